Context: an optimization exercise on an open-source flow, tuned for small area, a short achievable clock period and few clock cycles per item. The choices shown serve that exercise and are no tape-out recipe.
Only simulation tests tie the RTL to the original design; equivalence was not proved.
The runs stand in the order in which they began. Some may have run side by side, so a run need not build on the results above it, and the first need not be the original design.
Not every run is shown, and edits may drop behaviour that the tests do not exercise.
Power and IR drop assume default switching activity.

File: design/flow/config.mk
export PLATFORM = sky130hd
export DESIGN_NAME = light_sensor_lift_drop_detector_top
export DESIGN_NICKNAME = light_sensor_lift_drop_detector_top
export VERILOG_FILES = /design/flow/design.v
export SDC_FILE = /design/flow/constraint.sdc
export NUM_CORES = 4
export LEC_CHECK = 0
export CAP_MARGIN = 20
export CORE_MARGIN = 2
export CORE_UTILIZATION = 40
export SLEW_MARGIN = 20
File: design/flow/constraint.sdc
create_clock -name core_clock -period 10.0 [get_ports {clk}]
set_input_delay 2.0000 -clock core_clock [delete_from_list [all_inputs] [get_ports {clk}]]
set_output_delay 2.0000 -clock core_clock [all_outputs]
set_load 0.01 [all_outputs]
File: design/flow/design.v
module light_sensor_lift_drop_detector_top
(
    input  logic                  clk,
    input  logic                  rst_n,
    input  logic                  cfg_we,
    input  logic [2:0]  cfg_index,
    input  logic [11:0]      cfg_wdata,
    input  logic                  s_axis_tvalid,
    output logic                  s_axis_tready,
    input  logic [15:0]  s_axis_tdata,    
    output logic                  m_axis_tvalid,
    input  logic                  m_axis_tready,
    output logic [39:0] m_axis_tdata     
);
    localparam int HISTORY_DEPTH = 8;
    localparam int BOARD_SQUARES = 64;
    localparam int SQ_IN_W    = 6;
    localparam int RAW_W      = 10;
    localparam int LVL_W      = 8;
    localparam int SLOPE_W    = 9;
    localparam int ICPT_W     = 12;
    localparam int CODE_W     = 2;
    localparam int CFG_W      = 12;
    localparam int CFG_IDX_W  = 3;
    localparam int IN_DATA_W  = 16;
    localparam int OUT_DATA_W = 40;
    localparam int LVL_MAX    = 255;
    localparam int DW           = $clog2(HISTORY_DEPTH);
    localparam int SQ_W         = (BOARD_SQUARES > 1) ? $clog2(BOARD_SQUARES) : 1;
    localparam int HIST_AW      = SQ_W + DW;
    localparam int HIST_ENTRIES = BOARD_SQUARES * (1 << DW);
    localparam int RUN_LEN  = (HISTORY_DEPTH > LVL_W) ? HISTORY_DEPTH : LVL_W;
    localparam int CNT_W    = $clog2(RUN_LEN);
    localparam int DIV_W    = RAW_W + LVL_W;
    localparam int DIV_SH_W = $clog2(LVL_W);
    localparam int XS  = HISTORY_DEPTH * (HISTORY_DEPTH - 1) / 2;
    localparam int X2S = (HISTORY_DEPTH - 1) * HISTORY_DEPTH * (2 * HISTORY_DEPTH - 1) / 6;
    localparam int DEN = HISTORY_DEPTH * X2S - XS * XS;
    localparam int YS_MAX  = LVL_MAX * HISTORY_DEPTH;
    localparam int YS_W    = $clog2(YS_MAX + 1);
    localparam int XYS_MAX = LVL_MAX * XS;
    localparam int XYS_W   = $clog2(XYS_MAX + 1);
    localparam int NUM_MAX = HISTORY_DEPTH * XYS_MAX + XS * YS_MAX;
    localparam int NUM_W   = $clog2(NUM_MAX + 1);
    localparam int SL_MAX  = NUM_MAX / DEN;
    localparam int SL_W    = $clog2(SL_MAX + 1);
    localparam int T_MAX   = YS_MAX + SL_MAX * XS;
    localparam int T_W     = $clog2(T_MAX + 1);
    localparam int IC_MAX  = T_MAX / HISTORY_DEPTH;
    localparam int IC_W    = $clog2(IC_MAX + 1);
    localparam int DEN_LOG = $clog2(DEN);
    localparam int S_SL    = NUM_W + DEN_LOG + 1;
    localparam int MSL_W   = S_SL - DEN_LOG + 2;
    localparam logic [MSL_W-1:0] M_SL =
        MSL_W'(((64'd1 << S_SL) + 64'(DEN) - 64'd1) / 64'(DEN));
    localparam int SLP_W   = NUM_W + MSL_W;
    localparam int S_IC    = T_W + DW + 1;
    localparam int MIC_W   = S_IC - DW + 2;
    localparam logic [MIC_W-1:0] M_IC =
        MIC_W'(((64'd1 << S_IC) + 64'(HISTORY_DEPTH) - 64'd1) / 64'(HISTORY_DEPTH));
    localparam int ICP_W   = T_W + MIC_W;
    localparam logic signed [SLOPE_W-1:0] SLOPE_SAT_MAX = SLOPE_W'(255);
    localparam logic signed [SLOPE_W-1:0] SLOPE_SAT_MIN = SLOPE_W'(-256);
    localparam logic signed [ICPT_W-1:0]  ICPT_SAT_MAX  = ICPT_W'(2047);
    localparam logic signed [ICPT_W-1:0]  ICPT_SAT_MIN  = ICPT_W'(-2048);
    localparam logic [RAW_W-1:0]          FULL_SCALE_RST = RAW_W'(250);
    localparam logic signed [ICPT_W-1:0]  LIFT_LEVEL_RST = ICPT_W'(200);
    localparam logic signed [SLOPE_W-1:0] LIFT_SLOPE_RST = SLOPE_W'(-20);
    localparam logic signed [ICPT_W-1:0]  DROP_LEVEL_RST = ICPT_W'(10);
    localparam logic signed [SLOPE_W-1:0] DROP_SLOPE_RST = SLOPE_W'(20);
    typedef enum logic [CFG_IDX_W-1:0] {
        CFG_FULL_SCALE = 3'd0,
        CFG_LIFT_LEVEL = 3'd1,
        CFG_LIFT_SLOPE = 3'd2,
        CFG_DROP_LEVEL = 3'd3,
        CFG_DROP_SLOPE = 3'd4
    } cfg_idx_t;
    typedef enum logic [CODE_W-1:0] {
        ST_INIT    = 2'd0,
        ST_LIFTED  = 2'd1,
        ST_DROPPED = 2'd2
    } status_t;
    typedef enum logic [CODE_W-1:0] {
        EV_NONE = 2'd0,
        EV_LIFT = 2'd1,
        EV_DROP = 2'd2
    } event_t;
    typedef enum logic [2:0] {
        S_IDLE,
        S_RUN,
        S_NUM,
        S_SLMUL,
        S_SLOPE,
        S_TERM,
        S_ICMUL,
        S_DONE
    } state_t;
    logic [RAW_W-1:0]          full_scale_reg;
    logic signed [ICPT_W-1:0]  lift_level_reg;
    logic signed [SLOPE_W-1:0] lift_slope_reg;
    logic signed [ICPT_W-1:0]  drop_level_reg;
    logic signed [SLOPE_W-1:0] drop_slope_reg;
    state_t            state_reg, state_next;
    logic [CNT_W-1:0]  cnt_reg, cnt_next;
    logic [SQ_W-1:0]         sq_reg;
    logic [DIV_W-1:0]        rem_reg;
    logic [LVL_W-1:0]        quo_reg;
    logic [LVL_W-1:0]        lvl_reg;
    logic [YS_W-1:0]         ys_reg;
    logic [XYS_W-1:0]        xys_reg;
    logic                    num_neg_reg;
    logic [NUM_W-1:0]        num_mag_reg;
    logic [SLP_W-1:0]        slp_prod_reg;
    logic signed [SL_W:0]    slope_reg;
    logic                    t_neg_reg;
    logic [T_W-1:0]          t_mag_reg;
    logic [ICP_W-1:0]        icp_prod_reg;
    logic [LVL_W-1:0]         hist_mem [HIST_ENTRIES];
    logic [LVL_W-1:0]         hist_rd_reg;
    logic [CODE_W-1:0]        stat_mem [BOARD_SQUARES];
    logic [CODE_W-1:0]        stat_rd_reg;
    logic [BOARD_SQUARES-1:0] row_valid_reg;
    logic                  out_valid_reg;
    logic [OUT_DATA_W-1:0] out_data_reg;
    logic                 hist_rd_en;
    logic [HIST_AW-1:0]   hist_rd_addr;
    logic                 hist_wr_en;
    logic [HIST_AW-1:0]   hist_wr_addr;
    logic [LVL_W-1:0]     hist_wr_data;
    logic                 out_load;
    logic [SQ_IN_W-1:0] in_square;
    logic [RAW_W-1:0]   in_raw;
    logic               in_accept;
    logic               in_range;
    assign in_square = s_axis_tdata[SQ_IN_W-1:0];
    assign in_raw    = s_axis_tdata[SQ_IN_W +: RAW_W];
    assign in_accept = s_axis_tvalid && s_axis_tready;
    assign in_range  = 32'(in_square) < BOARD_SQUARES;
    assign s_axis_tready = (state_reg == S_IDLE);
    assign m_axis_tvalid = out_valid_reg;
    assign m_axis_tdata  = out_data_reg;
    logic [RAW_W-1:0] raw_clamped;
    logic [DIV_W-1:0] rem_init;
    assign raw_clamped = (in_raw > full_scale_reg) ? full_scale_reg : in_raw;
    assign rem_init    = DIV_W'(raw_clamped) * DIV_W'(LVL_MAX);
    logic [DIV_SH_W-1:0] div_sh;
    logic [DIV_W-1:0]    div_trial;
    logic                div_fit;
    logic                div_step;
    assign div_step  = int'(cnt_reg) < LVL_W;
    assign div_sh    = DIV_SH_W'(LVL_W - 1 - int'(cnt_reg));
    assign div_trial = DIV_W'(full_scale_reg) << div_sh;
    assign div_fit   = rem_reg >= div_trial;
    logic [LVL_W-1:0] level_c;
    assign level_c = (full_scale_reg == '0) ? LVL_W'(LVL_MAX) : LVL_W'(LVL_MAX) - quo_reg;
    logic [LVL_W-1:0] hist_old;
    logic             acc_step;
    logic [DW-1:0]    acc_age;
    assign hist_old = row_valid_reg[sq_reg] ? hist_rd_reg : '0;
    assign acc_step = (cnt_reg != '0) && (int'(cnt_reg) <= HISTORY_DEPTH - 1);
    assign acc_age  = DW'(HISTORY_DEPTH - int'(cnt_reg));
    logic [YS_W-1:0]  ys_total;
    logic [NUM_W:0]   num_a;
    logic [NUM_W:0]   num_b;
    logic [NUM_W:0]   num_c;
    assign ys_total = ys_reg + YS_W'(level_c);
    assign num_a    = (NUM_W+1)'(xys_reg) * (NUM_W+1)'(HISTORY_DEPTH);
    assign num_b    = (NUM_W+1)'(ys_total) * (NUM_W+1)'(XS);
    assign num_c    = num_a - num_b;
    logic [SL_W-1:0] slope_q;
    assign slope_q = SL_W'(slp_prod_reg >> S_SL);
    localparam logic signed [T_W:0] XS_T = (T_W+1)'(XS);
    logic signed [T_W:0] t_c;
    assign t_c = (T_W+1)'($signed({1'b0, ys_reg})) - (T_W+1)'(slope_reg) * XS_T;
    logic [IC_W-1:0]       icpt_q;
    logic signed [IC_W:0]  icpt_c;
    logic [CODE_W-1:0]      st_cur;
    logic [CODE_W-1:0]      st_mid;
    logic [CODE_W-1:0]      st_new;
    logic                  lift_hit;
    logic                  drop_hit;
    logic [CODE_W-1:0] ev_c;
    logic signed [SLOPE_W-1:0] slope_sat;
    logic signed [ICPT_W-1:0]  icpt_sat;
    always_comb
    begin
        icpt_q = IC_W'(icp_prod_reg >> S_IC);
        icpt_c = t_neg_reg ? -$signed({1'b0, icpt_q}) : $signed({1'b0, icpt_q});
        st_cur = row_valid_reg[sq_reg] ? stat_rd_reg : ST_INIT;
        lift_hit = (icpt_c > lift_level_reg) && (slope_reg < lift_slope_reg)
                   && (st_cur != ST_LIFTED);
        st_mid   = lift_hit ? ST_LIFTED : st_cur;
        drop_hit = (icpt_c < drop_level_reg) && (slope_reg > drop_slope_reg)
                   && (st_mid != ST_DROPPED);
        st_new   = drop_hit ? ST_DROPPED : st_mid;
        if (drop_hit)
        begin
            ev_c = EV_DROP;
        end
        else if (lift_hit)
        begin
            ev_c = EV_LIFT;
        end
        else
        begin
            ev_c = EV_NONE;
        end
        if (slope_reg > SLOPE_SAT_MAX)
        begin
            slope_sat = SLOPE_SAT_MAX;
        end
        else if (slope_reg < SLOPE_SAT_MIN)
        begin
            slope_sat = SLOPE_SAT_MIN;
        end
        else
        begin
            slope_sat = SLOPE_W'(slope_reg);
        end
        if (icpt_c > ICPT_SAT_MAX)
        begin
            icpt_sat = ICPT_SAT_MAX;
        end
        else if (icpt_c < ICPT_SAT_MIN)
        begin
            icpt_sat = ICPT_SAT_MIN;
        end
        else
        begin
            icpt_sat = ICPT_W'(icpt_c);
        end
    end
    always_comb
    begin
        state_next = state_reg;
        cnt_next   = cnt_reg;
        case (state_reg)
            S_IDLE:
            begin
                cnt_next = '0;
                if (in_accept && in_range)
                begin
                    state_next = S_RUN;
                end
            end
            S_RUN:
            begin
                cnt_next = cnt_reg + CNT_W'(1);
                if (int'(cnt_reg) == RUN_LEN - 1)
                begin
                    state_next = S_NUM;
                    cnt_next   = '0;
                end
            end
            S_NUM:   state_next = S_SLMUL;
            S_SLMUL: state_next = S_SLOPE;
            S_SLOPE: state_next = S_TERM;
            S_TERM:  state_next = S_ICMUL;
            S_ICMUL: state_next = S_DONE;
            S_DONE:
            begin
                if (!out_valid_reg || m_axis_tready)
                begin
                    state_next = S_IDLE;
                end
            end
            default: state_next = S_IDLE;
        endcase
    end
    always_comb
    begin
        hist_rd_en   = 1'b0;
        hist_rd_addr = {sq_reg, DW'(HISTORY_DEPTH - 2 - int'(cnt_reg))};
        hist_wr_en   = 1'b0;
        hist_wr_addr = {sq_reg, acc_age};
        hist_wr_data = hist_old;
        out_load     = 1'b0;
        case (state_reg)
            S_RUN:
            begin
                hist_rd_en = int'(cnt_reg) <= HISTORY_DEPTH - 2;
                hist_wr_en = acc_step;
            end
            S_NUM:
            begin
                hist_wr_en   = 1'b1;
                hist_wr_addr = {sq_reg, DW'(0)};
                hist_wr_data = level_c;
            end
            S_DONE:
            begin
                out_load = !out_valid_reg || m_axis_tready;
            end
            default:
            begin
                hist_rd_en = 1'b0;
            end
        endcase
    end
    always_ff @(posedge clk or negedge rst_n)
    begin
        if (!rst_n)
        begin
            state_reg     <= S_IDLE;
            cnt_reg       <= '0;
            out_valid_reg <= 1'b0;
            row_valid_reg <= '0;
        end
        else
        begin
            state_reg <= state_next;
            cnt_reg   <= cnt_next;
            if (out_load)
            begin
                out_valid_reg         <= 1'b1;
                row_valid_reg[sq_reg] <= 1'b1;
            end
            else if (m_axis_tready)
            begin
                out_valid_reg <= 1'b0;
            end
        end
    end
    always_ff @(posedge clk or negedge rst_n)
    begin
        if (!rst_n)
        begin
            full_scale_reg <= FULL_SCALE_RST;
            lift_level_reg <= LIFT_LEVEL_RST;
            lift_slope_reg <= LIFT_SLOPE_RST;
            drop_level_reg <= DROP_LEVEL_RST;
            drop_slope_reg <= DROP_SLOPE_RST;
        end
        else if (cfg_we)
        begin
            case (cfg_index)
                CFG_FULL_SCALE: full_scale_reg <= cfg_wdata[RAW_W-1:0];
                CFG_LIFT_LEVEL: lift_level_reg <= cfg_wdata[ICPT_W-1:0];
                CFG_LIFT_SLOPE: lift_slope_reg <= cfg_wdata[SLOPE_W-1:0];
                CFG_DROP_LEVEL: drop_level_reg <= cfg_wdata[ICPT_W-1:0];
                CFG_DROP_SLOPE: drop_slope_reg <= cfg_wdata[SLOPE_W-1:0];
                default:        full_scale_reg <= full_scale_reg;
            endcase
        end
    end
    always_ff @(posedge clk)
    begin
        case (state_reg)
            S_IDLE:
            begin
                sq_reg  <= SQ_W'(in_square);
                rem_reg <= rem_init;
                quo_reg <= '0;
                ys_reg  <= '0;
                xys_reg <= '0;
            end
            S_RUN:
            begin
                if (div_step)
                begin
                    quo_reg <= {quo_reg[LVL_W-2:0], div_fit};
                    if (div_fit)
                    begin
                        rem_reg <= rem_reg - div_trial;
                    end
                end
                if (acc_step)
                begin
                    ys_reg  <= ys_reg + YS_W'(hist_old);
                    xys_reg <= xys_reg + XYS_W'(hist_old) * XYS_W'(acc_age);
                end
            end
            S_NUM:
            begin
                ys_reg      <= ys_total;
                lvl_reg     <= level_c;
                num_neg_reg <= num_c[NUM_W];
                num_mag_reg <= num_c[NUM_W] ? NUM_W'(-num_c) : NUM_W'(num_c);
            end
            S_SLMUL:
            begin
                slp_prod_reg <= SLP_W'(num_mag_reg) * SLP_W'(M_SL);
            end
            S_SLOPE:
            begin
                slope_reg <= num_neg_reg ? -$signed({1'b0, slope_q}) : $signed({1'b0, slope_q});
            end
            S_TERM:
            begin
                t_neg_reg <= t_c[T_W];
                t_mag_reg <= t_c[T_W] ? T_W'(-t_c) : T_W'(t_c);
            end
            S_ICMUL:
            begin
                icp_prod_reg <= ICP_W'(t_mag_reg) * ICP_W'(M_IC);
            end
            default:
            begin
                rem_reg <= rem_reg;
            end
        endcase
        if (out_load)
        begin
            out_data_reg <= {1'b0, ev_c, st_new, icpt_sat, slope_sat, lvl_reg,
                             SQ_IN_W'(sq_reg)};
        end
    end
    always_ff @(posedge clk)
    begin
        if (hist_wr_en)
        begin
            hist_mem[hist_wr_addr] <= hist_wr_data;
        end
        if (hist_rd_en)
        begin
            hist_rd_reg <= hist_mem[hist_rd_addr];
        end
    end
    always_ff @(posedge clk)
    begin
        if (out_load)
        begin
            stat_mem[sq_reg] <= st_new;
        end
        stat_rd_reg <= stat_mem[sq_reg];
    end
endmodule
File: design/flow/run.sh
#!/bin/bash
# synth_recipe.tcl (not shown) runs the flow's synth.tcl, then flattens the netlist and writes it again
# the make line also repeats each setting of config.mk as NAME=value (left out here)
make -C /OpenROAD-flow-scripts/flow DESIGN_CONFIG=/design/flow/config.mk WORK_HOME=/design/flow/orfs CLKGATE_MAP_FILE= SYNTH_SCRIPT=/design/flow/synth_recipe.tcl finish
==> results of run 1 <==
per-stage QoR:
step,hold WS (ns),setup WS [ns],cells,cell area [µm²]
after floorplan,0.4003,2.039,9602,186800
after global placement,0.4068,1.032,15530,195100
after detailed placement,0.4045,1.016,15530,195100
after CTS,0.3738,2.062,16380,209500
after global routing,0.3787,1.671,16380,209800
final,0.3769,2.035,16390,209800
layout by cell type (no fill, tap or decap), drive strengths merged, types with 23 or more instances in the layout:
master         count
edfxtp          4393
mux4            1132
nor2             722
clkbuf           575
ha               327
inv              310
mux2i            307
nand2            294
clkinv           207
buf              186
a21oi            149
o22ai            146
o21ai            141
fa               110
dfrtp            104
xnor2             96
clkdlybuf4s50     75
nor3              65
a21o              63
o21bai            62
nand3             61
a22oi             55
xor2              48
mux2              41
a221oi            39
bufinv            35
a211oi            34
and3              29
nor4              28
a31oi             26
o21a              26
nand4             25
nand2b            25
nor2b             24
and2              23
cells by family (layout without fill, tap and decap cells):
kind of cell / Yosys count / count (layout) / share of synthesized area [%]
compound gates: 885 / 885 / 3.175
xor+xnor: 144 / 144 / 0.6751
fa+ha+maj: 437 / 437 / 3.369
buf+inv: 795 / 1402 / 1.854
flops: 4518 / 4518 / 72.30
mux: 1480 / 1480 / 15.54
other cells: 1 / 8 / 0.002007
simple gates: 1342 / 1342 / 3.088
per-layer routing:
| layer | global-route usage [%] | wire length (µm) | vias to the layer above |
|---|---|---|---|
| li1 | - | - | 39420 |
| met1 | 28.63 | 199700 | 50760 |
| met2 | 33.50 | 236800 | 4318 |
| met3 | 3.702 | 41930 | 870 |
| met4 | 6.566 | 17350 | 10 |
| met5 | 0 | 62 | - |
final cells by class:
cell class                      count  area, µm²
Sequential cell                  4518     135100
Fill cell                       39080     254400
Antenna cell                        7      17.52
Clock buffer                      575      11920
Inverter                          294       1111
Timing Repair Buffer              261       2619
Clock inverter                    272       2515
Tap cell                         6174       7725
Multi-Input combinational cell   4289      48800
final timing paths:
check / slack [ns] / depth (start not counted) / from / end
max: 2.03 / 22 / s_axis_tdata[10] / rem_reg[16]
min: 0.38 / 0 / t_mag_reg[10] / icp_prod_reg[25]
max reg2reg: 2.45 / 21 / sq_reg[2] / xys_reg[11]
min reg2reg: 0.38 / 0 / t_mag_reg[10] / icp_prod_reg[25]
max in group asynchronous: 7.77 / 2 / rst_n / row_valid_reg[22]
min in group asynchronous: 1.03 / 1 / rst_n / drop_level_reg[4]
==> impl_metrics.json, run 1 <==
{
  "syn_area_mm2": 0.1868,
  "cts-buffers-inserted": 453,
  "critical_path_required_ns": 10.73,
  "h-tree-depth": 5,
  "yosys.cell_count.top_type": "edfxtp_1",
  "drt-initial-drc-count": 11810,
  "clockRootBuffer": "clkbuf_16",
  "crit_top_cell": "fa_1",
  "worstPathCellList": "clkdlybuf4s50_1, ha_1, and3_1, a221o_1, a211o_1, o21ai_1, o21ai_0, fa_1, fa_1, inv_1, fa_1, inv_1, fa_1, ha_1, o21a_1, a21oi_1, o21ai_0, a41o_1, o41ai_1, o21ai_0, xnor2_1, mux2i_1",
  "crit_type": "primary input to flip-flop",
  "detail_route.wl_per_cell_um": 30.25,
  "gr-total-overflow": 0,
  "grt_max_degree": 231,
  "num_vias": 95380,
  "wl_um": 495800,
  "start_util_pct": 40.24,
  "fin_crit_ns": 7.965,
  "grt_antenna_before_repair": 32,
  "cp_max_fo": 12,
  "synth_nets": 10080,
  "synthDistinctLibCells": 84,
  "async_flop_share_pct": 2.722,
  "vias_per_cell": 5.819,
  "slew_violations": 0,
  "drive_gt1_share_pct": 20.28,
  "cts_setup_buffers": 0,
  "ant_nets": 0,
  "clock_skew_ns": 0.07520,
  "die_h_um": 687.4,
  "worstMarginPinSlew_ns": 1.379,
  "grt_pass1_wl_um": 708900,
  "synth_seq_cells": 4518,
  "cp_num_buf_inv": 3,
  "synth_area_leaders": "edfxtp_1, mux4_2, ha_1, mux2i_1, nor2_1",
  "die_w_um": 687.4,
  "ys_top_cells_by_count": "edfxtp_1, mux4_2, nor2_1, ha_1, mux2i_1",
  "yosysTopAreaCell": "edfxtp_1",
  "slew_headroom_pct": 8.081,
  "largest_reg_flops": 4096,
  "status": "finished clean",
  "cts_tree": "built",
  "synth_area_per_cell_um2": 19.46,
  "min_path_type": "flip-flop to flip-flop",
  "gp_congestion": 0.8360,
  "clk_pin_slew_ns": 0.06,
  "seq_area_frac_synth_pct": 72.30,
  "coreArea_mm2": 0.4642,
  "drc": 0,
  "fin_crit_sh_pct": 79.65,
  "rsz0062_at_grt": "no",
  "cts_hold_buf": 0,
  "rows": 250,
  "synth_edf_count": 4393,
  "finalHoldViolations": 0,
  "fin_nets": 10290,
  "drv_cap": 0,
  "post-route-util_pct": 45.19,
  "dr.pass1.iters": 6,
  "grtUsageTotal_pct": 20.71,
  "max_stage_delay_ns": 0.58,
  "cp-end-kind": "flip-flop",
  "syn_to_final_growth_pct": 12.29,
  "critical-path-top-delay-family": "compound AO/OA/AOI/OAI gates",
  "clockBufferDepth": 4,
  "synthFlopType": "edfxtp_1",
  "portBuffers": 76,
  "dieArea_mm2": 0.4725,
  "grt_pass1_vias": 96000,
  "clk_latency_ns": 1.02,
  "netlist.area_leader.share_pct": 70.62,
  "worstPathArrival_ns": 8.69,
  "netlist_instances": 9602,
  "synth_warnings": 1,
  "cpMaxStageDelayCell": "fa_1",
  "setup_tns_ns": 0,
  "cts_resized": 0,
  "hpwl_um": 299800,
  "io_pins": 78,
  "cts.sink_count": 4518,
  "max_freq_ghz": 0.1255,
  "finalSetupViolations": 0,
  "startpoint_type": "primary input"
}
Testbench counts, summed over its fixed seeds: cycles 61,448, items 4,096.
Power of run 1 is not shown: the default activity estimate is doubtful for this run.
==> run 2, diff against run 1 <==
==> design/flow/design.v (replaced) <==
module light_sensor_lift_drop_detector_top
(
    input  logic        clk,
    input  logic        rst_n,
    input  logic        cfg_we,
    input  logic [2:0]  cfg_index,
    input  logic [11:0] cfg_wdata,
    input  logic        s_axis_tvalid,
    output logic        s_axis_tready,
    input  logic [15:0] s_axis_tdata,
    output logic        m_axis_tvalid,
    input  logic        m_axis_tready,
    output logic [39:0] m_axis_tdata
);
    localparam int NSQ  = 64;
    localparam int NHS  = 7;           
    localparam int RW   = NHS * 8;     
    logic [9:0]         fs_q;
    logic signed [11:0] ll_q;
    logic signed [8:0]  ls_q;
    logic signed [11:0] dl_q;
    logic signed [8:0]  ds_q;
    always_ff @(posedge clk or negedge rst_n)
    begin
        if (!rst_n)
        begin
            fs_q <= 10'd250;
            ll_q <= 12'sd200;
            ls_q <= -9'sd20;
            dl_q <= 12'sd10;
            ds_q <= 9'sd20;
        end
        else if (cfg_we)
        begin
            case (cfg_index)
                3'd0: fs_q <= cfg_wdata[9:0];
                3'd1: ll_q <= cfg_wdata[11:0];
                3'd2: ls_q <= cfg_wdata[8:0];
                3'd3: dl_q <= cfg_wdata[11:0];
                3'd4: ds_q <= cfg_wdata[8:0];
                default: ;
            endcase
        end
    end
    logic fs_zero;
    assign fs_zero = (fs_q == 10'd0);
    logic       adv_q;         
    logic [2:0] clr_q;         
    logic       clearing;
    assign clearing = (clr_q != 3'd7);
    always_ff @(posedge clk or negedge rst_n)
    begin
        if (!rst_n)
            clr_q <= 3'd0;
        else if (clearing)
            clr_q <= clr_q + 3'd1;
    end
    assign s_axis_tready = adv_q;
    logic       v0;
    logic [5:0] sq0;
    logic [9:0] raw0;
    always_ff @(posedge clk or negedge rst_n)
    begin
        if (!rst_n)
            v0 <= 1'b0;
        else if (adv_q)
            v0 <= s_axis_tvalid;
    end
    always_ff @(posedge clk)
    begin
        if (adv_q)
        begin
            sq0  <= s_axis_tdata[5:0];
            raw0 <= s_axis_tdata[15:6];
        end
    end
    logic        dv   [1:8];
    logic [5:0]  dsq  [1:8];
    logic        dgt  [1:8];
    logic [17:0] dx   [1:8];
    logic [17:0] x_in [1:8];
    logic [17:0] x_out[1:8];
    logic        gt_in[1:8];
    assign x_in[1]  = {8'd0, raw0} * 18'd255;
    assign gt_in[1] = raw0 > fs_q;
    genvar gi;
    generate
        for (gi = 1; gi <= 8; gi++)
        begin : g_div
            if (gi > 1)
            begin : g_link
                assign x_in[gi]  = dx[gi-1];
                assign gt_in[gi] = dgt[gi-1];
            end
            logic [10:0] win;
            logic [11:0] dif;
            assign win = {x_in[gi][17:8], x_in[gi][7]};
            assign dif = {1'b0, win} - {2'b0, fs_q};
            assign x_out[gi] = dif[11] ? {win[9:0], x_in[gi][6:0], 1'b0}
                                       : {dif[9:0], x_in[gi][6:0], 1'b1};
            always_ff @(posedge clk or negedge rst_n)
            begin
                if (!rst_n)
                    dv[gi] <= 1'b0;
                else if (adv_q)
                    dv[gi] <= (gi == 1) ? v0 : dv[gi-1];
            end
            always_ff @(posedge clk)
            begin
                if (adv_q)
                begin
                    dsq[gi] <= (gi == 1) ? sq0 : dsq[gi-1];
                    dgt[gi] <= gt_in[gi];
                    dx[gi]  <= x_out[gi];
                end
            end
        end
    endgenerate
    logic [7:0] lvlR;
    logic       vR;
    logic [5:0] sqR;
    assign vR   = dv[8];
    assign sqR  = dsq[8];
    assign lvlR = fs_zero ? 8'hFF : (dgt[8] ? 8'h00 : ~dx[8][7:0]);
    logic [RW-1:0] row [NSQ];
    logic [NSQ-1:0] selR;
    logic [RW-1:0]  rdR;
    logic [7:0]     push_data;
    assign push_data = clearing ? 8'h00 : lvlR;
    always_comb
    begin
        rdR = '0;
        for (int s = 0; s < NSQ; s++)
        begin
            selR[s] = (sqR == 6'(s));
            rdR = rdR | ({RW{selR[s]}} & row[s]);
        end
    end
    generate
        for (gi = 0; gi < NSQ; gi++)
        begin : g_row
            always_ff @(posedge clk)
            begin
                if (clearing || (adv_q && vR && selR[gi]))
                    row[gi] <= {row[gi][RW-9:0], push_data};
            end
        end
    endgenerate
    logic          v1;
    logic [5:0]    sq1;
    logic [7:0]    lvl1;
    logic [RW-1:0] h1;
    always_ff @(posedge clk or negedge rst_n)
    begin
        if (!rst_n)
            v1 <= 1'b0;
        else if (adv_q)
            v1 <= vR;
    end
    always_ff @(posedge clk)
    begin
        if (adv_q)
        begin
            sq1  <= sqR;
            lvl1 <= lvlR;
            h1   <= rdR;
        end
    end
    logic signed [13:0] s_c;
    logic [10:0]        ys_c;
    always_comb
    begin
        logic signed [13:0] n [8];
        n[0] = 14'(lvl1);
        for (int k = 1; k < 8; k++)
            n[k] = 14'(h1[(k-1)*8 +: 8]);
        s_c  = 14'sd7 * (n[7] - n[0]) + 14'sd5 * (n[6] - n[1])
             + 14'sd3 * (n[5] - n[2]) + (n[4] - n[3]);
        ys_c = 11'(n[0]) + 11'(n[1]) + 11'(n[2]) + 11'(n[3])
             + 11'(n[4]) + 11'(n[5]) + 11'(n[6]) + 11'(n[7]);
    end
    logic               v2;
    logic [5:0]         sq2;
    logic [7:0]         lvl2;
    logic signed [13:0] s2;
    logic [10:0]        ys2;
    always_ff @(posedge clk or negedge rst_n)
    begin
        if (!rst_n)
            v2 <= 1'b0;
        else if (adv_q)
            v2 <= v1;
    end
    always_ff @(posedge clk)
    begin
        if (adv_q)
        begin
            sq2  <= sq1;
            lvl2 <= lvl1;
            s2   <= s_c;
            ys2  <= ys_c;
        end
    end
    logic        neg2;
    logic [11:0] mag2;
    logic [29:0] prod2;
    logic [5:0]  q2;
    assign neg2  = s2[13];
    assign mag2  = neg2 ? 12'(-s2) : 12'(s2);
    assign prod2 = 30'(mag2) * 30'd3121;
    assign q2    = prod2[23:18];
    logic        v3;
    logic [5:0]  sq3;
    logic [7:0]  lvl3;
    logic        neg3;
    logic [5:0]  q3;
    logic [10:0] ys3;
    always_ff @(posedge clk or negedge rst_n)
    begin
        if (!rst_n)
            v3 <= 1'b0;
        else if (adv_q)
            v3 <= v2;
    end
    always_ff @(posedge clk)
    begin
        if (adv_q)
        begin
            sq3  <= sq2;
            lvl3 <= lvl2;
            neg3 <= neg2;
            q3   <= q2;
            ys3  <= ys2;
        end
    end
    logic signed [6:0]  slope3;
    logic signed [12:0] t3;
    logic [12:0]        tmag3;
    logic signed [9:0]  icpt3;
    logic               lift_c3;
    logic               drop_c3;
    always_comb
    begin
        slope3 = neg3 ? -$signed({1'b0, q3}) : $signed({1'b0, q3});
        t3     = $signed({2'b0, ys3}) - 13'sd28 * 13'(slope3);
        tmag3  = t3[12] ? 13'(-t3) : 13'(t3);
        icpt3  = t3[12] ? -$signed(10'(tmag3 >> 3)) : $signed(10'(tmag3 >> 3));
        lift_c3 = (12'(icpt3) > ll_q) && (9'(slope3) < ls_q);
        drop_c3 = (12'(icpt3) < dl_q) && (9'(slope3) > ds_q);
    end
    logic               v4;
    logic [5:0]         sq4;
    logic [7:0]         lvl4;
    logic signed [6:0]  slope4;
    logic signed [9:0]  icpt4;
    logic               lift_c4;
    logic               drop_c4;
    always_ff @(posedge clk or negedge rst_n)
    begin
        if (!rst_n)
            v4 <= 1'b0;
        else if (adv_q)
            v4 <= v3;
    end
    always_ff @(posedge clk)
    begin
        if (adv_q)
        begin
            sq4     <= sq3;
            lvl4    <= lvl3;
            slope4  <= slope3;
            icpt4   <= icpt3;
            lift_c4 <= lift_c3;
            drop_c4 <= drop_c3;
        end
    end
    logic [1:0]     stat [NSQ];
    logic [NSQ-1:0] sel4;
    logic [1:0]     st_cur;
    logic [1:0]     st_mid;
    logic [1:0]     st_new;
    logic           lift;
    logic           drop;
    logic [1:0]     ev;
    always_comb
    begin
        st_cur = 2'd0;
        for (int s = 0; s < NSQ; s++)
        begin
            sel4[s] = (sq4 == 6'(s));
            st_cur = st_cur | ({2{sel4[s]}} & stat[s]);
        end
        lift   = lift_c4 && (st_cur != 2'd1);
        st_mid = lift ? 2'd1 : st_cur;
        drop   = drop_c4 && (st_mid != 2'd2);
        st_new = drop ? 2'd2 : st_mid;
        ev     = drop ? 2'd2 : (lift ? 2'd1 : 2'd0);
    end
    generate
        for (gi = 0; gi < NSQ; gi++)
        begin : g_stat
            always_ff @(posedge clk)
            begin
                if (clearing)
                    stat[gi] <= 2'd0;
                else if (adv_q && v4 && sel4[gi])
                    stat[gi] <= st_new;
            end
        end
    endgenerate
    logic [38:0] res4;
    assign res4 = {ev, st_new, {{2{icpt4[9]}}, icpt4}, {{2{slope4[6]}}, slope4}, lvl4, sq4};
    logic        ov_q, kv_q;
    logic [38:0] od_q, kd_q;
    logic        pop;
    logic        push;
    logic        ov_n, kv_n;
    assign pop  = ov_q && m_axis_tready;
    assign push = adv_q && v4;
    always_comb
    begin
        if (pop)
        begin
            ov_n = kv_q || push;
            kv_n = kv_q && push;
        end
        else
        begin
            ov_n = ov_q || push;
            kv_n = kv_q || (ov_q && push);
        end
    end
    always_ff @(posedge clk or negedge rst_n)
    begin
        if (!rst_n)
        begin
            ov_q  <= 1'b0;
            kv_q  <= 1'b0;
            adv_q <= 1'b1;
        end
        else
        begin
            ov_q  <= ov_n;
            kv_q  <= kv_n;
            adv_q <= !(ov_n && kv_n);
        end
    end
    always_ff @(posedge clk)
    begin
        if (pop || !ov_q)
            od_q <= kv_q ? kd_q : res4;
        if (push && (kv_q ? pop : (ov_q && !pop)))
            kd_q <= res4;
    end
    assign m_axis_tvalid = ov_q;
    assign m_axis_tdata  = {1'b0, od_q};
endmodule
==> impl_metrics.json, run 2 <==
{
  "status": "finished clean",
  "cts_setup_buffers": 0,
  "dieArea_mm2": 0.4201,
  "synth_area_per_cell_um2": 17.11,
  "netlist_instances": 9700,
  "rows": 236,
  "synthFlopType": "edfxtp_1",
  "die_w_um": 648.1,
  "crit_type": "flip-flop to flip-flop",
  "setup_tns_ns": 0,
  "cts_resized": 0,
  "synth_area_leaders": "edfxtp_1, a221oi_1, a22o_1, ha_1, fa_1",
  "synthDistinctLibCells": 80,
  "critical_path_required_ns": 10.68,
  "synth_warnings": 11,
  "worstPathArrival_ns": 9.22,
  "h-tree-depth": 5,
  "ant_nets": 0,
  "cts_tree": "built",
  "coreArea_mm2": 0.4131,
  "num_vias": 107200,
  "max_freq_ghz": 0.1171,
  "drc": 0,
  "die_h_um": 648.1,
  "clock_skew_ns": 0.1226,
  "hpwl_um": 420800,
  "wl_um": 642000,
  "max_stage_delay_ns": 0.52,
  "grt_max_degree": 164,
  "netlist.area_leader.share_pct": 72.97,
  "grt_antenna_before_repair": 38,
  "synth_edf_count": 4033,
  "startpoint_type": "flip-flop",
  "synth_seq_cells": 4232,
  "final_common_cell": "edfxtp_1",
  "rsz0062_at_grt": "no",
  "worstMarginPinSlew_ns": 1.278,
  "cts-buffers-inserted": 423,
  "detail_route.wl_per_cell_um": 40.48,
  "yosys.cell_count.top_type": "edfxtp_1",
  "cpMaxStageDelayCell": "xnor2_1",
  "start_util_pct": 40.18,
  "dr.pass1.iters": 12,
  "gp_congestion": 1.029,
  "portBuffers": 76,
  "vias_per_cell": 6.760,
  "io_pins": 78,
  "grt_pass1_wl_um": 865700,
  "finalSetupViolations": 0,
  "grt_pass1_vias": 102600,
  "slew_violations": 0,
  "yosysTopAreaCell": "edfxtp_1",
  "clk_pin_slew_ns": 0.07,
  "drv_cap": 0,
  "syn_to_final_growth_pct": 14.03,
  "cp_max_fo": 8,
  "fin_crit_sh_pct": 85.39,
  "fin_crit_ns": 8.539,
  "clockBufferDepth": 4,
  "clk_latency_ns": 1.06,
  "drt-initial-drc-count": 21660,
  "slew_headroom_pct": 14.79,
  "async_flop_share_pct": 1.678,
  "fin_nets": 10580,
  "seq_area_frac_synth_pct": 75.60,
  "final_cell_mix": "edfxtp_1, a221oi_1, a22o_1, a22oi_1, inv_1",
  "syn_area_mm2": 0.1660,
  "cp-end-kind": "flip-flop",
  "synth_nets": 10280,
  "fillCellCount": 34730,
  "gr-total-overflow": 0,
  "grtUsageTotal_pct": 29.92,
  "finalHoldViolations": 0,
  "ys_top_cells_by_count": "edfxtp_1, a221oi_1, a22o_1, a22oi_1, inv_1",
  "min_path_type": "flip-flop to flip-flop",
  "cts_hold_buf": 0,
  "crit_top_cell": "ha_1",
  "max_flop_register": "row",
  "drive_gt1_share_pct": 12.01,
  "clockRootBuffer": "clkbuf_16",
  "cts.sink_count": 4232,
  "largest_reg_flops": 3584
}
-- run 2: cell types whose count changed in the layout (fill, tap and decap cells not counted), moves of 173 or more --
cell,before,now
a221oi_1,39,690
a22o_1,21,688
mux4_2,1132,0
a22oi_1,55,444
nor2_1,711,188
edfxtp_1,4393,4033
buf_4,150,323
nand4_1,25,258
mux2i_1,307,31
-- run 2: critical path, delay by kind of cell, from the launching register on --
family	cells	cell delay [ns]
compound gates	11	2.23
xor+xnor	5	1.32
fa+ha+maj	7	2.12
buf+inv	3	0.26
flops	1	0.45
mux	1	0.43
simple gates	9	1.48
-- run 2: logic make-up (layout without fill, tap and decap cells) --
family	Yosys count	count (layout)	share of synthesized area [%]
flops	4232	4232	75.60
compound gates	2450	2450	11.77
simple gates	1219	1219	3.786
buf+inv	969	1623	2.240
fa+ha+maj	539	539	4.864
mux	151	151	1.001
xor+xnor	139	139	0.7335
other cells	1	32	0.002259
-- run 2: metrics by stage --
stage	instance area (µm²)	setup slack, ns	util, %	hold slack (ns)	cells
CTS	189100	1.387	45.79	0.3809	15830
global placement	175600	1.180	42.50	0.4008	15050
finish	189200	1.461	45.81	0.3735	15860
floorplan	166000	1.785	-	0.4003	9700
detailed placement	175600	1.424	42.50	0.4045	15050
global route	189200	0.6953	45.79	0.3975	15830
-- run 2: metal layers --
metal	GRT usage, %	share of wire, %	vias up	wire [µm]
met4	18.07	7.6	44	48750
met1	38.57	35	53580	226500
li1	-	-	40140	-
met3	10.31	15	2521	97190
met5	0.4972	0.095	-	611
met2	43.47	42	10910	269000
-- run 2: path summary, 6_finish.rpt --
check	start	endpoint	slack (ns)	cells past startpoint
setup / recovery	q3[0]	lift_c4	1.46	36
hold / removal	row[1][40]	row[1][48]	0.37	0
setup reg to reg	q3[0]	lift_c4	1.46	36
hold reg to reg	row[1][40]	row[1][48]	0.37	0
max in group asynchronous	rst_n	fs_q[8]	7.88	2
min in group asynchronous	rst_n	dv[7]	0.87	1
-- run 2: cell type report --
cell class / count / area, µm² / area share (%)
clock inverters: 265 / 2519 / 1.331
multi-input cells: 4499 / 38220 / 20.19
diodes: 31 / 77.57 / 0.04099
well taps: 5474 / 6849 / 3.619
repair buffers: 410 / 3423 / 1.809
inverters: 439 / 1648 / 0.8707
clock buffers: 509 / 11040 / 5.835
flip-flops and latches: 4232 / 125500 / 66.30
Testbench counts for the RTL of run 2, summed over its fixed seeds: cycles 4,208, items 4,096.
Power of run 2 is not shown: default switching activity piles up to over one toggle a cycle in this logic, so the estimate is an artifact.
==> run 3, diff against run 2 <==
==> design/flow/design.v (replaced) <==
module light_sensor_lift_drop_detector_top
(
    input  logic        clk,
    input  logic        rst_n,
    input  logic        cfg_we,
    input  logic [2:0]  cfg_index,
    input  logic [11:0] cfg_wdata,
    input  logic        s_axis_tvalid,
    output logic        s_axis_tready,
    input  logic [15:0] s_axis_tdata,
    output logic        m_axis_tvalid,
    input  logic        m_axis_tready,
    output logic [39:0] m_axis_tdata
);
    localparam int NSQ  = 64;
    localparam int NHS  = 7;           
    localparam int RW   = NHS * 8;     
    localparam int ND   = 7;           
    genvar gi;
    logic [9:0]         fs_q;
    logic signed [11:0] ll_q;
    logic signed [8:0]  ls_q;
    logic signed [12:0] dlm1_q;
    logic signed [8:0]  ds_q;
    always_ff @(posedge clk or negedge rst_n)
    begin
        if (!rst_n)
        begin
            fs_q   <= 10'd250;
            ll_q   <= 12'sd200;
            ls_q   <= -9'sd20;
            dlm1_q <= 13'sd9;
            ds_q   <= 9'sd20;
        end
        else if (cfg_we)
        begin
            case (cfg_index)
                3'd0: fs_q   <= cfg_wdata[9:0];
                3'd1: ll_q   <= cfg_wdata[11:0];
                3'd2: ls_q   <= cfg_wdata[8:0];
                3'd3: dlm1_q <= 13'($signed(cfg_wdata[11:0])) - 13'sd1;
                3'd4: ds_q   <= cfg_wdata[8:0];
                default: ;
            endcase
        end
    end
    logic fs_zero;
    assign fs_zero = (fs_q == 10'd0);
    logic       adv_q;         
    logic [2:0] clr_q;         
    logic       clearing;
    assign clearing = (clr_q != 3'd7);
    always_ff @(posedge clk or negedge rst_n)
    begin
        if (!rst_n)
            clr_q <= 3'd0;
        else if (clearing)
            clr_q <= clr_q + 3'd1;
    end
    assign s_axis_tready = adv_q;
    logic        v0;
    logic [5:0]  sq0;
    logic [17:0] n0;
    logic        gt0;
    always_ff @(posedge clk or negedge rst_n)
    begin
        if (!rst_n)
            v0 <= 1'b0;
        else if (adv_q)
            v0 <= s_axis_tvalid;
    end
    always_ff @(posedge clk)
    begin
        if (adv_q)
        begin
            sq0 <= s_axis_tdata[5:0];
            n0  <= {s_axis_tdata[15:6], 8'd0} - {8'd0, s_axis_tdata[15:6]};
            gt0 <= s_axis_tdata[15:6] > fs_q;
        end
    end
    function automatic logic [17:0] dstep(input logic [17:0] x, input logic [9:0] d);
        logic [10:0] win;
        logic [11:0] dif;
        win = x[17:7];
        dif = {1'b0, win} - {2'b0, d};
        dstep = dif[11] ? {win[9:0], x[6:0], 1'b0} : {dif[9:0], x[6:0], 1'b1};
    endfunction
    logic        dv  [0:ND];
    logic [5:0]  dsq [0:ND];
    logic        dgt [0:ND];
    logic [17:0] dx  [0:ND];
    assign dv[0]  = v0;
    assign dsq[0] = sq0;
    assign dgt[0] = gt0;
    assign dx[0]  = n0;
    generate
        for (gi = 1; gi <= ND; gi++)
        begin : g_div
            always_ff @(posedge clk or negedge rst_n)
            begin
                if (!rst_n)
                    dv[gi] <= 1'b0;
                else if (adv_q)
                    dv[gi] <= dv[gi-1];
            end
            always_ff @(posedge clk)
            begin
                if (adv_q)
                begin
                    dsq[gi] <= dsq[gi-1];
                    dgt[gi] <= dgt[gi-1];
                    dx[gi]  <= dstep(dx[gi-1], fs_q);
                end
            end
        end
    endgenerate
    logic [7:0]  lvlR;
    logic [17:0] xR;
    logic        vR;
    logic [5:0]  sqR;
    assign vR   = dv[ND];
    assign sqR  = dsq[ND];
    assign xR   = dstep(dx[ND], fs_q);
    assign lvlR = fs_zero ? 8'hFF : (dgt[ND] ? 8'h00 : ~xR[7:0]);
    logic [RW-1:0]  row [NSQ];
    logic [NSQ-1:0] selR;
    logic [RW-1:0]  rdR;
    logic [7:0]     push_data;
    assign push_data = clearing ? 8'h00 : lvlR;
    always_comb
    begin
        for (int s = 0; s < NSQ; s++)
            selR[s] = (sqR == 6'(s));
    end
    assign rdR = row[sqR];
    generate
        for (gi = 0; gi < NSQ; gi++)
        begin : g_row
            always_ff @(posedge clk)
            begin
                if (clearing || (adv_q && vR && selR[gi]))
                    row[gi] <= {row[gi][RW-9:0], push_data};
            end
        end
    endgenerate
    logic          v1;
    logic [5:0]    sq1;
    logic [7:0]    lvl1;
    logic [RW-1:0] h1;
    always_ff @(posedge clk or negedge rst_n)
    begin
        if (!rst_n)
            v1 <= 1'b0;
        else if (adv_q)
            v1 <= vR;
    end
    always_ff @(posedge clk)
    begin
        if (adv_q)
        begin
            sq1  <= sqR;
            lvl1 <= lvlR;
            h1   <= rdR;
        end
    end
    logic [7:0]  m1 [8];
    logic [11:0] p_c;
    logic [11:0] n_c;
    logic [10:0] ys_c;
    always_comb
    begin
        m1[0] = lvl1;
        for (int k = 1; k < 8; k++)
            m1[k] = h1[(k-1)*8 +: 8];
    end
    assign p_c  = {1'b0, m1[7], 3'b0} - {4'b0, m1[7]} + {2'b0, m1[6], 2'b0} + {4'b0, m1[6]}
                + {3'b0, m1[5], 1'b0} + {4'b0, m1[5]} + {4'b0, m1[4]};
    assign n_c  = {1'b0, m1[0], 3'b0} - {4'b0, m1[0]} + {2'b0, m1[1], 2'b0} + {4'b0, m1[1]}
                + {3'b0, m1[2], 1'b0} + {4'b0, m1[2]} + {4'b0, m1[3]};
    assign ys_c = 11'(m1[0]) + 11'(m1[1]) + 11'(m1[2]) + 11'(m1[3])
                + 11'(m1[4]) + 11'(m1[5]) + 11'(m1[6]) + 11'(m1[7]);
    logic        v2;
    logic [5:0]  sq2;
    logic [7:0]  lvl2;
    logic [11:0] p2;
    logic [11:0] nn2;
    logic [10:0] ys2;
    always_ff @(posedge clk or negedge rst_n)
    begin
        if (!rst_n)
            v2 <= 1'b0;
        else if (adv_q)
            v2 <= v1;
    end
    always_ff @(posedge clk)
    begin
        if (adv_q)
        begin
            sq2  <= sq1;
            lvl2 <= lvl1;
            p2   <= p_c;
            nn2  <= n_c;
            ys2  <= ys_c;
        end
    end
    logic [12:0] s2;
    logic        neg2;
    logic [11:0] xs2;
    logic [19:0] prod2;
    logic [5:0]  q2;
    assign s2    = {1'b0, p2} - {1'b0, nn2};
    assign neg2  = s2[12];
    assign xs2   = s2[11:0] ^ {12{neg2}};
    assign prod2 = {1'b0, xs2, 7'd0} + {2'b0, xs2, 6'd0} + {7'b0, xs2, 1'b0} + {8'b0, xs2}
                 + (neg2 ? 20'd387 : 20'd192);
    assign q2    = prod2[19:14];
    logic        v3;
    logic [5:0]  sq3;
    logic [7:0]  lvl3;
    logic        neg3;
    logic [5:0]  q3;
    logic [10:0] ys3;
    always_ff @(posedge clk or negedge rst_n)
    begin
        if (!rst_n)
            v3 <= 1'b0;
        else if (adv_q)
            v3 <= v2;
    end
    always_ff @(posedge clk)
    begin
        if (adv_q)
        begin
            sq3  <= sq2;
            lvl3 <= lvl2;
            neg3 <= neg2;
            q3   <= q2;
            ys3  <= ys2;
        end
    end
    logic signed [6:0]  slope3;
    logic signed [12:0] t3;
    assign slope3 = neg3 ? -$signed({1'b0, q3}) : $signed({1'b0, q3});
    assign t3     = $signed({2'b0, ys3})
                  + $signed({3'b0, q3, 4'd0} ^ {13{~neg3}})
                  + $signed({4'b0, q3, 3'd0} ^ {13{~neg3}})
                  + $signed({5'b0, q3, 2'd0} ^ {13{~neg3}})
                  + $signed({11'd0, ~neg3, ~neg3});
    logic               v4;
    logic [5:0]         sq4;
    logic [7:0]         lvl4;
    logic signed [6:0]  slope4;
    logic signed [12:0] t4;
    always_ff @(posedge clk or negedge rst_n)
    begin
        if (!rst_n)
            v4 <= 1'b0;
        else if (adv_q)
            v4 <= v3;
    end
    always_ff @(posedge clk)
    begin
        if (adv_q)
        begin
            sq4    <= sq3;
            lvl4   <= lvl3;
            slope4 <= slope3;
            t4     <= t3;
        end
    end
    logic              tneg4;
    logic signed [9:0] icpt4;
    logic              lift_c4;
    logic              drop_c4;
    assign tneg4   = t4[12];
    assign icpt4   = $signed(t4[12:3]) + $signed({9'd0, tneg4 && (t4[2:0] != 3'd0)});
    assign lift_c4 = ($signed({{3{t4[12]}}, t4}) > $signed({ll_q[11], ll_q, {3{~tneg4}}}))
                  && ($signed({{2{slope4[6]}}, slope4}) < ls_q);
    assign drop_c4 = ($signed({{3{t4[12]}}, t4}) <= $signed({dlm1_q, {3{~tneg4}}}))
                  && ($signed({{2{slope4[6]}}, slope4}) > ds_q);
    logic               v5;
    logic [5:0]         sq5;
    logic [7:0]         lvl5;
    logic signed [6:0]  slope5;
    logic signed [9:0]  icpt5;
    logic               lift_c5;
    logic               drop_c5;
    always_ff @(posedge clk or negedge rst_n)
    begin
        if (!rst_n)
            v5 <= 1'b0;
        else if (adv_q)
            v5 <= v4;
    end
    always_ff @(posedge clk)
    begin
        if (adv_q)
        begin
            sq5     <= sq4;
            lvl5    <= lvl4;
            slope5  <= slope4;
            icpt5   <= icpt4;
            lift_c5 <= lift_c4;
            drop_c5 <= drop_c4;
        end
    end
    logic [1:0]     stat [NSQ];
    logic [NSQ-1:0] sel5;
    logic [1:0]     st_cur;
    logic [1:0]     st_mid;
    logic [1:0]     st_new;
    logic           lift;
    logic           drop;
    logic [1:0]     ev;
    always_comb
    begin
        for (int s = 0; s < NSQ; s++)
            sel5[s] = (sq5 == 6'(s));
        st_cur = stat[sq5];
        lift   = lift_c5 && (st_cur != 2'd1);
        st_mid = lift ? 2'd1 : st_cur;
        drop   = drop_c5 && (st_mid != 2'd2);
        st_new = drop ? 2'd2 : st_mid;
        ev     = drop ? 2'd2 : (lift ? 2'd1 : 2'd0);
    end
    generate
        for (gi = 0; gi < NSQ; gi++)
        begin : g_stat
            always_ff @(posedge clk)
            begin
                if (clearing)
                    stat[gi] <= 2'd0;
                else if (adv_q && v5 && sel5[gi])
                    stat[gi] <= st_new;
            end
        end
    endgenerate
    logic [38:0] res5;
    assign res5 = {ev, st_new, {{2{icpt5[9]}}, icpt5}, {{2{slope5[6]}}, slope5}, lvl5, sq5};
    logic        ov_q, kv_q;
    logic [38:0] od_q, kd_q;
    logic        pop;
    logic        push;
    logic        ov_n, kv_n;
    assign pop  = ov_q && m_axis_tready;
    assign push = adv_q && v5;
    always_comb
    begin
        if (pop)
        begin
            ov_n = kv_q || push;
            kv_n = kv_q && push;
        end
        else
        begin
            ov_n = ov_q || push;
            kv_n = kv_q || (ov_q && push);
        end
    end
    always_ff @(posedge clk or negedge rst_n)
    begin
        if (!rst_n)
        begin
            ov_q  <= 1'b0;
            kv_q  <= 1'b0;
            adv_q <= 1'b1;
        end
        else
        begin
            ov_q  <= ov_n;
            kv_q  <= kv_n;
            adv_q <= !(ov_n && kv_n);
        end
    end
    always_ff @(posedge clk)
    begin
        if (pop || !ov_q)
            od_q <= kv_q ? kd_q : res5;
        if (push && (kv_q ? pop : (ov_q && !pop)))
            kd_q <= res5;
    end
    assign m_axis_tvalid = ov_q;
    assign m_axis_tdata  = {1'b0, od_q};
endmodule
==> design/flow/flow/run.sh (new file) <==
#!/bin/bash
set -euo pipefail
bash standard.sh synth floorplan place > flow_part1_synth_floorplan_place.log 2>&1
export SETUP_SLACK_MARGIN=6.3
bash standard.sh MATCH_CELL_FOOTPRINT=0 cts route finish > flow_part2_cts_route_finish.log 2>&1
==> design/flow/standard.sh (new file) <==
#!/bin/bash
# synth_recipe.tcl (not shown) runs the flow's synth.tcl, then flattens the netlist and writes it again
# the make line also repeats each setting of config.mk as NAME=value (left out here)
make -C /OpenROAD-flow-scripts/flow DESIGN_CONFIG=/design/flow/config.mk WORK_HOME=/design/flow/orfs CLKGATE_MAP_FILE= SYNTH_SCRIPT=/design/flow/synth_recipe.tcl "${@:-finish}"
--- a/design/flow/config.mk
+++ b/design/flow/config.mk
@@ -7,5 +7,9 @@
 export LEC_CHECK = 0
 export CAP_MARGIN = 20
+export CELL_PAD_IN_SITES_DETAIL_PLACEMENT = 1
+export CELL_PAD_IN_SITES_GLOBAL_PLACEMENT = 1
 export CORE_MARGIN = 2
 export CORE_UTILIZATION = 40
+export CTS_CLUSTER_DIAMETER = 80
+export CTS_CLUSTER_SIZE = 25
 export SLEW_MARGIN = 20
removed: design/flow/run.sh
==> impl_metrics.json, run 3 <==
{
  "clk_pin_slew_ns": 0.10,
  "cp-end-kind": "flip-flop",
  "final_common_cell": "edfxtp_1",
  "vias_per_cell": 6.922,
  "grtUsageTotal_pct": 32.84,
  "max_freq_ghz": 0.1889,
  "synth_compound_gate_area_share_pct": 10.95,
  "clockBufferDepth": 4,
  "post-route-util_pct": 44.97,
  "critical-path-top-delay-family": "adder cells",
  "clock_skew_ns": 0.1320,
  "synth_comb_area_leader": "compound AO/OA/AOI/OAI gates",
  "synth_nets": 10110,
  "fin_crit_sh_pct": 52.95,
  "setup_tns_ns": 0,
  "cpMaxStageDelayCell": "fa_1",
  "crit_type": "flip-flop to flip-flop",
  "worstPathCellList": "ha_2, fa_2, nand2b_4, a21oi_4, o21ai_2, o21bai_1, buf_6, clkinvlp_4, buf_12, ha_4, ha_4, fa_2, fa_1, inv_2, ha_4, a211oi_2, o21ai_1, a211o_1, and3_4, nor3_4, a2111oi_1, a311o_1",
  "num_vias": 107500,
  "crit_top_cell": "ha_4",
  "ys_top_cells_by_count": "edfxtp_1, a22oi_1, nand4_1, nor2_1, clkbuf_1",
  "dr.pass1.iters": 9,
  "synthFlopType": "edfxtp_1",
  "drive_gt1_share_pct": 13.35,
  "clockRootBuffer": "clkbuf_16",
  "finalSetupViolations": 0,
  "synth_area_leaders": "edfxtp_1, a22oi_1, ha_1, fa_1, dfxtp_1",
  "portBuffers": 76,
  "rows": 235,
  "status": "finished clean",
  "synth_area_per_cell_um2": 16.99,
  "yosys.cell_count.top_type": "edfxtp_1",
  "wl_um": 701200,
  "dieArea_mm2": 0.4152,
  "synth-simple-area-share_pct": 4.229,
  "ant_nets": 0,
  "synth_warnings": 8,
  "die_h_um": 644.4,
  "io_pins": 78,
  "syn_to_final_growth_pct": 12.12,
  "reg2reg_from": "nn2[0]",
  "clk_latency_ns": 1.08,
  "netlist_instances": 9653,
  "coreArea_mm2": 0.4090,
  "critical_path_required_ns": 10.73,
  "grt_antenna_before_repair": 27,
  "grt_pass1_wl_um": 930400,
  "timing.hold.ws_ns": 0.3691,
  "synth.area.mux_share_pct": 0.8634,
  "max_flop_register": "row",
  "final_cell_mix": "edfxtp_1, a22oi_1, buf_4, nand4_1, inv_1",
  "detail_route.wl_per_cell_um": 45.16,
  "synthDistinctLibCells": 81,
  "rsz0062_at_grt": "yes",
  "synth-xor-area-share_pct": 0.8222,
  "grt_pass1_vias": 104500,
  "netlist.area_leader.share_pct": 74.54,
  "fillCellCount": 38710,
  "finalHoldViolations": 0,
  "register_area_mm2": 0.1267,
  "drv_cap": 0,
  "drt-initial-drc-count": 22930,
  "async_flop_share_pct": 1.685,
  "cp_num_buf_inv": 4,
  "start_util_pct": 40.11,
  "largest_reg_flops": 3584,
  "worstMarginPinSlew_ns": 1.297,
  "cts_tree": "built",
  "cp_max_fo": 5,
  "synth_edf_count": 4072,
  "gp_congestion": 0.9635,
  "fin_nets": 10440,
  "synthAdderAreaFrac_pct": 3.882,
  "gr-total-overflow": 0,
  "multi_input_area_mm2": 0.03668,
  "hpwl_um": 451200,
  "cts.sink_count": 4272,
  "fin_crit_ns": 5.295,
  "startpoint_type": "flip-flop",
  "worstPathArrival_ns": 6.03,
  "max_stage_delay_ns": 0.54,
  "slew_headroom_pct": 13.56,
  "yosysTopAreaCell": "edfxtp_1",
  "synth_seq_cells": 4272,
  "h-tree-depth": 4,
  "syn_area_mm2": 0.1640,
  "grt_max_degree": 89,
  "drc": 0,
  "min_path_type": "flip-flop to flip-flop",
  "crit_start": "nn2[0]",
  "cts-buffers-inserted": 214,
  "seq_area_frac_synth_pct": 77.22,
  "slew_violations": 0,
  "worstHoldStart": "row[19][40]",
  "die_w_um": 644.4
}
[run 3: cell count changes after synthesis, moves of 70 or more]
cell,delta
a21oi_1,+103
ha_1,-77
a22o_1,-600
a211oi_1,+95
a22oi_1,+1124
nand4_1,+129
a21boi_0,-70
nor2_1,+93
nor4_1,+87
a221oi_1,-603
inv_1,-106
nand2_1,-109
[run 3: logic make-up after synthesis]
group,count (synthesis)
simple gates,1323
fa+ha+maj,425
buf+inv,859
compound gates,2491
xor+xnor,154
flops,4272
mux,128
other cells,1
[run 3: worst reg2reg max path, stage by stage (launching register included)]
cell	delay, ns
edfxtp_1	0.39
ha_2	0.20
fa_2	0.35
nand2b_4	0.16
a21oi_4	0.16
o21ai_2	0.09
o21bai_1	0.17
buf_6	0.16
clkinvlp_4	0.12
buf_12	0.15
ha_4	0.22
ha_4	0.27
fa_2	0.44
fa_1	0.54
inv_2	0.05
ha_4	0.15
a211oi_2	0.19
o21ai_1	0.09
a211o_1	0.27
and3_4	0.21
nor3_4	0.23
a2111oi_1	0.12
a311o_1	0.34
[run 3: path summary, 6_finish.rpt]
kind | endpoint | cells after the start | slack, ns
worst max-delay path | q3[4] | 22 | 4.70
worst min-delay path | row[19][48] | 0 | 0.37
worst max register to register | q3[4] | 22 | 4.70
worst min register to register | row[19][48] | 0 | 0.37
max in group asynchronous | ls_q[8] | 2 | 8.46
min in group asynchronous | dv[5] | 1 | 0.89
[run 3: timing repair]
item / in CTS / in global routing
setup buffers: 146 / 54
hold buffers: 0 / 0
setup endpoints to repair: 1556 / 200
gates resized for setup: 378 / 121
pin swaps: 99 / 70
hold endpoints to repair: 0 / 0
cloned: 2 / 0
[run 3: area by class of cell]
| cell class | count | area share (%) |
|---|---|---|
| diodes | 24 | 0.03265 |
| clock buffers | 233 | 3.008 |
| clock inverters | 61 | 0.5007 |
| inverters | 337 | 0.6973 |
| multi-input cells | 4524 | 19.94 |
| flip-flops and latches | 4272 | 68.88 |
| well taps | 5451 | 3.708 |
| repair buffers | 627 | 3.234 |
[run 3: metrics by stage]
stage | setup slack, ns | std cells | cell area (µm²)
after CTS | 4.650 | 15450 | 182800
final | 4.705 | 15530 | 183900
after detailed placement | 3.411 | 15010 | 173700
after floorplan | 1.591 | 9653 | 164000
after global routing | 4.440 | 15510 | 183900
after global placement | 3.248 | 15010 | 173700
[run 3: metal layers]
metal  routed length (µm)  share of wire, %  vias up  track usage (%)
met1               267100                38    55950            45.83
li1                     -                 -    39490                -
met3                98540                14     1830            8.976
met5                  215             0.031        -                0
met4                43340               6.2       14            15.94
met2               292100                42    10200            47.42
Testbench counts for the RTL of run 3, summed over its fixed seeds: cycles 4,208, items 4,096.
Power of run 3 is not shown: the default activity estimate is doubtful for this run.
==> run 4, diff against run 3 <==
--- a/design/flow/design.v
+++ b/design/flow/design.v
@@ -164,8 +164,10 @@
         end
     end
-    logic [7:0]  m1 [8];
-    logic [11:0] p_c;
-    logic [11:0] n_c;
-    logic [10:0] ys_c;
+    logic [7:0]         m1 [8];
+    logic signed [13:0] a1_c;
+    logic signed [12:0] a2_c;
+    logic signed [10:0] a3_c;
+    logic [9:0]         ya_c;
+    logic [9:0]         yb_c;
     always_comb
     begin
@@ -174,16 +176,20 @@
             m1[k] = h1[(k-1)*8 +: 8];
     end
-    assign p_c  = {1'b0, m1[7], 3'b0} - {4'b0, m1[7]} + {2'b0, m1[6], 2'b0} + {4'b0, m1[6]}
-                + {3'b0, m1[5], 1'b0} + {4'b0, m1[5]} + {4'b0, m1[4]};
-    assign n_c  = {1'b0, m1[0], 3'b0} - {4'b0, m1[0]} + {2'b0, m1[1], 2'b0} + {4'b0, m1[1]}
-                + {3'b0, m1[2], 1'b0} + {4'b0, m1[2]} + {4'b0, m1[3]};
-    assign ys_c = 11'(m1[0]) + 11'(m1[1]) + 11'(m1[2]) + 11'(m1[3])
-                + 11'(m1[4]) + 11'(m1[5]) + 11'(m1[6]) + 11'(m1[7]);
+    assign a1_c = $signed({2'b0, m1[7], 4'b0}) + $signed({4'b0, m1[7], 2'b0}) + $signed({6'b0, m1[7]})
+                - $signed({2'b0, m1[0], 4'b0}) - $signed({4'b0, m1[0], 2'b0}) - $signed({6'b0, m1[0]});
+    assign a2_c = $signed({1'b0, m1[6], 4'b0}) - $signed({5'b0, m1[6]})
+                - $signed({1'b0, m1[1], 4'b0}) + $signed({5'b0, m1[1]});
+    assign a3_c = $signed({2'b0, m1[5], 1'b0}) + $signed({3'b0, m1[5]}) + $signed({3'b0, m1[4]})
+                - $signed({2'b0, m1[2], 1'b0}) - $signed({3'b0, m1[2]}) - $signed({3'b0, m1[3]});
+    assign ya_c = 10'(m1[0]) + 10'(m1[1]) + 10'(m1[2]) + 10'(m1[3]);
+    assign yb_c = 10'(m1[4]) + 10'(m1[5]) + 10'(m1[6]) + 10'(m1[7]);
     logic        v2;
     logic [5:0]  sq2;
     logic [7:0]  lvl2;
-    logic [11:0] p2;
-    logic [11:0] nn2;
-    logic [10:0] ys2;
+    logic signed [13:0] a1_2;
+    logic signed [12:0] a2_2;
+    logic signed [10:0] a3_2;
+    logic [9:0]         ya2;
+    logic [9:0]         yb2;
     always_ff @(posedge clk or negedge rst_n)
     begin
@@ -199,19 +205,49 @@
             sq2  <= sq1;
             lvl2 <= lvl1;
-            p2   <= p_c;
-            nn2  <= n_c;
-            ys2  <= ys_c;
+            a1_2 <= a1_c;
+            a2_2 <= a2_c;
+            a3_2 <= a3_c;
+            ya2  <= ya_c;
+            yb2  <= yb_c;
         end
     end
-    logic [12:0] s2;
+    logic [14:0] s2;
     logic        neg2;
-    logic [11:0] xs2;
+    logic [13:0] xs2;
+    logic [10:0] ys2;
+    assign s2   = {a1_2[13], a1_2} + {{2{a2_2[12]}}, a2_2} + {{3{a3_2[10]}}, a3_2, 1'b0}
+                + {{4{a3_2[10]}}, a3_2};
+    assign ys2  = 11'(ya2) + 11'(yb2);
+    assign neg2 = s2[14];
+    assign xs2  = s2[13:0];
+    logic        v2b;
+    logic [5:0]  sq2b;
+    logic [7:0]  lvl2b;
+    logic        neg2b;
+    logic [13:0] xs2b;
+    logic [10:0] ys2b;
+    always_ff @(posedge clk or negedge rst_n)
+    begin
+        if (!rst_n)
+            v2b <= 1'b0;
+        else if (adv_q)
+            v2b <= v2;
+    end
+    always_ff @(posedge clk)
+    begin
+        if (adv_q)
+        begin
+            sq2b  <= sq2;
+            lvl2b <= lvl2;
+            neg2b <= neg2;
+            xs2b  <= xs2;
+            ys2b  <= ys2;
+        end
+    end
     logic [19:0] prod2;
     logic [5:0]  q2;
-    assign s2    = {1'b0, p2} - {1'b0, nn2};
-    assign neg2  = s2[12];
-    assign xs2   = s2[11:0] ^ {12{neg2}};
-    assign prod2 = {1'b0, xs2, 7'd0} + {2'b0, xs2, 6'd0} + {7'b0, xs2, 1'b0} + {8'b0, xs2}
-                 + (neg2 ? 20'd387 : 20'd192);
+    logic [13:0] x3_2;
+    assign x3_2  = xs2b ^ {14{neg2b}};
+    assign prod2 = {x3_2, 6'd0} + {6'b0, x3_2} + (neg2b ? 20'd257 : 20'd192);
     assign q2    = prod2[19:14];
     logic        v3;
@@ -226,5 +262,5 @@
             v3 <= 1'b0;
         else if (adv_q)
-            v3 <= v2;
+            v3 <= v2b;
     end
     always_ff @(posedge clk)
@@ -232,9 +268,9 @@
         if (adv_q)
         begin
-            sq3  <= sq2;
-            lvl3 <= lvl2;
-            neg3 <= neg2;
+            sq3  <= sq2b;
+            lvl3 <= lvl2b;
+            neg3 <= neg2b;
             q3   <= q2;
-            ys3  <= ys2;
+            ys3  <= ys2b;
         end
     end
==> impl_metrics.json, run 4 <==
{
  "crit_type": "flip-flop to flip-flop",
  "fin_crit_sh_pct": 39.65,
  "synthFlopType": "edfxtp_1",
  "timing.rr.end": "h1[49]",
  "cts_hold_buf": 0,
  "grt_antenna_before_repair": 45,
  "cts.sink_count": 4336,
  "clockBufferDepth": 4,
  "io_pins": 78,
  "synthDistinctLibCells": 89,
  "syn_area_mm2": 0.1675,
  "clk_pin_slew_ns": 0.10,
  "slew_violations": 0,
  "clockRootBuffer": "clkbuf_16",
  "reg2reg_from": "dsq[7][0]",
  "clk_latency_ns": 1.06,
  "min_path_type": "flip-flop to flip-flop",
  "netlist.area_leader.share_pct": 74.14,
  "startpoint_type": "flip-flop",
  "worstMarginPinSlew_ns": 1.271,
  "finalHoldViolations": 0,
  "wl_met2_um": 314300,
  "fillCellCount": 39590,
  "drc": 0,
  "ant_nets": 0,
  "design_area_mm2": 0.1859,
  "setup_ws_ns": 6.035,
  "seq_area_frac_synth_pct": 76.78,
  "synth_area_leaders": "edfxtp_1, a22oi_1, ha_1, fa_1, dfxtp_1",
  "async_flop_share_pct": 1.684,
  "start_util_pct": 40.20,
  "grt_pass1_vias": 106000,
  "setup_tns_ns": 0,
  "die_h_um": 651.1,
  "synth_edf_count": 4135,
  "wirelength_met1_um": 263400,
  "dr.pass1.iters": 7,
  "drv_cap": 0,
  "dieArea_mm2": 0.4239,
  "final_common_cell": "edfxtp_1",
  "wl_um": 738800,
  "rsz0062_at_grt": "yes",
  "max_freq_ghz": 0.2522,
  "rr_worst_depth": 11,
  "gr-total-overflow": 0,
  "r2r_slack_ns": 6.04,
  "cts_tree": "built",
  "worstPathArrival_ns": 4.87,
  "fin_crit_ns": 3.965,
  "finalSetupViolations": 0,
  "timing.hold.ws_ns": 0.4002,
  "grtUsageTotal_pct": 33.40,
  "critical_path_required_ns": 10.91,
  "worstHoldStart": "ys2b[9]",
  "max_flop_register": "row",
  "slew_headroom_pct": 15.24,
  "synth_warnings": 8,
  "grt_pass1_wl_um": 962400,
  "yosys.cell_count.top_type": "edfxtp_1",
  "syn_to_final_growth_pct": 10.98,
  "clock_skew_ns": 0.1123,
  "gp_congestion": 0.9889,
  "netlist_instances": 9953,
  "rows": 237,
  "ir_drop_uv": 537.1,
  "power.density_mw_per_mm2": 324.6,
  "dp_slack_ns": 4.917,
  "register_area_mm2": 0.1286,
  "num_vias": 110300,
  "largest_reg_flops": 3584,
  "cp-end-kind": "flip-flop",
  "die_w_um": 651.1,
  "grt_max_degree": 142,
  "synth_seq_cells": 4336,
  "hpwl_um": 472700,
  "h-tree-depth": 4,
  "fin_nets": 10710,
  "drive_gt1_share_pct": 11.99,
  "wl_met3_um": 105100,
  "coreArea_mm2": 0.4166,
  "dpl_cell_area_mm2": 0.1763,
  "synth_nets": 10410,
  "status": "finished clean",
  "power_leakage_nw": 59.79,
  "crit_path_end": "h1[49]",
  "detail_route.wl_per_cell_um": 46.60,
  "multi_input_area_mm2": 0.03695,
  "final_cell_mix": "edfxtp_1, a22oi_1, nand4_1, buf_4, inv_1",
  "synth_area_per_cell_um2": 16.83,
  "portBuffers": 76,
  "cts-buffers-inserted": 215,
  "ys_top_cells_by_count": "edfxtp_1, a22oi_1, nand4_1, inv_1, nor2_1",
  "yosysTopAreaCell": "edfxtp_1",
  "crit_start": "dsq[7][0]",
  "drt-initial-drc-count": 21800,
  "routed.top_layer": "met5",
  "cp_max_fo": 23,
  "layoutNonFillerInstCount": 15850,
  "dp.cells": 15320,
  "vias_per_cell": 6.955
}
## run 4: worst min path at each step
stage,endpoint,slack (ns),cells after the start
after floorplan,dgt[1],0.40,0
after global placement,lvl5[7],0.40,0
after detailed placement,dsq[5][2],0.41,0
after CTS,dsq[3][5],0.41,0
after global routing,ys3[9],0.41,0
final,ys3[9],0.40,0
## run 4: timing repair
action	in CTS	in global routing
pin swaps	54	46
resized for setup	215	138
hold endpoints to repair	0	0
setup buffers	117	81
gates cloned	2	11
endpoints found under the setup margin	1497	562
## run 4: through the flow
stage / total power [mW] / util (%)
floorplan: 38.34 / -
global placement: 45.90 / 42.30
detailed placement: 46.35 / 42.32
CTS: 58.56 / 44.28
global route: 63.01 / 44.59
finish: 60.33 / 44.61
## run 4: power by group
group          total [mW]  internal, mW  switching (mW)
clock                10.3          4.21            6.12
sequential           24.9          23.6            1.32
combinational        25.1          10.1            15.0
total                60.3          37.9            22.4
## run 4: kinds of logic (layout without fill, tap and decap cells)
group	Yosys count	count (layout)	synth area share (%)
flip-flops	4336	4336	76.78
AO/OA/AOI/OAI	2535	2535	10.79
AND/OR/NAND/NOR	1501	1514	4.740
buffers and inverters	858	1219	2.169
adder cells (fa/ha/maj)	423	423	3.779
XOR/XNOR	168	168	0.8786
multiplexers	131	131	0.8577
other	1	29	0.002239
## run 4: worst max-delay path, cell delays in order, from the launching register on
cell      delay (ns)
edfxtp_1        0.54
clkbuf_4        0.26
nor4b_1         0.38
buf_4           0.38
and2_4          0.42
buf_12          0.33
buf_12          0.38
a22oi_1         0.21
nand4_1         0.17
nor4_1          0.10
a31oi_2         0.37
buf_4           0.21
## run 4: routing by layer
metal | up-vias | global-route usage [%]
li1 | 40430 | -
met1 | 57100 | 42.94
met2 | 10280 | 49.53
met3 | 2405 | 10.95
met4 | 34 | 19.39
met5 | - | 0
## run 4: layout make-up
| cell class | instances | area share, % |
|---|---|---|
| Sequential cell | 4336 | 69.19 |
| Multi-Input combinational cell | 4772 | 19.88 |
| Tap cell | 5497 | 3.701 |
| Timing Repair Buffer | 591 | 3.093 |
| Clock buffer | 231 | 2.984 |
| Inverter | 334 | 0.6806 |
| Clock inverter | 63 | 0.4342 |
| Antenna cell | 28 | 0.03770 |
Testbench counts for the RTL of run 4, summed over its fixed seeds: cycles 4,216, items 4,096.
==> run 5, diff against run 4 <==
--- a/design/flow/design.v
+++ b/design/flow/design.v
@@ -16,5 +16,5 @@
     localparam int NHS  = 7;           
     localparam int RW   = NHS * 8;     
-    localparam int ND   = 7;           
+    localparam int ND   = 4;           
     genvar gi;
     logic [9:0]         fs_q;
@@ -58,5 +58,6 @@
             clr_q <= clr_q + 3'd1;
     end
-    assign s_axis_tready = adv_q;
+    logic rdy_q;
+    assign s_axis_tready = rdy_q;
     logic        v0;
     logic [5:0]  sq0;
@@ -68,5 +69,5 @@
             v0 <= 1'b0;
         else if (adv_q)
-            v0 <= s_axis_tvalid;
+            v0 <= s_axis_tvalid && rdy_q;
     end
     always_ff @(posedge clk)
@@ -79,10 +80,25 @@
         end
     end
-    function automatic logic [17:0] dstep(input logic [17:0] x, input logic [9:0] d);
-        logic [10:0] win;
-        logic [11:0] dif;
-        win = x[17:7];
-        dif = {1'b0, win} - {2'b0, d};
-        dstep = dif[11] ? {win[9:0], x[6:0], 1'b0} : {dif[9:0], x[6:0], 1'b1};
+    logic [11:0] fs3_q;
+    always_ff @(posedge clk)
+        fs3_q <= {2'b0, fs_q} + {1'b0, fs_q, 1'b0};
+    function automatic logic [17:0] dstep(input logic [17:0] x, input logic [9:0] d,
+                                          input logic [11:0] d3);
+        logic [11:0] win;
+        logic [12:0] dif1;
+        logic [12:0] dif2;
+        logic [12:0] dif3;
+        win  = x[17:6];
+        dif1 = {1'b0, win} - {3'b0, d};
+        dif2 = {1'b0, win} - {2'b0, d, 1'b0};
+        dif3 = {1'b0, win} - {1'b0, d3};
+        if (!dif3[12])
+            dstep = {dif3[9:0], x[5:0], 2'd3};
+        else if (!dif2[12])
+            dstep = {dif2[9:0], x[5:0], 2'd2};
+        else if (!dif1[12])
+            dstep = {dif1[9:0], x[5:0], 2'd1};
+        else
+            dstep = {win[9:0], x[5:0], 2'd0};
     endfunction
     logic        dv  [0:ND];
@@ -110,5 +126,5 @@
                     dsq[gi] <= dsq[gi-1];
                     dgt[gi] <= dgt[gi-1];
-                    dx[gi]  <= dstep(dx[gi-1], fs_q);
+                    dx[gi]  <= dstep(dx[gi-1], fs_q, fs3_q);
                 end
             end
@@ -116,11 +132,9 @@
     endgenerate
     logic [7:0]  lvlR;
-    logic [17:0] xR;
     logic        vR;
     logic [5:0]  sqR;
     assign vR   = dv[ND];
     assign sqR  = dsq[ND];
-    assign xR   = dstep(dx[ND], fs_q);
-    assign lvlR = fs_zero ? 8'hFF : (dgt[ND] ? 8'h00 : ~xR[7:0]);
+    assign lvlR = fs_zero ? 8'hFF : (dgt[ND] ? 8'h00 : ~dx[ND][7:0]);
     logic [RW-1:0]  row [NSQ];
     logic [NSQ-1:0] selR;
@@ -322,23 +336,11 @@
     logic               lift_c5;
     logic               drop_c5;
-    always_ff @(posedge clk or negedge rst_n)
-    begin
-        if (!rst_n)
-            v5 <= 1'b0;
-        else if (adv_q)
-            v5 <= v4;
-    end
-    always_ff @(posedge clk)
-    begin
-        if (adv_q)
-        begin
-            sq5     <= sq4;
-            lvl5    <= lvl4;
-            slope5  <= slope4;
-            icpt5   <= icpt4;
-            lift_c5 <= lift_c4;
-            drop_c5 <= drop_c4;
-        end
-    end
+    assign v5      = v4;
+    assign sq5     = sq4;
+    assign lvl5    = lvl4;
+    assign slope5  = slope4;
+    assign icpt5   = icpt4;
+    assign lift_c5 = lift_c4;
+    assign drop_c5 = drop_c4;
     logic [1:0]     stat [NSQ];
     logic [NSQ-1:0] sel5;
@@ -401,4 +403,5 @@
             kv_q  <= 1'b0;
             adv_q <= 1'b1;
+            rdy_q <= 1'b0;
         end
         else
@@ -407,4 +410,5 @@
             kv_q  <= kv_n;
             adv_q <= !(ov_n && kv_n);
+            rdy_q <= !(ov_n && kv_n) && (clr_q != 3'd0);
         end
     end
==> impl_metrics.json, run 5 <==
{
  "rows": 236,
  "max_freq_ghz": 0.2566,
  "coreArea_mm2": 0.4125,
  "cts_hold_buf": 0,
  "cp.depth": 9,
  "fin_crit_sh_pct": 38.97,
  "syn_area_mm2": 0.1654,
  "clk_pin_slew_ns": 0.11,
  "setup_tns_ns": 0,
  "netlist.area_leader.share_pct": 72.94,
  "cpMaxStageDelayCell": "buf_4",
  "critical_path_required_ns": 10.76,
  "num_vias": 110700,
  "wl_um": 727300,
  "hold_depth": 0,
  "grtUsageTotal_pct": 33.79,
  "setup_ws_ns": 6.103,
  "hpwl_um": 467800,
  "synth_comb_area_leader": "compound AO/OA/AOI/OAI gates",
  "cp_max_fo": 27,
  "dieArea_mm2": 0.4186,
  "final_common_cell": "edfxtp_1",
  "synthDistinctLibCells": 94,
  "drc": 0,
  "synthAdderAreaFrac_pct": 4.340,
  "netlist_instances": 10060,
  "start_util_pct": 40.09,
  "rsz0062_at_grt": "yes",
  "synth-xor-area-share_pct": 0.9374,
  "synth_warnings": 8,
  "vias_per_cell": 6.961,
  "worstMarginPinSlew_ns": 1.209,
  "seq_area_frac_synth_pct": 75.71,
  "power_leakage_nw": 59.35,
  "gr-total-overflow": 0,
  "startpoint_type": "flip-flop",
  "post-route-util_pct": 44.62,
  "ys_top_cells_by_count": "edfxtp_1, a22oi_1, nand4_1, clkbuf_1, inv_1",
  "fin_crit_ns": 3.897,
  "cp-end-kind": "flip-flop",
  "synth_area_per_cell_um2": 16.44,
  "status": "finished clean",
  "synth_compound_gate_area_share_pct": 11.53,
  "cts_tree": "built",
  "slew_violations": 0,
  "synth_seq_cells": 4227,
  "clk_latency_ns": 1.06,
  "detail_route.wl_per_cell_um": 45.74,
  "io_pins": 78,
  "power_mw": 59.41,
  "drv_cap": 0,
  "die_h_um": 647.0,
  "grt_pass1_vias": 106100,
  "max_flop_register": "row",
  "clock_skew_ns": 0.1082,
  "crit_top_cell": "buf_4",
  "min_path_type": "flip-flop to flip-flop",
  "synth_area_leaders": "edfxtp_1, a22oi_1, ha_1, fa_1, dfxtp_1",
  "syn_to_final_growth_pct": 11.30,
  "drive_gt1_share_pct": 11.22,
  "dp_slack_ns": 5.176,
  "grt_max_degree": 149,
  "critical-path-top-delay-family": "simple AND/OR/NAND/NOR gates",
  "power.density_mw_per_mm2": 322.7,
  "cp_num_buf_inv": 2,
  "worstPathCellList": "buf_4, nor2b_4, nand2_2, nor2_4, buf_4, a22oi_2, nand4_1, nor4_1, a21oi_1",
  "yosysTopAreaCell": "edfxtp_1",
  "synth.area.mux_share_pct": 0.7021,
  "ir_drop_uv": 625.9,
  "synth_edf_count": 4017,
  "rr_worst_depth": 9,
  "slew_headroom_pct": 19.37,
  "finalHoldViolations": 0,
  "h-tree-depth": 4,
  "final_cell_mix": "edfxtp_1, a22oi_1, nand4_1, buf_4, ha_1",
  "synth-simple-area-share_pct": 4.672,
  "die_w_um": 647.0,
  "synth_nets": 10590,
  "crit_type": "flip-flop to flip-flop",
  "finalSetupViolations": 0,
  "grt_pass1_wl_um": 957400,
  "async_flop_share_pct": 1.656,
  "yosys.cell_count.top_type": "edfxtp_1",
  "worstPathArrival_ns": 4.66,
  "ant_nets": 0,
  "drt-initial-drc-count": 22920,
  "largest_reg_flops": 3584,
  "grt_antenna_before_repair": 34,
  "portBuffers": 76,
  "cts-buffers-inserted": 208,
  "gp_congestion": 0.9824,
  "dr.pass1.iters": 7,
  "synthFlopType": "edfxtp_1",
  "fin_nets": 10860,
  "clockRootBuffer": "clkbuf_16",
  "cts.sink_count": 4227,
  "max_stage_delay_ns": 0.78,
  "clockBufferDepth": 4
}
## run 5: metal layers
layer  up-vias  GRT usage, %  routed length, µm  share of wire [%]
met3      2125         10.86             109300                 15
li1      40870             -                  -                  -
met4        20         17.54              46740                6.4
met2     10720         48.94             304300                 42
met1     56940         45.42             266700                 37
met5         -             0                218              0.030
## run 5: cells by family (layout without fill, tap and decap cells)
logic type,after synthesis,count (layout)
mux,107,107
xor+xnor,177,177
flops,4227,4227
compound gates,2681,2681
simple gates,1493,1494
buf+inv,886,1232
other cells,1,18
fa+ha+maj,489,489
## run 5: final timing paths
kind	startpoint	end	slack, ns
max	dsq[4][2]	h1[31]	6.10
min	row[54][3]	row[54][11]	0.38
max reg2reg	dsq[4][2]	h1[31]	6.10
min reg2reg	row[54][3]	row[54][11]	0.38
max in group asynchronous	rst_n	rdy_q	7.94
min in group asynchronous	rst_n	fs_q[8]	0.89
## run 5: power breakdown
group / total, mW / internal, mW / switching (mW)
registers: 23.7 / 22.5 / 1.20
logic: 25.7 / 10.3 / 15.4
clock network: 10.0 / 4.10 / 5.93
## run 5: metrics by stage
step           area [µm²]  hold slack (ns)  cells
6_report           184100           0.3845  15900
3_3_place_gp       175000           0.4006  15420
3_5_place_dp       175000           0.4052  15420
5_1_grt            184000           0.3971  15880
2_1_floorplan      165400           0.4003  10060
4_1_cts            183300           0.3939  15840
## run 5: timing repair
item / in CTS / in global routing
pin swaps: 56 / 39
gates cloned: 1 / 0
gates resized for setup: 238 / 115
setup endpoints to repair: 2060 / 508
setup buffers: 135 / 43
## run 5: final cells by class
type                    count  area [µm²]
diodes                     17       42.54
clock buffers             227        5383
clock inverters            56       777.0
fillers                 39510      228400
inverters                 356        1349
multi-input cells        4949       38760
flip-flops and latches   4227      125200
well taps                5474        6849
repair buffers            593        5695
Testbench counts for the RTL of run 5, summed over its fixed seeds: cycles 4,200, items 4,096.
==> run 6, diff against run 5 <==
--- a/design/flow/design.v
+++ b/design/flow/design.v
@@ -137,4 +137,17 @@
     assign sqR  = dsq[ND];
     assign lvlR = fs_zero ? 8'hFF : (dgt[ND] ? 8'h00 : ~dx[ND][7:0]);
+    logic [7:0] selhi_q;
+    logic [7:0] sello_q;
+    always_ff @(posedge clk)
+    begin
+        if (adv_q)
+        begin
+            for (int k = 0; k < 8; k++)
+            begin
+                selhi_q[k] <= (dsq[ND-1][5:3] == 3'(k));
+                sello_q[k] <= (dsq[ND-1][2:0] == 3'(k));
+            end
+        end
+    end
     logic [RW-1:0]  row [NSQ];
     logic [NSQ-1:0] selR;
@@ -144,8 +157,11 @@
     always_comb
     begin
+        rdR = '0;
         for (int s = 0; s < NSQ; s++)
-            selR[s] = (sqR == 6'(s));
+        begin
+            selR[s] = selhi_q[s / 8] && sello_q[s % 8];
+            rdR = rdR | ({RW{selR[s]}} & row[s]);
+        end
     end
-    assign rdR = row[sqR];
     generate
         for (gi = 0; gi < NSQ; gi++)
==> impl_metrics.json, run 6 <==
{
  "slew_violations": 0,
  "grtUsageTotal_pct": 32.92,
  "r2r_slack_ns": 6.11,
  "clockBufferDepth": 4,
  "h-tree-depth": 4,
  "reg2reg_from": "sello_q[2]",
  "synth_area_per_cell_um2": 17.12,
  "final_cell_mix": "edfxtp_1, a22o_1, a221oi_1, nand2_1, ha_1",
  "seq_area_frac_synth_pct": 75.61,
  "netlist.area_leader.share_pct": 72.85,
  "worstMarginPinSlew_ns": 1.228,
  "ys_top_cells_by_count": "edfxtp_1, a22o_1, a221oi_1, nand2_1, clkbuf_1",
  "dp_slack_ns": 5.092,
  "rr_worst_depth": 8,
  "clk_latency_ns": 1.03,
  "crit_type": "flip-flop to flip-flop",
  "setup_ws_ns": 6.107,
  "grt_pass1_vias": 103900,
  "io_pins": 78,
  "status": "finished clean",
  "syn_area_mm2": 0.1662,
  "timing.hold.ws_ns": 0.4137,
  "detail_route.wl_per_cell_um": 46.47,
  "synth_area_leaders": "edfxtp_1, a22o_1, a221oi_1, ha_1, fa_1",
  "rsz0062_at_grt": "yes",
  "clock_skew_ns": 0.07270,
  "setup_tns_ns": 0,
  "cts_tree": "built",
  "largest_reg_flops": 3584,
  "hpwl_um": 466100,
  "critical_path_required_ns": 10.71,
  "grt_max_degree": 88,
  "num_vias": 108600,
  "finalHoldViolations": 0,
  "yosysTopAreaCell": "edfxtp_1",
  "power.density_mw_per_mm2": 317.6,
  "worstPathArrival_ns": 4.60,
  "cts-buffers-inserted": 213,
  "clk_pin_slew_ns": 0.11,
  "power_leakage_nw": 59.47,
  "rows": 236,
  "vias_per_cell": 7.024,
  "synth_seq_cells": 4243,
  "max_flop_register": "row",
  "gp_congestion": 0.9790,
  "power_mw": 58.27,
  "synthDistinctLibCells": 95,
  "synth_nets": 10230,
  "coreArea_mm2": 0.4134,
  "cp_max_fo": 19,
  "yosys.cell_count.top_type": "edfxtp_1",
  "async_flop_share_pct": 1.650,
  "drv_cap": 0,
  "cts.sink_count": 4243,
  "fin_crit_ns": 3.893,
  "drt-initial-drc-count": 20940,
  "syn_to_final_growth_pct": 10.39,
  "cts_hold_buf": 0,
  "fin_crit_sh_pct": 38.93,
  "worstHoldStart": "lvl2b[4]",
  "timing.rr.end": "h1[51]",
  "min_path_type": "flip-flop to flip-flop",
  "drive_gt1_share_pct": 11.25,
  "netlist_instances": 9707,
  "hold_depth": 0,
  "finalSetupViolations": 0,
  "drc": 0,
  "fillCellCount": 39290,
  "dr.pass1.iters": 7,
  "portBuffers": 76,
  "die_w_um": 648.7,
  "cp-end-kind": "flip-flop",
  "fin_nets": 10400,
  "ant_nets": 0,
  "grt_pass1_wl_um": 945400,
  "hold_end": "lvl3[4]",
  "synthFlopType": "edfxtp_1",
  "gr-total-overflow": 0,
  "max_freq_ghz": 0.2568,
  "start_util_pct": 40.21,
  "ir_drop_uv": 490.1,
  "synth_warnings": 8,
  "die_h_um": 648.7,
  "synth_edf_count": 4033,
  "clockRootBuffer": "clkbuf_16",
  "grt_antenna_before_repair": 48,
  "wl_um": 718300,
  "startpoint_type": "flip-flop",
  "final_common_cell": "edfxtp_1",
  "slew_headroom_pct": 18.12,
  "dieArea_mm2": 0.4207
}
## run 6: cell count changes after synthesis, sizes merged, moves of 57 or more
cell	previous run	this run
a21oi	315	181
nand4	399	239
nor2	295	183
a221oi	100	878
nand3	124	46
nor4	119	14
o21ai	237	299
nand2	318	387
a22oi	1548	53
and2	19	76
a22o	97	880
## run 6: critical path, stage by stage (launching register included)
cell and delay (ns):
edfxtp_1 0.53, buf_12 0.22, and2_4 0.31, buf_4 0.38, buf_4 0.39, a22o_1 0.31, a221oi_1 0.49, nand4_1 0.20
or4_1 0.69
## run 6: routing by layer
| metal | GRT usage, % | wire length (µm) | vias up |
|---|---|---|---|
| li1 | - | - | 39900 |
| met5 | 0 | 208 | - |
| met3 | 11.01 | 102300 | 2110 |
| met1 | 43.14 | 263400 | 56550 |
| met2 | 48.49 | 303400 | 9968 |
| met4 | 17.49 | 48910 | 32 |
## run 6: final cells by class
class	count	area [µm²]	share of cell area, %
Timing Repair Buffer	476	4533	2.470
Multi-Input combinational cell	4628	38790	21.14
Inverter	311	1185	0.6457
Tap cell	5474	6849	3.733
Antenna cell	20	50.05	0.02727
Clock inverter	63	889.6	0.4848
Sequential cell	4243	125700	68.50
Clock buffer	241	5509	3.002
## run 6: cells by family after synthesis
group / share of synthesized area [%]
AO/OA/AOI/OAI: 12.69
XOR/XNOR: 0.9326
adder cells (fa/ha/maj): 4.317
buffers and inverters: 1.989
flip-flops: 75.61
multiplexers: 0.5803
other: 0.002256
AND/OR/NAND/NOR: 3.881
## run 6: power by group
group / internal (mW) / switching (mW)
combinational: 8.53 / 15.1
sequential: 22.8 / 1.55
clock: 4.20 / 6.08
## run 6: worst max path at each step
| stage | startpoint | end | slack [ns] | cells past startpoint |
|---|---|---|---|---|
| after floorplan | adv_q | row[0][0] | 2.09 | 4 |
| after global placement | adv_q | row[47][48] | 5.24 | 6 |
| after detailed placement | adv_q | row[47][40] | 5.09 | 6 |
| after CTS | lvl1[2] | a1_2[12] | 6.18 | 13 |
| after global routing | lvl1[0] | a1_2[12] | 6.14 | 13 |
| final | sello_q[2] | h1[51] | 6.11 | 8 |
## run 6: timing repair
action | 4_1_cts | 5_1_grt
setup endpoints to repair | 2779 | 555
pin swaps | 41 | 35
resized for setup | 168 | 113
setup buffers | 88 | 31
gates cloned | 2 | 3
## run 6: metrics by stage
step | std cells | utilization (%) | area (µm²)
after floorplan | 9707 | - | 166200
after global placement | 15000 | 42.32 | 175000
after detailed placement | 15010 | 42.33 | 175000
after CTS | 15400 | 44.19 | 182700
after global routing | 15440 | 44.38 | 183500
final | 15460 | 44.39 | 183500
Testbench counts for the RTL of run 6, summed over its fixed seeds: cycles 4,200, items 4,096.

static timing again, ports no longer ideal:
Ports are ideal in the flow. The routed layouts listed here were re-timed in OpenROAD.
Step 1 sets driving cells, clkbuf_16 on the clock port and buf_2 on the other inputs (assumed; they add their load-dependent delay and slew).
Step 2, shift: input delay + t, output delay - t, t = (earliest + latest rising clock arrival at the registers) / 2. This alone moves slack from input paths to output paths.
a / b / c = no drivers / after step 1 / after step 2; a / b = the first two.
run	t, ns	slack for setup (ns)	worst setup path after step 2	worst data-port slew with drivers (ns)	pins driven straight from the clock port
run 1	1.096	2.035 / 2.121 / 1.024	input to register	0.16	1
run 2	1.103	1.461 / 1.461 / 1.461	register to register	0.06	1
run 3	1.119	4.705 / 4.705 / 4.705	register to register	0.06	1
run 4	1.128	6.035 / 6.035 / 5.569	input to register	0.10	1
run 5	1.110	6.103 / 6.103 / 5.452	input to register	0.05	1
run 6	1.123	6.107 / 6.107 / 5.452	input to register	0.08	1
After both steps every run listed still meets setup and hold. The setup slack of run 1, which loses most, moves by +0.086 ns with the drivers and by -1.011 ns with both steps.
